From an optimization exercise on the open Yosys and OpenROAD flow, aimed at small area; shortcuts taken in it are not production practice. Where RTL was checked, it was by simulation tests only, not by an equivalence proof against the original. Runs are listed by start time; runs that overlapped did not see each other's results, and the first one shown may already differ from the original design. The series may have gaps, and a smaller design here may also do less where the tests do not look. For runs 4 to 7, only the layout was checked, not whether the RTL still works. Power is estimated from default activity; no workload was simulated.

**design.v**
```verilog
module stream_parser #(
  parameter int NUM_STREAMS = 32,
  parameter int MAX_BYTES   = 37,
  parameter int QDEPTH      = 2
) (
  input  logic                   clk,
  input  logic                   reset,
  input  logic [31:0]            dataIn,
  input  logic                   dataIn_val,
  output logic                   dataIn_ready,
  input  logic                   dataIN_last,
  output logic [MAX_BYTES*8-1:0] dataOut,
  output logic [8:0]             dataOut_bytes,
  output logic [15:0]            dataOut_stream,
  output logic [31:0]            dataOut_seq,
  output logic                   dataOut_val,
  input  logic                   dataOut_ready,
  output logic                   packetLost,
  output logic                   lenError
);
  localparam int IDX_W = (NUM_STREAMS > 1) ? $clog2(NUM_STREAMS) : 1;
  localparam int PAY_W = MAX_BYTES * 8;
  localparam int GAP_W = 0;
  localparam int LOST_LSB   = GAP_W;
  localparam int SEQ_LSB    = GAP_W + 1;
  localparam int STREAM_LSB = GAP_W + 33;
  localparam int BYTES_LSB  = GAP_W + 49;
  localparam int PAY_LSB    = GAP_W + 58;
  localparam int ENTRY_W    = PAY_LSB + PAY_W;
  typedef enum logic [2:0] {IDLE, GET_SEQ, GET_DATA, DRAIN, COMMIT} stateType;
  stateType          stateReg, stateNext;
  logic [8:0]        bytesReg, bytesLeftReg, byteOffReg;
  logic [15:0]       streamReg;
  logic [31:0]       seqReg, prevSeqReg;
  logic [PAY_W-1:0]  payloadReg, payloadNext;
  logic [31:0]       seqs [NUM_STREAMS];
  logic              lenErrorReg, lenErrorNext;
  logic [ENTRY_W-1:0] queue [QDEPTH];
  logic [ENTRY_W-1:0] newEntry, head;
  logic [2:0]        countReg;
  logic              accept, push, pop;
  logic              loadHeader, loadSeq, storeWord, advance, clearPayload;
  logic [15:0]       headerLen;
  logic              badLen, finalWord;
  logic [31:0]       expectedSeq;
  logic              lostNow;
  logic [7:0]        inLane [4];
  logic [PAY_W-1:0]  laneData, laneMask;
  assign headerLen = dataIn[31:16];
  assign badLen    = (headerLen < 16'd9) || ((headerLen - 16'd8) > 16'(MAX_BYTES));
  assign finalWord = (bytesLeftReg <= 9'd4);
  assign dataIn_ready = (stateReg != COMMIT) &&
                        ((countReg < 3'(QDEPTH)) || (stateReg == IDLE) ||
                         (stateReg == GET_SEQ) || (stateReg == DRAIN));
  assign accept = dataIn_val && dataIn_ready;
  assign push   = (stateReg == COMMIT);
  assign pop    = (countReg != 3'd0) && dataOut_ready;
  for (genvar gi = 0; gi < 4; gi++) begin : gInLane
    assign inLane[gi] = dataIn[31-8*gi -: 8];
  end
  for (genvar gi = 0; gi < MAX_BYTES; gi++) begin : gByteLane
    logic [9:0] rel;
    logic       hit;
    assign rel = 10'(gi) - {1'b0, byteOffReg};
    assign hit = (rel < 10'd4);
    assign laneMask[(MAX_BYTES-1-gi)*8 +: 8] = {8{hit}};
    assign laneData[(MAX_BYTES-1-gi)*8 +: 8] =
      (hit && (rel < {1'b0, bytesLeftReg})) ? inLane[rel[1:0]] : 8'h00;
  end
  always_comb begin
    stateNext    = stateReg;
    lenErrorNext = 1'b0;
    loadHeader   = 1'b0;
    loadSeq      = 1'b0;
    storeWord    = 1'b0;
    advance      = 1'b0;
    clearPayload = 1'b0;
    case (stateReg)
      IDLE: begin
        if (accept) begin
          loadHeader   = 1'b1;
          clearPayload = 1'b1;
          if (dataIN_last) begin
            lenErrorNext = 1'b1;
          end else if (badLen) begin
            lenErrorNext = 1'b1;
            stateNext    = DRAIN;
          end else begin
            stateNext = GET_SEQ;
          end
        end
      end
      GET_SEQ: begin
        if (accept) begin
          if (dataIN_last) begin
            lenErrorNext = 1'b1;
            stateNext    = IDLE;
          end else begin
            loadSeq   = 1'b1;
            stateNext = GET_DATA;
          end
        end
      end
      GET_DATA: begin
        if (accept) begin
          if (finalWord) begin
            if (dataIN_last) begin
              storeWord = 1'b1;
              stateNext = COMMIT;
            end else begin
              lenErrorNext = 1'b1;
              clearPayload = 1'b1;
              stateNext    = DRAIN;
            end
          end else if (dataIN_last) begin
            lenErrorNext = 1'b1;
            clearPayload = 1'b1;
            stateNext    = IDLE;
          end else begin
            storeWord = 1'b1;
            advance   = 1'b1;
          end
        end
      end
      DRAIN: begin
        if (accept && dataIN_last) stateNext = IDLE;
      end
      COMMIT: begin
        clearPayload = 1'b1;
        stateNext    = IDLE;
      end
      default: stateNext = IDLE;
    endcase
  end
  always_comb begin
    payloadNext = payloadReg;
    if (clearPayload) begin
      payloadNext = '0;
    end else if (storeWord) begin
      payloadNext = (payloadReg & ~laneMask) | laneData;
    end
  end
  always_ff @(posedge clk) begin
    if (reset) begin
      stateReg     <= IDLE;
      lenErrorReg  <= 1'b0;
      payloadReg   <= '0;
      bytesReg     <= '0;
      bytesLeftReg <= '0;
      byteOffReg   <= '0;
      streamReg    <= '0;
      seqReg       <= '0;
      prevSeqReg   <= '0;
    end else begin
      stateReg    <= stateNext;
      lenErrorReg <= lenErrorNext;
      payloadReg  <= payloadNext;
      if (loadHeader) begin
        bytesReg     <= 9'(headerLen - 16'd8);
        bytesLeftReg <= 9'(headerLen - 16'd8);
        byteOffReg   <= '0;
        streamReg    <= dataIn[15:0];
        prevSeqReg   <= seqs[dataIn[IDX_W-1:0]];
      end
      if (loadSeq) seqReg <= dataIn;
      if (advance) begin
        bytesLeftReg <= bytesLeftReg - 9'd4;
        byteOffReg   <= byteOffReg + 9'd4;
      end
    end
  end
  always_ff @(posedge clk) begin
    if (reset) begin
      for (int i = 0; i < NUM_STREAMS; i++) seqs[i] <= '0;
    end else if (push) begin
      seqs[streamReg[IDX_W-1:0]] <= seqReg;
    end
  end
  assign expectedSeq = prevSeqReg + 32'd1;
  assign lostNow     = (seqReg != expectedSeq);
  assign newEntry = {payloadReg, bytesReg, streamReg, seqReg, lostNow};
  always_ff @(posedge clk) begin
    if (reset) begin
      countReg <= '0;
      for (int i = 0; i < QDEPTH; i++) queue[i] <= '0;
    end else begin
      for (int i = 0; i < QDEPTH; i++) begin
        if (pop) begin
          if (push && (i == int'(countReg) - 1)) queue[i] <= newEntry;
          else queue[i] <= queue[(i < QDEPTH-1) ? i+1 : i];
        end else if (push && (i == int'(countReg))) begin
          queue[i] <= newEntry;
        end
      end
      if (push && !pop) countReg <= countReg + 3'd1;
      else if (pop && !push) countReg <= countReg - 3'd1;
    end
  end
  assign head           = queue[0];
  assign dataOut_val    = (countReg != 3'd0);
  assign dataOut        = dataOut_val ? head[PAY_LSB +: PAY_W] : '0;
  assign dataOut_bytes  = dataOut_val ? head[BYTES_LSB +: 9] : '0;
  assign dataOut_stream = dataOut_val ? head[STREAM_LSB +: 16] : '0;
  assign dataOut_seq    = dataOut_val ? head[SEQ_LSB +: 32] : '0;
  assign packetLost     = dataOut_val && head[LOST_LSB];
  assign lenError       = lenErrorReg;
endmodule
```
**run.sh**
```bash
#!/bin/bash
# synth_recipe.tcl (not shown) runs the flow's synth.tcl, then flattens the netlist and writes it again
# the make line also repeats each setting of config.mk as NAME=value (left out here)
make -C /OpenROAD-flow-scripts/flow DESIGN_CONFIG=/design/flow/config.mk WORK_HOME=/design/flow/orfs CLKGATE_MAP_FILE= SYNTH_SCRIPT=/design/flow/synth_recipe.tcl finish
```
**config.mk**
```make
export PLATFORM = sky130hd
export DESIGN_NAME = stream_parser
export DESIGN_NICKNAME = stream_parser
export VERILOG_FILES = /design/flow/design.v
export SDC_FILE = /design/flow/constraint.sdc
export NUM_CORES = 4
export LEC_CHECK = 0
export CAP_MARGIN = 20
export CORE_MARGIN = 2
export CORE_UTILIZATION = 40
export SLEW_MARGIN = 20
```
**constraint.sdc**
```tcl
create_clock -name core_clock -period 6.0 [get_ports {clk}]
set_input_delay 1.2000 -clock core_clock [delete_from_list [all_inputs] [get_ports {clk}]]
set_output_delay 1.2000 -clock core_clock [all_outputs]
set_load 0.01 [all_outputs]
```
==> run summary, run 1 <==
status no timing/DRC/antenna violations; Residual DRC 0; worst reg-to-reg path cell count 9; EDFF count, synth about 1000; post-layout util 0.460; initial antenna violation count 15; # fillers roughly 22000; I/O Buffers ~390; CTS sink cnt roughly 2100; vias in the first global route between 60000 and 70000; PostCTS Resize Cnt 0; Initial Util 0.401; Worst setup SP type register; Yosys reg bits roughly 2100; Achievable Freq about 0.2 GHz; endpoints failing setup 0; Fin. Hold Viols 0; Slew HR 0.210; Worst Hold End queue[1][177]; clk_skew approximately 32 ps; Yosys warnings 3; async set-reset flop share out of synthesis 0; global-route wire length before repair 438 mm; Reg clk slew, reported paths approximately 60 ps; WL final 303 mm; worst setup path class register to output pin; sequential-to-total area share from yosys stat 0.551; reg-to-reg critical path startpoint countReg[1]; drt first-iter violations a little under 7000; CTS tree built; hold_buf cts 0; WP data arrival between 3000 and 4000 ps; largest net degree at the start of global routing 180; Cell variety after synth 81; DP HPWL roughly 190 mm; Hold Path Stages 2; Final Cycle Share 0.840; most frequent cells in the layout 1391 x and2_1, 1116 x dfxtp_1, 1024 x edfxtp_1; Post-Syn Area per Cell between 10 and 15 sq um; total gr overflow 0; r2r setup slk ~1600 ps; gpl congestion 0.889; pins over their slew limit 0; post-route ant nets 0; core area around 240000 sq um; Post-Synthesis Cells 8705; worst vdd ir 0.384 mV; Max-Cap Viols 0; end of the worst register-to-register path queue[1][298]; Clock Path Buffers 3; RSZ-0062 raised after global routing false; Place WS 1230 ps; CP max stage cell nand2b_4; final net count ~9000; share of layout cells above drive strength 1 0.103; Vias between 60000 and 70000; clock period minus worst slack ~5000 ps; Pwr Density approximately 360 nW/um^2; GRT Util Overall 0.241; Layout Cells excl Fill 12100; placed instance area just over 100000 sq um; CTS root buf clkbuf_16; Final TNS setup 0 ps; Largest stage delay, worst path ~820 ps; Post-CTS Repair Setup Buffers 0; worst slew pin tran between 1000 and 1500 ps; I/O pin count approximately 390; Die Wd slightly below 500 um; Critical Path Sink Type output pin; WL/cell approximately 25 um; CP Max Fanout 77; Design Area, Final between 100000 and 150000 sq um; Syn-to-layout area delta 14.6%; placed cells approximately 12000; final setup margin approximately 960 ps; post-DR vias/cell between 5 and 6; most common cell after layout, fill and taps aside and2_1; Synth Flop Type dfxtp_1; cts bufs inserted ~220; htree depth 4; worst hold path class register to register; cell row count 180; Mapped Area around 96000 sq um; CP cell instances inv_1 > ha_1 > nand2b_4 > buf_4 > and2_1 > clkdlybuf4s50_1; total die area around 240000 sq um; Die Y-Extent 495 um; DRT Pass-1 Iters 10; Hold Crit Start payloadReg[119]; CP required 4800 ps; LEAKAGE 0.0385 uW; Clock Latency Late Sink 880 ps
-- final cells by class --
type | count | area [sq um] | share of cell area
inverter | 52 | 195 | 0.00177
clock buffer | 309 | 6160 | 0.0558
tap | 3185 | 3990 | 0.0361
multi-input combinational | 5722 | 40100 | 0.363
sequential | 2140 | 53100 | 0.481
clock inverter | 96 | 938 | 0.00850
timing repair buffer | 612 | 5930 | 0.0537
antenna | 7 | 17.5 | 0.000159
-- routing by layer --
metal	GRT usage	vias up	share of wire
li1	-	30800	-
met3	0.0337	487	0.063
met1	0.317	33200	0.41
met4	0.0962	2	0.042
met2	0.399	2352	0.48
met5	0	-	0.000043
-- report_power, final --
part	leakage [uW]	internal (uW)	switching, uW
registers	0.0196	16600	834
logic	0.0154	3390	5230
clock network	0.00348	7610	5950
total	0.0385	27600	12000
-- worst max-delay path by stage --
stage,from,end,slack [ps],cells after the start
global route,countReg[1],dataOut_seq[31],750,6
global placement,dataIN_last,payloadReg[202],1320,9
CTS,countReg[1],dataOut_seq[31],900,6
detailed placement,dataIN_last,payloadReg[204],1230,9
finish,countReg[1],dataOut_seq[31],960,6
floorplan,byteOffReg[4],payloadReg[264],2520,13
-- critical path, delay by kind of cell, from the launching register on --
family,cells,cell delay (ps)
flops,1,490
simple gates,2,1010
fa+ha+maj,1,230
buf+inv,3,1210
-- cell usage after synthesis, types with 13 or more instances --
library cell,n,area (sq um)
and3_1,14,87.6
and2_1,1392,8710
a22oi_1,137,1030
a21oi_1,491,2460
mux2i_1,483,4830
o21a_1,24,180
xor2_1,47,412
edfxtp_1,1024,30700
nand2b_1,24,150
nor4_1,16,100
a32oi_1,48,420
nand4_1,22,138
nor2_1,691,2590
buf_2,66,330
or2_2,39,244
a21boi_0,16,120
nor2b_1,13,81.3
clkbuf_1,672,2520
o21ai_0,87,435
dfxtp_1,1116,22300
buf_1,49,184
nand3_1,58,290
a211oi_1,393,2950
a21o_1,46,345
xnor2_1,78,683
inv_1,49,184
mux4_2,288,6490
nor3_1,27,135
a22o_1,56,490
nand2_1,941,3530
ha_1,160,2000
a31oi_1,13,81.3
-- state kept, by name, summed over array words and instances, names as in the netlist --
register / cells
countReg: 3
byteOffReg: 7
lenErrorReg: 1
seqReg: 32
stateReg: 3
seqs: 1024
bytesReg: 9
bytesLeftReg: 9
payloadReg: 296
streamReg: 16
prevSeqReg: 32
queue: 708
-- stage by stage --
stage / total power, uW / hold slack (ps)
detailed placement: 26400 / 446
finish: 39600 / 449
global route: 41300 / 468
global placement: 26200 / 440
floorplan: 23100 / 432
CTS: 39800 / 449
-- cell families after synthesis --
family,after synthesis,share of synthesized area
flip-flops,2140,0.551
multiplexers,773,0.118
buffers and inverters,843,0.0339
XOR/XNOR,125,0.0114
AND/OR/NAND/NOR,3295,0.172
AO/OA/AOI/OAI,1369,0.0936
adder cells (fa/ha/maj),160,0.0208
==> run 2: changes to the inputs <==
==> design.v (replaced) <==
module stream_parser #(
  parameter int NUM_STREAMS = 32,
  parameter int MAX_BYTES   = 37,
  parameter int QDEPTH      = 2
) (
  input  logic                   clk,
  input  logic                   reset,
  input  logic [31:0]            dataIn,
  input  logic                   dataIn_val,
  output logic                   dataIn_ready,
  input  logic                   dataIN_last,
  output logic [MAX_BYTES*8-1:0] dataOut,
  output logic [8:0]             dataOut_bytes,
  output logic [15:0]            dataOut_stream,
  output logic [31:0]            dataOut_seq,
  output logic                   dataOut_val,
  input  logic                   dataOut_ready,
  output logic                   packetLost,
  output logic                   lenError
);
  localparam int NW = (MAX_BYTES + 3) / 4;    
  typedef enum logic [2:0] {IDLE, GET_SEQ, GET_DATA, DRAIN, COMMIT} stateType;
  stateType    stateReg;
  logic        lenErrorReg;
  logic [5:0]  bytesReg;         
  logic [3:0]  wordReg;          
  logic [15:0] streamReg;
  logic [31:0] seqReg;
  logic [1:0]  cntReg;
  logic        rdReg;
  logic [7:0]  slotPay [2][MAX_BYTES];
  logic [5:0]  slotBytes [2];
  logic [15:0] slotStream [2];
  logic [31:0] slotSeq [2];
  logic        slotLost [2];
  logic [31:0] seqs [NUM_STREAMS];
  logic [NUM_STREAMS-1:0] seqValid;
  logic        accept, push, pop, full, wr;
  logic [15:0] headerLen;
  logic        badLen, finalWord;
  logic [3:0]  lastWord;
  logic [4:0]  idx;
  logic [31:0] prevSeq;
  logic        lostNow;
  assign headerLen = dataIn[31:16];
  assign badLen    = (headerLen < 16'd9) || (headerLen > 16'(MAX_BYTES + 8));
  assign lastWord  = 4'((bytesReg - 6'd1) >> 2);
  assign finalWord = (wordReg == lastWord);
  assign full         = cntReg[1];
  assign dataIn_ready = (stateReg != COMMIT) && !((stateReg == GET_DATA) && full);
  assign accept       = dataIn_val && dataIn_ready;
  assign push         = (stateReg == COMMIT);
  assign pop          = dataOut_val && dataOut_ready;
  assign wr           = rdReg ^ cntReg[0];    
  always_ff @(posedge clk) begin
    if (reset) begin
      stateReg    <= IDLE;
      lenErrorReg <= 1'b0;
    end else begin
      lenErrorReg <= 1'b0;
      case (stateReg)
        IDLE: if (accept) begin
          if (dataIN_last) lenErrorReg <= 1'b1;
          else if (badLen) begin
            lenErrorReg <= 1'b1;
            stateReg    <= DRAIN;
          end else stateReg <= GET_SEQ;
        end
        GET_SEQ: if (accept) begin
          if (dataIN_last) begin
            lenErrorReg <= 1'b1;
            stateReg    <= IDLE;
          end else stateReg <= GET_DATA;
        end
        GET_DATA: if (accept) begin
          if (finalWord) begin
            if (dataIN_last) stateReg <= COMMIT;
            else begin
              lenErrorReg <= 1'b1;
              stateReg    <= DRAIN;
            end
          end else if (dataIN_last) begin
            lenErrorReg <= 1'b1;
            stateReg    <= IDLE;
          end
        end
        DRAIN: if (accept && dataIN_last) stateReg <= IDLE;
        default: stateReg <= IDLE;
      endcase
    end
  end
  always_ff @(posedge clk) begin
    if (stateReg == IDLE && accept) begin
      bytesReg  <= 6'(headerLen[5:0] - 6'd8);
      streamReg <= dataIn[15:0];
    end
    if (stateReg == GET_SEQ && accept) seqReg <= dataIn;
    if (stateReg == IDLE) wordReg <= '0;
    else if (stateReg == GET_DATA && accept) wordReg <= wordReg + 4'd1;
  end
  for (genvar s = 0; s < 2; s++) begin : gSlot
    for (genvar b = 0; b < MAX_BYTES; b++) begin : gByte
      always_ff @(posedge clk) begin
        if (stateReg == GET_DATA && !full && wr == s && wordReg == 4'(b / 4))
          slotPay[s][b] <= dataIn[31-8*(b%4) -: 8];
      end
    end
    always_ff @(posedge clk) begin
      if (push && wr == s) begin
        slotBytes[s]  <= bytesReg;
        slotStream[s] <= streamReg;
        slotSeq[s]    <= seqReg;
        slotLost[s]   <= lostNow;
      end
    end
  end
  always_ff @(posedge clk) begin
    if (reset) begin
      cntReg <= '0;
      rdReg  <= 1'b0;
    end else begin
      cntReg <= cntReg + {1'b0, push} - {1'b0, pop};
      if (pop) rdReg <= ~rdReg;
    end
  end
  assign idx     = streamReg[4:0];
  assign prevSeq = seqValid[idx] ? seqs[idx] : 32'd0;
  assign lostNow = (seqReg != prevSeq + 32'd1);
  always_ff @(posedge clk) begin
    if (push) seqs[idx] <= seqReg;
  end
  always_ff @(posedge clk) begin
    if (reset) seqValid <= '0;
    else if (push) seqValid[idx] <= 1'b1;
  end
  logic [5:0] headBytes;
  assign headBytes = slotBytes[rdReg];
  for (genvar b = 0; b < MAX_BYTES; b++) begin : gOut
    logic keep;
    assign keep = (6'(b) < headBytes);
    assign dataOut[(MAX_BYTES-1-b)*8 +: 8] =
      ({8{keep && !rdReg}} & slotPay[0][b]) | ({8{keep && rdReg}} & slotPay[1][b]);
  end
  assign dataOut_val    = (cntReg != 2'd0);
  assign dataOut_bytes  = {3'b000, headBytes};
  assign dataOut_stream = slotStream[rdReg];
  assign dataOut_seq    = slotSeq[rdReg];
  assign packetLost     = slotLost[rdReg];
  assign lenError       = lenErrorReg;
endmodule
==> run summary, run 2 <==
status no timing/DRC/antenna violations; CP Max Fanout 28; htree depth 4; RSZ-0062 raised after global routing false; total gr overflow 0; CP required between 4000 and 5000 ps; Mapped Area about 71000 sq um; core area 176000 sq um; gpl congestion between 0.8 and 0.9; Synth area leader edfxtp_1; final setup margin 262 ps; Cell variety after synth 77; Clock Path Buffers 3; share of layout cells above drive strength 1 0.168; worst hold path class register to register; CP max stage cell a21oi_1; Gate power share 0.173; Synth Flop Type edfxtp_1; Final TNS setup 0 ps; max reg flops between 1000 and 1500; DP HPWL roughly 140 mm; clk_skew 49.8 ps; drt first-iter violations between 4000 and 5000; Place WS 696 ps; worst vdd ir 0.282 mV; endpoints failing setup 0; Clk pwr share 0.363; Slew HR 0.219; CTS tree built; CTS root buf clkbuf_16; Top delay family on crit path buffers and inverters; Yosys reg bits around 1800; Initial Util 0.403; Reg with most FFs seqs; final net count about 4500; most common cell after layout, fill and taps aside edfxtp_1; I/O pin count around 400; I/O Buffers between 300 and 400; Yosys warnings 6; Post-Synthesis Cells 3807; Residual DRC 0; Achievable Freq roughly 0.17 GHz; initial antenna violation count 9; largest net degree at the start of global routing slightly above 60; LEAKAGE approximately 0.028 uW; Post-Syn Area per Cell 18.6 sq um; post-DR vias/cell slightly below 6; PostCTS Resize Cnt 0; total die area between 150000 and 200000 sq um; Max-Cap Viols 0; Vias between 30000 and 40000; cts bufs inserted roughly 180; Reg clk slew, reported paths about 60 ps; pins over their slew limit 0; GRT Util Overall 0.239; async set-reset flop share out of synthesis 0; Clock Latency Late Sink slightly above 800 ps; Pwr Density ~360 nW/um^2; Seq pwr share 0.464; Worst setup SP type register; most frequent cell after synthesis edfxtp_1; Die Wd about 430 um; clock period minus worst slack approximately 5700 ps; Fin. Hold Viols 0; most frequent cells in the layout 1780 x edfxtp_1, 387 x clkdlybuf4s50_1, 294 x mux2i_1; Critical Path Sink Type output pin; DRT Pass-1 Iters 6; Post-synth top cells 1780 x edfxtp_1, 295 x mux2i_1, 248 x nor2_1; post-route ant nets 0; vias in the first global route around 40000; Syn-to-layout area delta 19.0%; post-synth top area share 0.754; WP data arrival about 4500 ps; switching share of power 0.264; EDFF count, synth 1780; Buf/Inv on CP 4; sequential-to-total area share from yosys stat 0.767; CP cell instances buf_4 > mux2i_1 > inv_1 > nor2_1 > a21oi_1 > nor2b_1 > buf_4 > a22o_1 > clkdlybuf4s50_1; internal power roughly 22000 uW; CTS sink cnt 1828; Largest regs seqs (1024), slotPay (592), slotSeq (64); cell row count between 150 and 200; Largest stage delay, worst path around 860 ps; worst setup path class register to output pin; synth top area cells edfxtp_1 75%, mux4_2 5.4%, mux2i_1 4.2%, a22o_1 2.9%, dfxtp_1 1.4%; WL final 218 mm; Final Cycle Share 0.956; crit-path most repeated cell buf_4; Die Y-Extent ~430 um; worst slew pin tran about 1200 ps; Post-CTS Repair Setup Buffers 0; NetSw 8050 uW; global-route wire length before repair 305 mm; hold_buf cts 0; WL/cell 31.6 um
run 2: cells by family after synthesis:
family,count (synthesis),share of synthesized area
AND/OR/NAND/NOR,654,0.0448
XOR/XNOR,42,0.00519
buffers and inverters,187,0.0156
flip-flops,1828,0.767
other,1,0.0000529
multiplexers,528,0.106
AO/OA/AOI/OAI,552,0.0586
adder cells (fa/ha/maj),15,0.00265
run 2: power groups by stage:
stage	Combinational, uW	Clock (uW)	Sequential (uW)
global route	5540	11700	14200
CTS	5290	11200	14200
global placement	5250	0	14400
detailed placement	5240	0	14400
finish	5280	11100	14200
floorplan	2600	0	14400
run 2: cell type report:
| type | instances | area, sq um |
|---|---|---|
| fill | 14800 | 91700 |
| sequential | 1828 | 54400 |
| multi-input combinational | 1794 | 15800 |
| timing repair buffer | 578 | 5450 |
| clock buffer | 242 | 4960 |
| tap | 2340 | 2930 |
| clock inverter | 93 | 790 |
| inverter | 25 | 93.8 |
| antenna | 1 | 2.50 |
run 2: path summary, 6_finish.rpt:
kind	slack, ps	cells past startpoint	to	startpoint
worst max-delay path	260	9	dataOut[0]	rdReg
worst min-delay path	450	0	slotStream[1][5]	streamReg[5]
worst max register to register	580	12	slotLost[0]	register
worst min register to register	450	0	slotStream[1][5]	streamReg[5]
run 2: metrics by stage:
stage / utilization / hold WS, ps / total power (uW) / cells / cell area, sq um
finish: 0.479 / 448 / 30500 / 6901 / 84400
global route: 0.479 / 465 / 31400 / 6900 / 84400
CTS: 0.479 / 447 / 30700 / 6900 / 84400
detailed placement: 0.447 / 430 / 19700 / 6565 / 78700
global placement: 0.446 / 422 / 19700 / 6561 / 78600
floorplan: - / 421 / 17000 / 3809 / 70900
run 2: routing by layer:
layer,wire length [um],vias up,global-route usage
met3,20800,301,0.0665
met4,6050,8,0.0702
met5,44,-,0
met2,106000,1857,0.392
met1,85100,21000,0.309
li1,-,16700,-
==> run 3: changes to the inputs <==
--- a/design.v
+++ b/design.v
@@ -33,7 +33,6 @@
   logic [15:0] slotStream [2];
   logic [31:0] slotSeq [2];
   logic        slotLost [2];
-  logic [31:0] seqs [NUM_STREAMS];
   logic [NUM_STREAMS-1:0] seqValid;
   logic        accept, push, pop, full, wr;
   logic [15:0] headerLen;
@@ -123,12 +122,44 @@
       if (pop) rdReg <= ~rdReg;
     end
   end
+  logic [31:0] ring [NUM_STREAMS];
+  logic [4:0]  rotReg;
+  logic        lastValid;
+  logic        lastSlot;
+  logic [4:0]  lastIdx, wpos, ridx, rpos;
+  logic [31:0] lastSeq, portVal, capReg;
+  logic        aligned, hitLast;
+  assign lastSlot = ~wr;
+  assign lastIdx  = slotStream[lastSlot][4:0];
+  assign lastSeq  = slotSeq[lastSlot];
+  assign wpos     = lastIdx + rotReg + 5'd1;
+  always_ff @(posedge clk) begin
+    for (int p = 0; p < NUM_STREAMS; p++) begin
+      if (p % 4 == 0 && lastValid && wpos == 5'(p)) ring[p] <= lastSeq;
+      else ring[p] <= ring[(p + NUM_STREAMS - 1) % NUM_STREAMS];
+    end
+  end
+  always_ff @(posedge clk) begin
+    if (reset) begin
+      rotReg    <= '0;
+      lastValid <= 1'b0;
+    end else begin
+      rotReg <= rotReg + 5'd1;
+      if (push) lastValid <= 1'b1;
+    end
+  end
+  assign ridx    = (stateReg == IDLE) ? dataIn[4:0] : streamReg[4:0];
+  assign rpos    = ridx + rotReg;
+  assign aligned = (rpos[1:0] == 2'd0);
+  assign portVal = ring[{rpos[4:2], 2'b00}];
+  always_ff @(posedge clk) begin
+    if (aligned) capReg <= portVal;
+  end
   assign idx     = streamReg[4:0];
-  assign prevSeq = seqValid[idx] ? seqs[idx] : 32'd0;
+  assign hitLast = lastValid && (lastIdx == idx);
+  assign prevSeq = hitLast ? lastSeq :
+                   seqValid[idx] ? (aligned ? portVal : capReg) : 32'd0;
   assign lostNow = (seqReg != prevSeq + 32'd1);
-  always_ff @(posedge clk) begin
-    if (push) seqs[idx] <= seqReg;
-  end
   always_ff @(posedge clk) begin
     if (reset) seqValid <= '0;
     else if (push) seqValid[idx] <= 1'b1;
==> run summary, run 3 <==
pins over their slew limit 0; core area 150000 sq um; CP required 6520 ps; Cell variety after synth roughly 110; CTS sink cnt approximately 1900; r2r setup slk ~460 ps; final net count about 5200; Synth Flop Type dfxtp_1; initial antenna violation count 8; global-route wire length before repair 264 mm; Post-synth top cells 1105 x dfxtp_1, 756 x edfxtp_1, 412 x nor2_1; Residual DRC 0; Critical Path Sink Type register; DRT Pass-1 Iters 5; Die Wd ~400 um; Vias about 38000; gpl congestion 0.948; I/O Buffers 390; most frequent cell after synthesis dfxtp_1; Reg with most FFs ring; clk_skew 52.8 ps; WP data arrival around 6400 ps; worst slew pin tran between 1000 and 1500 ps; cell row count roughly 140; share of layout cells above drive strength 1 0.165; worst setup path class input port to register; Register Area approximately 45000 sq um; end of the worst register-to-register path slotLost[0]; EDFF count, synth roughly 760; cts bufs inserted approximately 180; Pwr Density between 400 and 500 nW/um^2; Hold Path Stages 0; status no timing/DRC/antenna violations; vias in the first global route between 30000 and 40000; WL final around 180 mm; GRT Util Overall 0.235; I/O pin count around 390; drt first-iter violations ~3500; Max-Cap Viols 0; clock period minus worst slack ~5800 ps; Fin. Hold Viols 0; async set-reset flop share out of synthesis 0; max reg flops ~1000; Worst setup SP type input port; most frequent cells in the layout 1104 x dfxtp_1, 756 x edfxtp_1, 402 x nor2_1; Largest regs ring (1024), slotPay (592), slotSeq (64); worst hold path class register to register; Die Y-Extent between 300 and 400 um; CTS root buf clkbuf_16; post-synth top area share 0.376; DP HPWL 128 mm; Final Cycle Share 0.974; largest net degree at the start of global routing 65; WL/cell about 25 um; Reg clk slew, reported paths roughly 60 ps; Post-Synthesis Cells approximately 4400; final setup margin around 160 ps; Overall Power between 30000 and 40000 uW; Post-Syn Area per Cell around 14 sq um; total gr overflow 0; reg-to-reg critical path startpoint stateReg[1]; # fillers about 13000; htree depth 4; Mapped Area roughly 60000 sq um; worst vdd ir 0.333 mV; Slew HR 0.219; Clock Path Buffers 3; worst reg-to-reg path cell count 25; Syn-to-layout area delta 24.7%; hold_buf cts 0; multi-input logic area approximately 15000 sq um; synth top area cells edfxtp_1 38%, dfxtp_1 37%, a22o_1 3.2%, nor2_1 2.6%, mux2i_1 2.1%; RSZ-0062 raised after global routing false; Synth area leader edfxtp_1; Yosys reg bits about 1900; Yosys warnings 7; total die area between 150000 and 200000 sq um; Achievable Freq between 0.15 and 0.2 GHz; post-route ant nets 0; CTS tree built; Clock Latency Late Sink approximately 800 ps; sequential-to-total area share from yosys stat 0.742; Worst Setup SP dataIn[0]; CP Max Fanout 9; Place WS -964 ps; Critical path destination slotLost[0]; most common cell after layout, fill and taps aside dfxtp_1; endpoints failing setup 0; post-DR vias/cell around 5.3; LEAKAGE about 0.028 uW; Initial Util 0.403
## run 3: worst min path at each step
stage	startpoint	endpoint
2_1_floorplan	ring[9][0]	ring[10][0]
5_1_grt	ring[18][29]	ring[19][29]
6_report	ring[26][27]	ring[27][27]
3_3_place_gp	ring[22][19]	ring[23][19]
3_5_place_dp	ring[9][16]	ring[10][16]
4_1_cts	ring[18][29]	ring[19][29]
## run 3: where the power goes
| group | switching, uW | total [uW] | internal, uW |
|---|---|---|---|
| sequential | 134 | 13600 | 13400 |
| clock | 4890 | 11300 | 6450 |
| combinational | 4510 | 7760 | 3250 |
| total | 9530 | 32700 | 23100 |
## run 3: kinds of logic after synthesis
logic type	Yosys count	share of synthesized area
simple gates	988	0.0746
flops	1861	0.742
mux	190	0.0339
other cells	1	0.0000621
compound gates	981	0.116
fa+ha+maj	27	0.00571
buf+inv	242	0.0177
xor+xnor	66	0.0106
## run 3: critical path: stages
cell and delay [ps]:
clkdlybuf4s50_1 390, buf_4 180, nand2_1 90, o21ai_2 80, ha_2 220, fa_2 380
buf_12 160, xor2_2 190, buf_4 180, buf_4 140, a2111oi_0 360, nor2_1 100
nor4b_1 170, buf_4 170, nor4_4 270, o211ai_2 230, nor4_4 380, and3_2 300
nand3_2 90, or4_1 530, o211ai_2 140, o211ai_1 110, a211o_1 290
## run 3: area by class of cell
| cell class | instances | area share |
|---|---|---|
| sequential | 1861 | 0.595 |
| multi-input combinational | 2255 | 0.197 |
| timing repair buffer | 777 | 0.0926 |
| clock buffer | 242 | 0.0686 |
| tap | 2016 | 0.0335 |
| clock inverter | 91 | 0.0118 |
| inverter | 39 | 0.00194 |
| antenna | 1 | 0.0000332 |
## run 3: per-stage QoR
step                setup TNS, ps  cell area [sq um]  utilization  hold slack, ps  cells
floorplan                       0              60400            -             310   4358
global placement            -1970              69100        0.461             310   6941
detailed placement          -1930              69100        0.461             312   6942
CTS                             0              75200        0.501             279   7276
global route                    0              75400        0.503             299   7281
finish                          0              75400        0.503             291   7282
## run 3: repair_timing
action,4_1_cts,5_1_grt
pin swaps,2,12
resized for setup,8,33
setup buffers,1,5
endpoints found under the setup margin,2,2
## run 3: metal layers
metal | up-vias | global-route usage | share of wire
met4 | 2 | 0.0706 | 0.028
li1 | 17500 | - | -
met3 | 267 | 0.0774 | 0.091
met2 | 1342 | 0.373 | 0.46
met1 | 19200 | 0.306 | 0.42
met5 | - | 0 | 0.000071
==> run 4: changes to the inputs <==
--- a/design.v
+++ b/design.v
@@ -28,11 +28,16 @@
   logic [31:0] seqReg;
   logic [1:0]  cntReg;
   logic        rdReg;
-  logic [7:0]  slotPay [2][MAX_BYTES];
-  logic [5:0]  slotBytes [2];
-  logic [15:0] slotStream [2];
-  logic [31:0] slotSeq [2];
   logic        slotLost [2];
+  logic        phReg;
+  logic [7:0]  payA [MAX_BYTES], payB [MAX_BYTES];
+  logic [5:0]  bytesA, bytesB;
+  logic [15:0] streamA, streamB;
+  logic [31:0] seqA, seqB;
+  logic [31:0] stageReg;
+  logic [3:0]  stageGrp;
+  logic        stageV;
+  logic        inAsm, wrAtB, headAtA;
   logic [NUM_STREAMS-1:0] seqValid;
   logic        accept, push, pop, full, wr;
   logic [15:0] headerLen;
@@ -97,20 +102,51 @@
     if (stateReg == IDLE) wordReg <= '0;
     else if (stateReg == GET_DATA && accept) wordReg <= wordReg + 4'd1;
   end
+  assign inAsm   = (stateReg == GET_DATA) && !full;
+  assign wrAtB   = (phReg != wr);
+  assign headAtA = (phReg == rdReg);
+  logic [31:0] busE, busO;
+  always_ff @(posedge clk) begin
+    if (reset) begin
+      phReg  <= 1'b0;
+      stageV <= 1'b0;
+    end else begin
+      phReg  <= ~phReg;
+      stageV <= accept && inAsm && !wrAtB;
+    end
+    stageReg <= dataIn;
+    stageGrp <= wordReg;
+  end
+  assign busE = (stageV && !stageGrp[0]) ? stageReg : dataIn;
+  assign busO = (stageV &&  stageGrp[0]) ? stageReg : dataIn;
+  for (genvar b = 0; b < MAX_BYTES; b++) begin : gByte
+    logic wen;
+    assign wen = (inAsm && wrAtB && (wordReg == 4'(b / 4))) ||
+                 (stageV && (stageGrp == 4'(b / 4)));
+    always_ff @(posedge clk) begin
+      payB[b] <= payA[b];
+      if (wen) payA[b] <= ((b / 4) % 2 == 0) ? busE[31-8*(b%4) -: 8]
+                                             : busO[31-8*(b%4) -: 8];
+      else     payA[b] <= payB[b];
+    end
+  end
+  always_ff @(posedge clk) begin
+    bytesB  <= bytesA;
+    streamB <= streamA;
+    seqB    <= seqA;
+    if ((inAsm || push) && wrAtB) begin
+      bytesA  <= bytesReg;
+      streamA <= streamReg;
+      seqA    <= seqReg;
+    end else begin
+      bytesA  <= bytesB;
+      streamA <= streamB;
+      seqA    <= seqB;
+    end
+  end
   for (genvar s = 0; s < 2; s++) begin : gSlot
-    for (genvar b = 0; b < MAX_BYTES; b++) begin : gByte
-      always_ff @(posedge clk) begin
-        if (stateReg == GET_DATA && !full && wr == s && wordReg == 4'(b / 4))
-          slotPay[s][b] <= dataIn[31-8*(b%4) -: 8];
-      end
-    end
     always_ff @(posedge clk) begin
-      if (push && wr == s) begin
-        slotBytes[s]  <= bytesReg;
-        slotStream[s] <= streamReg;
-        slotSeq[s]    <= seqReg;
-        slotLost[s]   <= lostNow;
-      end
+      if (push && wr == s) slotLost[s] <= lostNow;
     end
   end
   always_ff @(posedge clk) begin
@@ -130,8 +166,8 @@
   logic [31:0] lastSeq, portVal, capReg;
   logic        aligned, hitLast;
   assign lastSlot = ~wr;
-  assign lastIdx  = slotStream[lastSlot][4:0];
-  assign lastSeq  = slotSeq[lastSlot];
+  assign lastIdx  = (phReg == lastSlot) ? streamA[4:0] : streamB[4:0];
+  assign lastSeq  = (phReg == lastSlot) ? seqA : seqB;
   assign wpos     = lastIdx + rotReg + 5'd1;
   always_ff @(posedge clk) begin
     for (int p = 0; p < NUM_STREAMS; p++) begin
@@ -165,17 +201,17 @@
     else if (push) seqValid[idx] <= 1'b1;
   end
   logic [5:0] headBytes;
-  assign headBytes = slotBytes[rdReg];
+  assign headBytes = headAtA ? bytesA : bytesB;
   for (genvar b = 0; b < MAX_BYTES; b++) begin : gOut
     logic keep;
     assign keep = (6'(b) < headBytes);
     assign dataOut[(MAX_BYTES-1-b)*8 +: 8] =
-      ({8{keep && !rdReg}} & slotPay[0][b]) | ({8{keep && rdReg}} & slotPay[1][b]);
+      ({8{keep && headAtA}} & payA[b]) | ({8{keep && !headAtA}} & payB[b]);
   end
   assign dataOut_val    = (cntReg != 2'd0);
   assign dataOut_bytes  = {3'b000, headBytes};
-  assign dataOut_stream = slotStream[rdReg];
-  assign dataOut_seq    = slotSeq[rdReg];
+  assign dataOut_stream = headAtA ? streamA : streamB;
+  assign dataOut_seq    = headAtA ? seqA : seqB;
   assign packetLost     = slotLost[rdReg];
   assign lenError       = lenErrorReg;
 endmodule
--- a/config.mk
+++ b/config.mk
@@ -5,7 +5,9 @@
 export SDC_FILE = /design/flow/constraint.sdc
 export NUM_CORES = 4
 export LEC_CHECK = 0
+export ABC_AREA = 1
 export CAP_MARGIN = 20
 export CORE_MARGIN = 2
-export CORE_UTILIZATION = 40
+export CORE_UTILIZATION = 60
+export GPL_TIMING_DRIVEN = 0
 export SLEW_MARGIN = 20
==> run summary, run 4 <==
status no timing/DRC/antenna violations; CP cell instances inv_2 > nand2_1 > nand2_2 > nand2_1 > nand2_1 > inv_1 > nor2_1 > clkinv_1 > nand2_1 > nand2_1 > o21ai_0 > clkdlybuf4s50_1; LEAKAGE a little over 0.03 uW; Slew HR 0.180; Post-Syn Area per Cell around 10 sq um; total gr overflow 0; Die Wd around 320 um; final net count 6635; cts bufs inserted 176; WL/cell 21.7 um; CP Max Fanout 11; placed cells around 7700; Top delay family on crit path simple AND/OR/NAND/NOR gates; Pwr Density about 510 nW/um^2; most frequent cell after synthesis dfxtp_1; Residual DRC 0; Synth area leader dfxtp_1; Achievable Freq between 0.15 and 0.2 GHz; vias in the first global route between 40000 and 50000; worst slew pin tran 1220 ps; async set-reset flop share out of synthesis 0; DRT Pass-1 Iters 6; Max-Cap Viols 0; CP required 4800 ps; # fillers approximately 7300; Largest regs ring (1024), payA (296), payB (296); WP data arrival ~4700 ps; Post-Synthesis Cells between 5000 and 6000; Crit. path cell count 12; Mapped Area 58900 sq um; CTS tree built; Register Area between 30000 and 40000 sq um; worst vdd ir between 0.3 and 0.4 mV; Design Area, Final roughly 71000 sq um; clk_skew about 20 ps; sequential-to-total area share from yosys stat 0.655; Final Cycle Share 0.979; Yosys reg bits 1899; I/O pin count 394; Buf/Inv on CP 4; Reg clk slew, reported paths 60 ps; cell row count roughly 110; worst reg-to-reg path cell count 32; Syn-to-layout area delta 19.7%; CTS root buf clkbuf_16; pins over their slew limit 0; most common cell after layout, fill and taps aside dfxtp_1; Clock Path Buffers 3; end of the worst register-to-register path slotLost[0]; post-route ant nets 0; GRT Util Overall 0.336; total die area between 100000 and 150000 sq um; Die Y-Extent approximately 320 um; largest net degree at the start of global routing 23; EDFF count, synth 56; max reg flops 1024; post-synth top area share 0.626; gpl congestion between 0.9 and 1; drt first-iter violations 3818; Yosys warnings 5; synth top area cells dfxtp_1 63%, nand2_1 7.0%, o21ai_0 6.5%, mux2_2 5.0%, inv_1 3.7%; initial antenna violation count 15; CTS sink cnt approximately 1900; Largest stage delay, worst path approximately 700 ps; Synth Flop Type dfxtp_1; DP HPWL 124 mm; WL final 174 mm; hold_buf cts 0; Cell variety after synth 54; Layout Cells excl Fill roughly 8000; Reg with most FFs ring; CP max stage cell o21ai_0; Hold Path Stages 0; Critical Path Sink Type output pin; placed instance area ~65000 sq um; global-route wire length before repair between 200 and 300 mm; clock period minus worst slack just under 6000 ps; Worst Hold End ring[15][29]; reg-to-reg critical path startpoint stateReg[0]; htree depth 4; I/O Buffers 389; most frequent cells in the layout 1843 x dfxtp_1, 1101 x nand2_1, 725 x o21ai_0; Initial Util 0.608; worst hold path class register to register; Worst setup SP type register; Hold Crit Start ring[14][29]; worst setup path class register to output pin; Clock Latency Late Sink between 700 and 800 ps; multi-input logic area around 17000 sq um; post-DR vias/cell 5.38; r2r setup slk between 300 and 400 ps; share of layout cells above drive strength 1 0.114; crit-path most repeated cell nand2_1; endpoints failing setup 0; Post-synth top cells 1843 x dfxtp_1, 1106 x nand2_1, 771 x o21ai_0; Vias 43100; core area 97000 sq um; post-layout util 0.728; Fin. Hold Viols 0
[run 4: cells by family (layout without fill, tap and decap cells)]
| group | after synthesis | in the layout | share of synthesized area |
|---|---|---|---|
| AOI/OAI and AO/OA | 924 | 924 | 0.0797 |
| xor gates and xnor gates | 29 | 29 | 0.00431 |
| adders and majority gates | 26 | 26 | 0.00565 |
| buffers and inverters | 820 | 1560 | 0.0561 |
| DFF | 1899 | 1899 | 0.655 |
| muxes | 260 | 260 | 0.0497 |
| other | 1 | 12 | 0.0000636 |
| and+or+nand+nor | 2017 | 2017 | 0.150 |
[run 4: how the worst max path moves through the flow]
stage | startpoint | end | slack, ps
floorplan | dataIn_val | seqReg[0] | 1120
global placement | dataIn[0] | slotLost[1] | -1280
detailed placement | dataIn[0] | slotLost[1] | -1320
CTS | dataIn[1] | slotLost[1] | 20
global route | rdReg | dataOut[204] | -10
finish | rdReg | dataOut[204] | 130
[run 4: what timing repair did]
action,in CTS,in global routing
setup endpoints to repair,182,9
pin swaps,0,6
gates resized for setup,24,27
setup buffers,0,13
endpoints found under the hold margin,0,0
[run 4: metal layers]
metal  vias to the layer above  wire [um]  track usage
met5                         -         78            0
met1                     20600      73600        0.440
met4                        12       7150        0.137
li1                      20500          -            -
met3                       358      12800       0.0682
met2                      1649      80400        0.545
[run 4: final cells by class]
type	instances	area share
plain buffers	213	0.0147
multi-input cells	3259	0.244
repair buffers	418	0.0581
diodes	9	0.000319
flip-flops and latches	1899	0.547
clock buffers	261	0.0736
clock inverters	63	0.00787
inverters	605	0.0326
well taps	1276	0.0226
[run 4: stage by stage]
| step | hold slack (ps) | worst slack (ps) | TNS, ps | power [uW] |
|---|---|---|---|---|
| 3_5_place_dp | 312 | -1320 | -2640 | 24800 |
| 5_1_grt | 320 | -9.65 | -9.65 | 37100 |
| 6_report | 315 | 128 | 0 | 35900 |
| 3_3_place_gp | 310 | -1280 | -23810 | 24800 |
| 2_1_floorplan | 310 | 1120 | 0 | 18700 |
| 4_1_cts | 317 | 24.3 | 0 | 35800 |
[run 4: report_power, final]
part	leakage, uW	internal [uW]	total, uW	switching [uW]
clock	0.00285	6230	11000	4760
sequential	0.0155	13600	14000	405
combinational	0.0127	4240	10900	6670
total	0.0311	24100	35900	11800
==> run 5: changes to the inputs <==
--- a/design.v
+++ b/design.v
@@ -38,7 +38,6 @@
   logic [3:0]  stageGrp;
   logic        stageV;
   logic        inAsm, wrAtB, headAtA;
-  logic [NUM_STREAMS-1:0] seqValid;
   logic        accept, push, pop, full, wr;
   logic [15:0] headerLen;
   logic        badLen, finalWord;
@@ -158,21 +157,27 @@
       if (pop) rdReg <= ~rdReg;
     end
   end
-  logic [31:0] ring [NUM_STREAMS];
-  logic [4:0]  rotReg;
+  localparam int NRING = NUM_STREAMS / 4;
+  logic [32:0] ring [NRING][4];
+  logic [1:0]  rotReg;
   logic        lastValid;
   logic        lastSlot;
-  logic [4:0]  lastIdx, wpos, ridx, rpos;
-  logic [31:0] lastSeq, portVal, capReg;
-  logic        aligned, hitLast;
+  logic [4:0]  lastIdx, ridx;
+  logic [31:0] lastSeq, seqM1;
+  logic [32:0] portVal, capReg, src;
+  logic        wAligned, aligned, hitLast;
   assign lastSlot = ~wr;
   assign lastIdx  = (phReg == lastSlot) ? streamA[4:0] : streamB[4:0];
   assign lastSeq  = (phReg == lastSlot) ? seqA : seqB;
-  assign wpos     = lastIdx + rotReg + 5'd1;
-  always_ff @(posedge clk) begin
-    for (int p = 0; p < NUM_STREAMS; p++) begin
-      if (p % 4 == 0 && lastValid && wpos == 5'(p)) ring[p] <= lastSeq;
-      else ring[p] <= ring[(p + NUM_STREAMS - 1) % NUM_STREAMS];
+  assign wAligned = (2'(lastIdx[1:0] + rotReg) == 2'd3);
+  for (genvar j = 0; j < NRING; j++) begin : gRing
+    always_ff @(posedge clk) begin
+      for (int q = 1; q < 4; q++) begin
+        ring[j][q][31:0] <= ring[j][q-1][31:0];
+        ring[j][q][32]   <= ring[j][q-1][32] && !reset;
+      end
+      if (lastValid && !reset && wAligned && lastIdx[4:2] == 3'(j)) ring[j][0] <= {1'b1, lastSeq};
+      else ring[j][0] <= {ring[j][3][32] && !reset, ring[j][3][31:0]};
     end
   end
   always_ff @(posedge clk) begin
@@ -180,26 +185,22 @@
       rotReg    <= '0;
       lastValid <= 1'b0;
     end else begin
-      rotReg <= rotReg + 5'd1;
+      rotReg <= rotReg + 2'd1;
       if (push) lastValid <= 1'b1;
     end
   end
   assign ridx    = (stateReg == IDLE) ? dataIn[4:0] : streamReg[4:0];
-  assign rpos    = ridx + rotReg;
-  assign aligned = (rpos[1:0] == 2'd0);
-  assign portVal = ring[{rpos[4:2], 2'b00}];
+  assign aligned = (2'(ridx[1:0] + rotReg) == 2'd0);
+  assign portVal = ring[ridx[4:2]][0];
   always_ff @(posedge clk) begin
     if (aligned) capReg <= portVal;
   end
   assign idx     = streamReg[4:0];
   assign hitLast = lastValid && (lastIdx == idx);
-  assign prevSeq = hitLast ? lastSeq :
-                   seqValid[idx] ? (aligned ? portVal : capReg) : 32'd0;
-  assign lostNow = (seqReg != prevSeq + 32'd1);
-  always_ff @(posedge clk) begin
-    if (reset) seqValid <= '0;
-    else if (push) seqValid[idx] <= 1'b1;
-  end
+  assign src     = aligned ? portVal : capReg;
+  assign prevSeq = hitLast ? lastSeq : (src[32] ? src[31:0] : 32'd0);
+  assign seqM1   = seqReg - 32'd1;
+  assign lostNow = (prevSeq != seqM1);
   logic [5:0] headBytes;
   assign headBytes = headAtA ? bytesA : bytesB;
   for (genvar b = 0; b < MAX_BYTES; b++) begin : gOut
--- a/config.mk
+++ b/config.mk
@@ -5,9 +5,11 @@
 export SDC_FILE = /design/flow/constraint.sdc
 export NUM_CORES = 4
 export LEC_CHECK = 0
-export ABC_AREA = 1
 export CAP_MARGIN = 20
 export CORE_MARGIN = 2
-export CORE_UTILIZATION = 60
+export CORE_UTILIZATION = 55
+export CTS_BUF_LIST = sky130_fd_sc_hd__clkbuf_8
+export CTS_CLUSTER_DIAMETER = 50
+export CTS_CLUSTER_SIZE = 16
 export GPL_TIMING_DRIVEN = 0
 export SLEW_MARGIN = 20
==> run summary, run 5 <==
Post-Syn Area per Cell about 11 sq um; r2r setup slk 220 ps; most frequent cells in the layout 1841 x dfxtp_1, 572 x a21oi_1, 557 x nor2_1; Post-CTS Repair Setup Buffers 0; Synth Flop Type dfxtp_1; DRT Pass-1 Iters 6; I/O pin count 394; adder-cell share of the synthesized area 0.00292; Final Cycle Share 1.00; Largest regs ring (1056), payA (296), payB (296); post-synth top area share 0.661; Cell variety after synth slightly below 90; Clock Path Buffers 3; EDFF count, synth 56; Yosys reg bits between 1500 and 2000; CP required roughly 4800 ps; Slew HR 0.165; Residual DRC 0; total gr overflow 0; synth top area cells dfxtp_1 66%, a21oi_1 5.2%, nor2_1 3.9%, a22o_1 3.5%, nand2_1 3.4%; total die area 104000 sq um; simple-gate area share of the yosys netlist 0.101; Syn-to-layout area delta 16.3%; Post-synth top cells 1841 x dfxtp_1, 584 x a21oi_1, 576 x nor2_1; Mapped Area ~56000 sq um; sequential-to-total area share from yosys stat 0.691; I/O Buffers 390; largest net degree at the start of global routing 23; post-layout util 0.646; worst slew pin tran 1250 ps; Place WS -868 ps; Die Wd between 300 and 400 um; Initial Util 0.556; cts bufs inserted about 150; initial antenna violation count 17; max reg flops roughly 1100; Worst Hold End ring[7][21]; most common cell after layout, fill and taps aside dfxtp_1; WL/cell 26.4 um; CTS root buf clkbuf_8; global-route wire length before repair ~260 mm; vias in the first global route between 30000 and 40000; clk_skew between 30 and 40 ps; Reg clk slew, reported paths approximately 90 ps; Hold Crit Start ring[6][21]; final net count 5614; most frequent cell after synthesis dfxtp_1; hold_buf cts 0; worst reg-to-reg path cell count 17; share of layout cells above drive strength 1 0.0872; combinational family with the most area after synthesis compound AO/OA/AOI/OAI gates; worst setup path class register to output pin; CTS tree built; clock period minus worst slack roughly 6000 ps; LEAKAGE about 0.026 uW; status failed layout checks; Hold Path Stages 0; XOR/XNOR Fraction of Synth Area 0.0109; Fin. Hold Viols 0; CTS sink cnt 1897; Layout Check Fail Reasons setup timing; Clock Latency Late Sink 910 ps; Synth area leader dfxtp_1; Critical Path Sink Type output pin; CP Max Fanout 10; pins over their slew limit 0; cell row count 116; WL final roughly 180 mm; Pwr Density approximately 490 nW/um^2; reg-to-reg critical path startpoint stateReg[2]; final setup margin -19.5 ps; GRT Util Overall 0.348; RSZ-0062 raised after global routing true; DP HPWL around 130 mm; gpl congestion 0.984; WP data arrival between 4000 and 5000 ps; Reg with most FFs ring; htree depth 4; Achievable Freq between 0.15 and 0.2 GHz; endpoints failing setup 3; Die Y-Extent about 320 um; worst vdd ir 0.422 mV; Post-Synthesis Cells 5000; drt first-iter violations 3789; post-DR vias/cell 5.68; Max-Cap Viols 0; end of the worst register-to-register path slotLost[1]; worst hold path class register to register; post-route ant nets 0; Worst setup SP type register; core area roughly 100000 sq um; Hold WS between 300 and 400 ps; Vias about 40000; mux contribution to synthesized area 0.0389; complex-gate fraction of the synthesized area 0.133; Yosys warnings 5; async set-reset flop share out of synthesis 0
-- run 5: cell count changes after synthesis, moves of 61 or more --
cell | previous run | this run
nand4_1 | 63 | 2
a22o_1 | 0 | 221
nor2_1 | 248 | 576
nand3_1 | 433 | 47
nand2_1 | 1106 | 507
a21oi_1 | 72 | 584
mux2i_1 | 0 | 135
mux2_2 | 260 | 67
o21ai_0 | 771 | 191
inv_1 | 587 | 40
-- run 5: kinds of logic (layout without fill, tap and decap cells) --
| kind of cell | Yosys count | after routing |
|---|---|---|
| flops | 1897 | 1897 |
| simple gates | 1331 | 1331 |
| compound gates | 1190 | 1190 |
| buf+inv | 294 | 925 |
| mux | 206 | 206 |
| xor+xnor | 68 | 68 |
| fa+ha+maj | 13 | 13 |
| other cells | 1 | 10 |
-- run 5: final cells by class --
type / count / area [sq um]
tap: 1357 / 1700
timing repair buffer: 407 / 4050
clock buffer: 165 / 2270
antenna: 7 / 17.5
fill: 8180 / 35500
sequential: 1897 / 38500
clock inverter: 59 / 567
inverter: 41 / 154
multi-input combinational: 2811 / 16500
buffer: 253 / 1070
-- run 5: per-layer routing --
metal	part of all wire	GRT usage	wire, um
met1	0.39	0.433	72800
met2	0.47	0.572	86600
met3	0.084	0.0859	15500
met4	0.051	0.160	9320
met5	0.00075	0	138
-- run 5: per-stage QoR --
step                cell area, sq um  setup TNS [ps]  power [uW]  instances
floorplan                      55800               0       18800       5002
CTS                            64700               0       31700       6989
finish                         64800           -46.4       31900       6997
global placement               61400           -2980       24500       6749
detailed placement             61800           -1740       24700       6765
global route                   64800           -3890       32900       6994
-- run 5: where the power goes --
part | total (uW) | internal, uW | switching [uW]
clock network | 7030 | 2840 | 4190
logic | 10900 | 4210 | 6710
registers | 14000 | 13400 | 522
-- run 5: worst max-delay path by stage --
stage | startpoint | endpoint | slack, ps
after global routing | phReg | dataOut[1] | -210
final | phReg | dataOut[0] | -20
after detailed placement | dataIn[3] | slotLost[0] | -870
after CTS | phReg | dataOut[3] | 6
after global placement | dataIn[3] | slotLost[0] | -1430
after floorplan | dataIn[2] | slotLost[0] | 1570
-- run 5: critical path, stage by stage (launching register included) --
cell	delay (ps)
dfxtp_1	360
clkbuf_2	340
xor2_2	340
nand2_1	80
and2_1	220
inv_1	220
nor2_1	180
a21oi_2	560
nor2b_1	380
clkbuf_1	390
a22o_1	280
clkdlybuf4s50_1	570
-- run 5: repair_timing --
| action | CTS | global route |
|---|---|---|
| resized for setup | 47 | 17 |
| endpoints found under the hold margin | 0 | 0 |
| endpoints found under the setup margin | 314 | 53 |
==> run 6: changes to the inputs <==
==> flow/run.sh (new file) <==
#!/bin/bash
# The standard layout (standard.sh: the ORFS flow with the standard
# synthesis, unchanged) with a few OpenROAD options changed:
#  - the buffers Yosys/ABC put in are removed at floorplan, as placement
#    repair re-buffers what needs it;
#  - every input and output port still gets its own buffer, a buf_1;
#  - the clock tree uses larger sink clusters and no dummy loads.
# ORFS's own logs stay under orfs/logs; the make output goes to standard.log.
set -euo pipefail
export REMOVE_ABC_BUFFERS=1
export BUFFER_PORTS_ARGS="-buffer_cell sky130_fd_sc_hd__buf_1"
export CTS_ARGS="-sink_clustering_enable -repair_clock_nets -dont_use_dummy_load -buf_list {sky130_fd_sc_hd__clkbuf_8} -sink_clustering_size 16 -sink_clustering_max_diameter 50"
bash standard.sh > standard.log 2>&1
==> standard.sh (new file) <==
#!/bin/bash
# synth_recipe.tcl (not shown) runs the flow's synth.tcl, then flattens the netlist and writes it again
# the make line also repeats each setting of config.mk as NAME=value (left out here)
make -C /OpenROAD-flow-scripts/flow DESIGN_CONFIG=/design/flow/config.mk WORK_HOME=/design/flow/orfs CLKGATE_MAP_FILE= SYNTH_SCRIPT=/design/flow/synth_recipe.tcl "${@:-finish}"
--- a/config.mk
+++ b/config.mk
@@ -8,8 +8,5 @@
 export CAP_MARGIN = 20
 export CORE_MARGIN = 2
 export CORE_UTILIZATION = 55
-export CTS_BUF_LIST = sky130_fd_sc_hd__clkbuf_8
-export CTS_CLUSTER_DIAMETER = 50
-export CTS_CLUSTER_SIZE = 16
 export GPL_TIMING_DRIVEN = 0
 export SLEW_MARGIN = 20
removed: run.sh
==> run summary, run 6 <==
status no timing/DRC/antenna violations; DP HPWL about 110 mm; total die area 104000 sq um; vias in the first global route approximately 36000; most frequent cells in the layout 1838 x dfxtp_1, 579 x a21oi_1, 566 x nor2_1; core area roughly 100000 sq um; Max-Cap Viols 0; Mapped Area around 56000 sq um; Reg with most FFs ring; total gr overflow 0; hold_buf cts 0; Hold WS roughly 290 ps; async set-reset flop share out of synthesis 0; CP cell instances xor2_4 > buf_16 > buf_16 > buf_8 > nand2_1 > and2_1 > inv_1 > nor2_1 > nand2_1 > nand3_1 > nor2_4 > a22o_1 > buf_1; Vias between 30000 and 40000; clock period minus worst slack about 5800 ps; htree depth 4; WL/cell 23.7 um; Die Y-Extent 322 um; Clock Path Buffers 3; CTS root buf clkbuf_8; Largest regs ring (1056), payA (296), payB (296); pins over their slew limit 0; Worst setup SP type register; Critical Path Sink Type output pin; Pwr Density around 470 nW/um^2; I/O Buffers slightly below 400; Buf/Inv on CP 5; worst slew pin tran 1110 ps; Die Wd 322 um; Final TNS setup 0 ps; worst setup path class register to output pin; share of layout cells above drive strength 1 0.0749; Final Cycle Share 0.963; post-route ant nets 0; CP Max Fanout 20; Largest stage delay, worst path between 500 and 600 ps; Syn-to-layout area delta 11.0%; global-route wire length before repair about 230 mm; Synth area leader dfxtp_1; Top delay family on crit path simple AND/OR/NAND/NOR gates; drt first-iter violations 2721; Post-Synthesis Cells 5000; Overall Power approximately 29000 uW; Slew HR 0.236; post-DR vias/cell 5.49; sequential-to-total area share from yosys stat 0.691; synth top area cells dfxtp_1 66%, a21oi_1 5.2%, nor2_1 3.9%, a22o_1 3.5%, nand2_1 3.4%; endpoints failing setup 0; worst vdd ir 0.347 mV; placed cells roughly 6600; Fin. Hold Viols 0; LEAKAGE 0.0248 uW; Initial Util 0.556; Yosys reg bits approximately 1900; CP required about 4800 ps; DRT Pass-1 Iters 6; WP data arrival about 4600 ps; cell row count 116; GRT Util Overall 0.302; r2r setup slk 390 ps; CTS sink cnt ~1900; most common cell after layout, fill and taps aside dfxtp_1; Cell variety after synth between 80 and 90; RSZ-0062 raised after global routing false; clk_skew approximately 80 ps; Post-Syn Area per Cell approximately 11 sq um; Reg clk slew, reported paths 90 ps; final net count approximately 5400; Layout Cells excl Fill just under 7000; EDFF count, synth between 50 and 60; gpl congestion ~0.93; initial antenna violation count 14; CTS tree built; max reg flops 1056; largest net degree at the start of global routing 65; WL final between 150 and 200 mm; CP max stage cell dfxtp_2; I/O pin count a little under 400; post-synth top area share 0.661; Yosys warnings 5; Achievable Freq ~0.17 GHz; Synth Flop Type dfxtp_1; cts bufs inserted between 150 and 200; most frequent cell after synthesis dfxtp_1; Post-synth top cells 1841 x dfxtp_1, 584 x a21oi_1, 576 x nor2_1; Clock Latency Late Sink approximately 870 ps; worst hold path class register to register; Residual DRC 0
run 6: cell counts after synthesis:
Identical to the previous run, type by type.
run 6: final cells by class:
cell class	count	area, sq um
flip-flops and latches	1897	38500
diodes	5	12.5
repair buffers	458	2790
inverters	41	154
clock buffers	156	2150
multi-input cells	2812	16500
well taps	1357	1700
fillers	8421	38400
run 6: worst paths after layout:
check / end / cells after the start / from
hold reg to reg: ring[11][16] / 0 / ring[10][16]
setup reg to reg: slotLost[1] / 15 / stateReg[0]
hold / removal: ring[11][16] / 0 / ring[10][16]
setup / recovery: dataOut[135] / 13 / phReg
run 6: stage by stage:
step	setup slack [ps]	area (sq um)	utilization
floorplan	-4300	54700	-
global placement	-14460	57900	0.577
detailed placement	-268	59500	0.594
CTS	-201	61800	0.616
global route	31.5	61900	0.617
finish	224	61900	0.617
run 6: repair_timing:
action / CTS / global route
gates resized for setup: 20 / 10
endpoints found under the hold margin: 0 / 0
setup buffers: 1 / 0
endpoints found under the setup margin: 224 / 162
pin swaps: 2 / 1
gates cloned: 0 / 1
run 6: cells by family (layout without fill, tap and decap cells):
| kind of cell | Yosys count | in the layout | share of synthesized area |
|---|---|---|---|
| DFF | 1897 | 1897 | 0.691 |
| and+or+nand+nor | 1331 | 1332 | 0.101 |
| AOI/OAI and AO/OA | 1190 | 1190 | 0.133 |
| buffers and inverters | 294 | 655 | 0.0216 |
| muxes | 206 | 206 | 0.0389 |
| xor gates and xnor gates | 68 | 68 | 0.0109 |
| adders and majority gates | 13 | 13 | 0.00292 |
| other | 1 | 8 | 0.0000673 |
run 6: where the power goes:
group	switching [uW]	internal [uW]	total, uW
clock	3800	2330	6120
combinational	6010	2700	8710
sequential	559	13400	14000
run 6: per-layer routing:
layer / vias up / global-route usage / routed length, um
met1: 17900 / 0.382 / 67400
met2: 1005 / 0.495 / 74700
met5: - / 0 / 115
met4: 18 / 0.118 / 6110
met3: 306 / 0.0782 / 10900
li1: 17700 / - / -
==> run 7: changes to the inputs <==
--- a/flow/run.sh
+++ b/flow/run.sh
@@ -9,5 +9,5 @@
 set -euo pipefail
 export REMOVE_ABC_BUFFERS=1
 export BUFFER_PORTS_ARGS="-buffer_cell sky130_fd_sc_hd__buf_1"
-export CTS_ARGS="-sink_clustering_enable -repair_clock_nets -dont_use_dummy_load -buf_list {sky130_fd_sc_hd__clkbuf_8} -sink_clustering_size 16 -sink_clustering_max_diameter 50"
+export CTS_ARGS="-sink_clustering_enable -repair_clock_nets -dont_use_dummy_load -buf_list {sky130_fd_sc_hd__clkbuf_16} -sink_clustering_size 30 -sink_clustering_max_diameter 60"
 bash standard.sh > standard.log 2>&1
==> run summary, run 7 <==
status no timing/DRC/antenna violations; max reg flops ~1100; Hold Path Stages 0; RSZ-0062 raised after global routing true; Cell variety after synth 88; simple-gate area share of the yosys netlist 0.101; Pwr Density about 480 nW/um^2; Place WS -268 ps; cell row count around 120; Syn-to-layout area delta 12.4%; Clock Latency Late Sink around 740 ps; WP data arrival 4670 ps; CP cell instances xnor2_2 > buf_6 > buf_6 > buf_6 > nand2_1 > and2_1 > nor3_2 > a21oi_1 > nor2_1 > a22o_1 > buf_1; most common cell after layout, fill and taps aside dfxtp_1; sequential-to-total area share from yosys stat 0.691; CTS root buf clkbuf_16; Synth Flop Type dfxtp_1; most frequent cells in the layout 1841 x dfxtp_1, 579 x a21oi_1, 566 x nor2_1; Reg clk slew, reported paths about 110 ps; Initial Util 0.556; Largest regs ring (1056), payA (296), payB (296); largest net degree at the start of global routing 65; post-synth top area share 0.661; core area between 100000 and 150000 sq um; synth top area cells dfxtp_1 66%, a21oi_1 5.2%, nor2_1 3.9%, a22o_1 3.5%, nand2_1 3.4%; drt first-iter violations 2870; DRT Pass-1 Iters 6; Synth area leader dfxtp_1; combinational family with the most area after synthesis compound AO/OA/AOI/OAI gates; htree depth 3; Gate power share 0.288; Yosys reg bits 1897; complex-gate fraction of the synthesized area 0.133; Residual DRC 0; Mapped Area approximately 56000 sq um; mux contribution to synthesized area 0.0389; worst vdd ir about 0.35 mV; Worst Hold End ring[23][17]; clock period minus worst slack 5870 ps; vias in the first global route between 30000 and 40000; hold_buf cts 0; I/O Buffers just under 400; Die Wd ~320 um; worst reg-to-reg path cell count 14; Yosys warnings 5; GRT Util Overall 0.300; NetSw around 10000 uW; switching share of power 0.348; # fillers ~8300; Final TNS setup 0 ps; reg-to-reg critical path startpoint stateReg[1]; Reg with most FFs ring; gpl congestion just over 0.9; worst hold path class register to register; endpoints failing setup 0; initial antenna violation count 12; internal power around 20000 uW; Overall Power between 30000 and 40000 uW; global-route wire length before repair ~230 mm; Max-Cap Viols 0; clk_skew 75.9 ps; worst setup path class register to output pin; most frequent cell after synthesis dfxtp_1; Hold Crit Start ring[22][17]; Final Cycle Share 0.978; LEAKAGE roughly 0.025 uW; EDFF count, synth 56; final net count approximately 5400; total gr overflow 0; CP max stage cell nor2_1; post-DR vias/cell ~5.5; r2r setup slk between 300 and 400 ps; CP Max Fanout 14; Critical Path Sink Type output pin; async set-reset flop share out of synthesis 0; Clock Path Buffers 3; CTS tree built; cts bufs inserted between 100 and 150; Post-Syn Area per Cell between 10 and 15 sq um; total die area a little over 100000 sq um; Post-Synthesis Cells 5000; adder-cell share of the synthesized area 0.00292; Post-synth top cells 1841 x dfxtp_1, 584 x a21oi_1, 576 x nor2_1; Vias between 30000 and 40000; pins over their slew limit 0; crit-path most repeated cell buf_6; end of the worst register-to-register path slotLost[1]; Buf/Inv on CP 4; Fin. Hold Viols 0; share of layout cells above drive strength 1 0.0680; DP HPWL around 110 mm; Top delay family on crit path simple AND/OR/NAND/NOR gates; XOR/XNOR Fraction of Synth Area 0.0109; final setup margin between 100 and 150 ps; Hold WS around 270 ps; WL/cell about 24 um; CTS sink cnt 1897; Achievable Freq between 0.15 and 0.2 GHz; Seq pwr share 0.465; CP required approximately 4800 ps; worst slew pin tran about 1100 ps; Worst setup SP type register; Die Y-Extent 322 um; I/O pin count roughly 390; Slew HR 0.217; post-route ant nets 0; Clk pwr share 0.246; WL final around 160 mm; Largest stage delay, worst path 770 ps
[run 7: changes by cell type in the layout (fill, tap and decap cells not counted), sizes merged]
cell / change
clkbuf: -37
diode: -2
[run 7: timing repair]
item,in CTS,in global routing
cloned,0,1
pin swaps,2,1
setup buffers,1,0
resized for setup,13,12
endpoints found under the setup margin,205,81
[run 7: cell type report]
class | instances | area (sq um) | area share
Sequential cell | 1897 | 38500 | 0.615
Multi-Input combinational cell | 2812 | 16500 | 0.263
Clock buffer | 119 | 2980 | 0.0475
Timing Repair Buffer | 458 | 2790 | 0.0445
Tap cell | 1357 | 1700 | 0.0271
Inverter | 41 | 154 | 0.00246
Antenna cell | 3 | 7.51 | 0.000120
[run 7: worst max-delay path by stage]
stage | startpoint | endpoint | slack (ps) | cells after the start
after floorplan | phReg | dataOut[112] | -4300 | 8
after global placement | phReg | dataOut[135] | -14460 | 9
after detailed placement | dataIn[0] | slotLost[1] | -270 | 15
after CTS | rdReg | dataOut[292] | -40 | 11
after global routing | rdReg | dataOut[135] | -10 | 13
final | rdReg | dataOut[55] | 130 | 11
[run 7: power groups by stage]
stage | clock [uW] | sequential [uW] | combinational (uW)
after floorplan | 0 | 14100 | 4710
after global placement | 0 | 14200 | 8280
after detailed placement | 0 | 14300 | 8540
after CTS | 7540 | 14000 | 8620
after global routing | 7970 | 14100 | 9230
final | 7410 | 14000 | 8680
[run 7: layer usage]
layer  routed length [um]  part of all wire  GRT usage  vias to the layer above
met4                 6400             0.040      0.112                       18
met3                10600             0.067     0.0719                      277
met5                  127           0.00080          0                        -
met1                67300              0.42      0.382                    17800
met2                74500              0.47      0.496                     1042
li1                     -                 -          -                    17700
[run 7: kinds of logic after synthesis]
family / count (synthesis)
adders and majority gates: 13
muxes: 206
AOI/OAI and AO/OA: 1190
DFF: 1897
and+or+nand+nor: 1331
other: 1
xor gates and xnor gates: 68
buffers and inverters: 294
[run 7: stage by stage]
stage	util	instance area (sq um)	cells
global placement	0.577	57900	6496
floorplan	-	54700	4749
global route	0.625	62700	6686
detailed placement	0.594	59500	6563
CTS	0.624	62600	6683
finish	0.625	62700	6687
==> run 8: changes to the inputs <==
--- a/design.v
+++ b/design.v
@@ -103,7 +103,10 @@
   end
   assign inAsm   = (stateReg == GET_DATA) && !full;
   assign wrAtB   = (phReg != wr);
-  assign headAtA = (phReg == rdReg);
+  always_ff @(posedge clk) begin
+    if (reset) headAtA <= 1'b1;
+    else       headAtA <= (~phReg == (rdReg ^ pop));
+  end
   logic [31:0] busE, busO;
   always_ff @(posedge clk) begin
     if (reset) begin
@@ -204,10 +207,11 @@
   logic [5:0] headBytes;
   assign headBytes = headAtA ? bytesA : bytesB;
   for (genvar b = 0; b < MAX_BYTES; b++) begin : gOut
-    logic keep;
-    assign keep = (6'(b) < headBytes);
+    logic keepA, keepB;
+    assign keepA = (6'(b) < bytesA);
+    assign keepB = (6'(b) < bytesB);
     assign dataOut[(MAX_BYTES-1-b)*8 +: 8] =
-      ({8{keep && headAtA}} & payA[b]) | ({8{keep && !headAtA}} & payB[b]);
+      ({8{keepA && headAtA}} & payA[b]) | ({8{keepB && !headAtA}} & payB[b]);
   end
   assign dataOut_val    = (cntReg != 2'd0);
   assign dataOut_bytes  = {3'b000, headBytes};
==> flow/run.sh (replaced) <==
#!/bin/bash
# The standard layout (standard.sh: the ORFS flow with the standard
# synthesis, unchanged) with a few OpenROAD options changed:
#  - the buffers Yosys/ABC put in are removed at floorplan, as placement
#    repair re-buffers what needs it;
#  - every input and output port still gets its own buffer, a buf_1;
#  - the clock tree uses clkbuf_8 buffers, sink clusters of up to 16 and
#    no dummy loads.
# ORFS's own logs stay under orfs/logs; the make output goes to standard.log.
set -euo pipefail
export REMOVE_ABC_BUFFERS=1
export BUFFER_PORTS_ARGS="-buffer_cell sky130_fd_sc_hd__buf_1"
export CTS_ARGS="-sink_clustering_enable -repair_clock_nets -dont_use_dummy_load -buf_list {sky130_fd_sc_hd__clkbuf_8} -sink_clustering_size 16 -sink_clustering_max_diameter 50"
bash standard.sh > standard.log 2>&1
==> run summary, run 8 <==
worst reg-to-reg path cell count 16; vias in the first global route 34800; gpl congestion around 0.92; global-route wire length before repair about 230 mm; WL final around 150 mm; Pwr Density approximately 460 nW/um^2; Largest regs ring (1056), payA (296), payB (296); Post-Synthesis Cells around 4700; post-synth top area share 0.665; total gr overflow 0; Worst setup SP type register; Post-CTS Repair Setup Buffers 0; Post-synth top cells 1842 x dfxtp_1, 567 x nor2_1, 527 x a21oi_1; NetSw 9830 uW; Mapped Area ~55000 sq um; Achievable Freq ~0.18 GHz; clk_skew about 64 ps; Final Cycle Share 0.943; Critical path destination slotLost[1]; Clock Latency Late Sink around 860 ps; sequential-to-total area share from yosys stat 0.695; Initial Util 0.555; worst hold path class register to register; Synth area leader dfxtp_1; post-DR vias/cell 5.57; share of layout cells above drive strength 1 0.0804; I/O pin count between 300 and 400; Clk pwr share 0.215; switching share of power 0.348; Gate power share 0.285; Syn-to-layout area delta 10.3%; Vias around 36000; EDFF count, synth 56; CTS root buf clkbuf_8; DP HPWL around 110 mm; Global Route met3 Usage 0.0718; internal power 18400 uW; Max-Cap Viols 0; global routing's busiest layer met2; htree depth 4; met2 track demand over resource 0.473; Hold Crit Start ring[10][6]; GRT Util Overall 0.293; WL/cell 24.1 um; r2r setup slk approximately 340 ps; Post-Syn Area per Cell between 10 and 15 sq um; Yosys warnings 5; cell row count roughly 120; LEAKAGE 0.0243 uW; final net count 5165; Residual DRC 0; CP required around 6500 ps; max reg flops 1056; post-layout util 0.612; Die Y-Extent roughly 320 um; post-route ant nets 0; endpoints failing setup 0; status no timing/DRC/antenna violations; Reg clk slew, reported paths around 90 ps; synth top area cells dfxtp_1 66%, a21oi_1 4.8%, a22o_1 4.7%, nor2_1 3.8%, edfxtp_1 3.0%; most frequent cells in the layout 1841 x dfxtp_1, 564 x nor2_1, 526 x a21oi_1; largest net degree at the start of global routing 65; Yosys reg bits about 1900; cts bufs inserted 154; met1 usage 0.378; Cell variety after synth 83; reg-to-reg critical path startpoint stateReg[2]; worst vdd ir ~0.28 mV; CTS sink cnt roughly 1900; total die area a little over 100000 sq um; Overall Power between 20000 and 30000 uW; DRT Pass-1 Iters 6; core area ~100000 sq um; pins over their slew limit 0; Synth Flop Type dfxtp_1; worst setup path class register to register; worst slew pin tran 1220 ps; Die Wd approximately 320 um; drt first-iter violations approximately 2700; Seq pwr share 0.499; most common cell after layout, fill and taps aside dfxtp_1; end of the worst register-to-register path slotLost[1]; Slew HR 0.187; clock period minus worst slack about 5700 ps; initial antenna violation count 16; most frequent cell after synthesis dfxtp_1; Critical Path Sink Type register; Reg with most FFs ring; CTS tree built; Fin. Hold Viols 0; async set-reset flop share out of synthesis 0; RSZ-0062 raised after global routing false; Clock Path Buffers 3; CP Max Fanout 34; I/O Buffers 390; WP data arrival between 6000 and 7000 ps; Worst Setup SP stateReg[2]
==> run 8: stage by stage <==
step / TNS [ps] / setup slack [ps] / std cells / cell area (sq um) / hold WS [ps]
finish: 0 / 342 / 6419 / 61200 / 291
global route: 0 / 44.7 / 6417 / 61200 / 285
CTS: 0 / 238 / 6409 / 61100 / 277
detailed placement: -794 / -397 / 6255 / 59000 / 312
global placement: -1456030 / -4200 / 6200 / 57600 / 310
floorplan: 0 / 29.8 / 4512 / 54500 / 310
==> run 8: cell type report <==
class	instances	area (sq um)
Tap cell	1298	1620
Sequential cell	1898	38600
Clock buffer	154	2120
Antenna cell	8	20.0
Inverter	52	195
Multi-Input combinational cell	2562	16100
Timing Repair Buffer	447	2530
Fill cell	8255	38800
==> run 8: timing repair <==
| action | in CTS | in global routing |
|---|---|---|
| gates resized for setup | 1 | 1 |
| hold buffers | 0 | 0 |
| setup endpoints to repair | 2 | 2 |
| endpoints found under the hold margin | 0 | 0 |
==> run 8: critical path, stage by stage (launching register included) <==
cell and delay (ps):
dfxtp_1 530, or3_2 880, nand2_1 160, nand2_1 70, ha_1 190, xnor2_1 160, nor2b_1 320, mux2_8 440
o2111ai_1 250, o21bai_2 490, inv_1 450, nand3_1 190, o21ai_0 140, a2111o_1 320, a22o_1 250, nor4_2 130
nand4_1 300
==> run 8: cell families (layout without fill, tap and decap cells) <==
kind of cell / after synthesis / in the layout / share of synthesized area
flops: 1898 / 1898 / 0.695
compound gates: 1238 / 1238 / 0.144
simple gates: 993 / 993 / 0.0776
buf+inv: 285 / 653 / 0.0209
mux: 253 / 253 / 0.0491
xor+xnor: 62 / 62 / 0.0103
fa+ha+maj: 13 / 13 / 0.00293
other cells: 1 / 11 / 0.0000676
==> run 8: power groups by stage <==
| stage | registers, uW | clock network, uW | logic (uW) |
|---|---|---|---|
| 6_report | 14100 | 6080 | 8060 |
| 4_1_cts | 14100 | 6230 | 8050 |
| 5_1_grt | 14200 | 6700 | 8490 |
| 3_5_place_dp | 14400 | 0 | 7990 |
| 3_3_place_gp | 14400 | 0 | 7690 |
| 2_1_floorplan | 14200 | 0 | 4350 |
==> run 8: worst min-delay path by stage <==
stage                   end  slack [ps]  cells after the start
2_1_floorplan   ring[10][0]         310                      0
3_5_place_dp    ring[10][7]         310                      0
4_1_cts         ring[11][6]         280                      0
3_3_place_gp   ring[19][18]         310                      0
6_report        ring[11][6]         290                      0
5_1_grt        ring[19][11]         280                      0
==> run 8: metal layers <==
layer | up-vias | routed length [um] | share of wire
met5 | - | 42 | 0.00027
met4 | 6 | 5930 | 0.038
met3 | 287 | 10300 | 0.067
met2 | 1026 | 71300 | 0.46
met1 | 17300 | 66900 | 0.43
li1 | 17100 | - | -
==> run 9: changes to the inputs <==
--- a/design.v
+++ b/design.v
@@ -161,27 +161,31 @@
     end
   end
   localparam int NRING = NUM_STREAMS / 4;
-  logic [32:0] ring [NRING][4];
-  logic [1:0]  rotReg;
-  logic        lastValid;
+  logic [31:0] ring [NRING][4];
+  logic [1:0]  rotReg, clrCnt;
+  logic        lastValid, clr;
   logic        lastSlot;
   logic [4:0]  lastIdx, ridx;
-  logic [31:0] lastSeq, seqM1;
-  logic [32:0] portVal, capReg, src;
+  logic [31:0] lastSeq, seqM1, wrData;
+  logic [31:0] portVal, capReg, src;
   logic        wAligned, aligned, hitLast;
   assign lastSlot = ~wr;
   assign lastIdx  = (phReg == lastSlot) ? streamA[4:0] : streamB[4:0];
   assign lastSeq  = (phReg == lastSlot) ? seqA : seqB;
   assign wAligned = (2'(lastIdx[1:0] + rotReg) == 2'd3);
+  assign clr      = reset || (clrCnt != 2'd0);
+  assign wrData   = ({32{!clr && (phReg == lastSlot)}} & seqA) |
+                    ({32{!clr && (phReg != lastSlot)}} & seqB);
   for (genvar j = 0; j < NRING; j++) begin : gRing
     always_ff @(posedge clk) begin
-      for (int q = 1; q < 4; q++) begin
-        ring[j][q][31:0] <= ring[j][q-1][31:0];
-        ring[j][q][32]   <= ring[j][q-1][32] && !reset;
-      end
-      if (lastValid && !reset && wAligned && lastIdx[4:2] == 3'(j)) ring[j][0] <= {1'b1, lastSeq};
-      else ring[j][0] <= {ring[j][3][32] && !reset, ring[j][3][31:0]};
-    end
+      for (int q = 1; q < 4; q++) ring[j][q] <= ring[j][q-1];
+      if (clr || (lastValid && wAligned && lastIdx[4:2] == 3'(j))) ring[j][0] <= wrData;
+      else ring[j][0] <= ring[j][3];
+    end
+  end
+  always_ff @(posedge clk) begin
+    if (reset) clrCnt <= 2'd3;
+    else if (clrCnt != 2'd0) clrCnt <= clrCnt - 2'd1;
   end
   always_ff @(posedge clk) begin
     if (reset) begin
@@ -201,7 +205,7 @@
   assign idx     = streamReg[4:0];
   assign hitLast = lastValid && (lastIdx == idx);
   assign src     = aligned ? portVal : capReg;
-  assign prevSeq = hitLast ? lastSeq : (src[32] ? src[31:0] : 32'd0);
+  assign prevSeq = hitLast ? lastSeq : src;
   assign seqM1   = seqReg - 32'd1;
   assign lostNow = (prevSeq != seqM1);
   logic [5:0] headBytes;
--- a/flow/run.sh
+++ b/flow/run.sh
@@ -10,5 +10,5 @@
 set -euo pipefail
 export REMOVE_ABC_BUFFERS=1
 export BUFFER_PORTS_ARGS="-buffer_cell sky130_fd_sc_hd__buf_1"
-export CTS_ARGS="-sink_clustering_enable -repair_clock_nets -dont_use_dummy_load -buf_list {sky130_fd_sc_hd__clkbuf_8} -sink_clustering_size 16 -sink_clustering_max_diameter 50"
+export CTS_ARGS="-sink_clustering_enable -repair_clock_nets -dont_use_dummy_load -buf_list {sky130_fd_sc_hd__clkbuf_8} -sink_clustering_size 20 -sink_clustering_max_diameter 50"
 bash standard.sh > standard.log 2>&1
--- a/config.mk
+++ b/config.mk
@@ -5,8 +5,8 @@
 export SDC_FILE = /design/flow/constraint.sdc
 export NUM_CORES = 4
 export LEC_CHECK = 0
-export CAP_MARGIN = 20
+export CAP_MARGIN = 10
 export CORE_MARGIN = 2
 export CORE_UTILIZATION = 55
 export GPL_TIMING_DRIVEN = 0
-export SLEW_MARGIN = 20
+export SLEW_MARGIN = 10
==> run summary, run 9 <==
Fin. Hold Viols 0; global-route wire length before repair about 220 mm; drt first-iter violations approximately 2500; WL final about 150 mm; Die Y-Extent roughly 320 um; cts bufs inserted 142; final setup margin ~370 ps; global routing's busiest layer met2; worst vdd ir 0.259 mV; Clock Path Buffers 3; Mapped Area between 50000 and 60000 sq um; CP Max Fanout 21; total gr overflow 0; Slew HR 0.123; combinational family with the most area after synthesis compound AO/OA/AOI/OAI gates; DRT Pass-1 Iters 5; Critical Path Sink Type register; EDFF count, synth 56; worst hold path class register to register; clk_skew between 80 and 90 ps; sequential-to-total area share from yosys stat 0.690; Clock Latency Late Sink 880 ps; Register Area about 38000 sq um; complex-gate fraction of the synthesized area 0.153; Synth area leader dfxtp_1; largest net degree at the start of global routing 69; adder-cell share of the synthesized area 0.00319; most common cell after layout, fill and taps aside dfxtp_1; Reg with most FFs ring; core area between 90000 and 100000 sq um; pins over their slew limit 0; post-layout util 0.612; CTS root buf clkbuf_8; Post-CTS Repair Setup Buffers 0; Global Route met3 Usage 0.0736; max reg flops between 1000 and 1500; Yosys reg bits between 1500 and 2000; Synth Flop Type dfxtp_1; multi-input logic area between 15000 and 20000 sq um; final net count 5012; Initial Util 0.557; Achievable Freq 0.178 GHz; RSZ-0062 raised after global routing false; CTS sink cnt about 1900; Final Cycle Share 0.938; Pwr Density about 450 nW/um^2; Residual DRC 0; I/O pin count between 300 and 400; async set-reset flop share out of synthesis 0; Design Area, Final roughly 60000 sq um; simple-gate area share of the yosys netlist 0.0710; Vias roughly 35000; Reg clk slew, reported paths 100 ps; post-route ant nets 0; DP HPWL roughly 110 mm; met2 track demand over resource 0.483; post-synth top area share 0.660; post-DR vias/cell roughly 5.6; Worst setup SP type register; WP data arrival 6020 ps; vias in the first global route roughly 34000; XOR/XNOR Fraction of Synth Area 0.0153; gpl congestion 0.920; most frequent cell after synthesis dfxtp_1; Post-Syn Area per Cell 11.9 sq um; Post-synth top cells 1811 x dfxtp_1, 664 x nor2_1, 365 x a21oi_1; clock period minus worst slack between 5000 and 6000 ps; worst slew pin tran approximately 1300 ps; share of layout cells above drive strength 1 0.0756; total die area approximately 100000 sq um; Yosys warnings 5; htree depth 4; most frequent cells in the layout 1810 x dfxtp_1, 656 x nor2_1, 390 x buf_1; hold_buf cts 0; Syn-to-layout area delta 9.90%; # fillers approximately 8300; worst setup path class register to register; Post-Synthesis Cells 4611; met1 usage 0.372; I/O Buffers 390; placed instance area 58400 sq um; Cell variety after synth 86; synth top area cells dfxtp_1 66%, a22o_1 4.8%, nor2_1 4.5%, a211oi_1 3.6%, a21oi_1 3.3%; initial antenna violation count 14; endpoints failing setup 0; WL/cell 24.5 um; Largest regs ring (1024), payA (296), payB (296); Max-Cap Viols 0; status no timing/DRC/antenna violations; cell row count ~120; Die Wd between 300 and 400 um; LEAKAGE roughly 0.023 uW; GRT Util Overall 0.294; mux contribution to synthesized area 0.0455; CP required 6390 ps; CTS tree built; Place WS -386 ps
[run 9: final timing paths]
| path | start | endpoint | slack (ps) | depth (start not counted) |
|---|---|---|---|---|
| worst max-delay path | stateReg[0] | slotLost[1] | 370 | 13 |
| worst min-delay path | ring[14][14] | ring[15][14] | 270 | 0 |
| worst max register to register | stateReg[0] | slotLost[1] | 370 | 13 |
| worst min register to register | ring[14][14] | ring[15][14] | 270 | 0 |
[run 9: layout make-up]
type / instances / area share
well taps: 1287 / 0.0267
inverters: 40 / 0.00255
diodes: 6 / 0.000249
repair buffers: 447 / 0.0431
flip-flops and latches: 1867 / 0.628
multi-input cells: 2463 / 0.267
clock buffers: 142 / 0.0324
[run 9: kinds of logic (layout without fill, tap and decap cells)]
family / Yosys count / count (layout)
and+or+nand+nor: 913 / 913
DFF: 1867 / 1867
xor gates and xnor gates: 95 / 95
adders and majority gates: 14 / 14
muxes: 231 / 231
AOI/OAI and AO/OA: 1207 / 1207
other: 1 / 9
buffers and inverters: 283 / 629
[run 9: stage by stage]
stage                     TNS (ps)  total power (uW)  hold WS [ps]  cells
after floorplan            -322300             18200           310   4370
after global placement    -3843370             21700           310   6047
after detailed placement      -773             21800           312   6104
after CTS                        0             27600           267   6246
after global routing             0             28500           269   6248
final                            0             27400           273   6252
[run 9: metal layers]
layer | part of all wire | wire length, um
met5 | 0.00045 | 69
met4 | 0.038 | 5880
met3 | 0.067 | 10300
met2 | 0.47 | 72400
met1 | 0.42 | 64800
[run 9: where the power goes]
group	internal [uW]	total, uW	switching (uW)	leakage (uW)
logic	2530	7740	5210	0.00626
clock network	2130	5830	3700	0.00102
registers	13200	13900	655	0.0156
[run 9: critical path, stage by stage, from the launching register on]
cell       delay [ps]
dfxtp_1           510
nor3_2            570
o21ai_0           170
ha_1              220
xnor2_1           280
and4b_1           440
or2_2             630
o21ai_0           230
o21ai_2           320
xor2_1            200
nand4_1           220
or4_1             670
a221oi_2          280
o2111ai_1         420
[run 9: what timing repair did]
| action | in CTS | in global routing |
|---|---|---|
| gates resized for setup | 2 | 1 |
| pin swaps | 0 | 0 |
| setup endpoints to repair | 10 | 10 |
==> run 10: changes to the inputs <==
--- a/flow/run.sh
+++ b/flow/run.sh
@@ -10,5 +10,5 @@
 set -euo pipefail
 export REMOVE_ABC_BUFFERS=1
 export BUFFER_PORTS_ARGS="-buffer_cell sky130_fd_sc_hd__buf_1"
-export CTS_ARGS="-sink_clustering_enable -repair_clock_nets -dont_use_dummy_load -buf_list {sky130_fd_sc_hd__clkbuf_8} -sink_clustering_size 20 -sink_clustering_max_diameter 50"
+export CTS_ARGS="-sink_clustering_enable -repair_clock_nets -dont_use_dummy_load -buf_list {sky130_fd_sc_hd__clkbuf_8} -sink_clustering_size 16 -sink_clustering_max_diameter 50"
 bash standard.sh > standard.log 2>&1
==> run summary, run 10 <==
status no timing/DRC/antenna violations; CP cell instances nor3_2 > o21ai_0 > ha_1 > xnor2_1 > and4b_1 > or2_2 > o21ai_0 > o21ai_2 > xor2_1 > nand4_1 > or4_1 > a221oi_2 > o2111ai_1; post-route ant nets 0; I/O pin count about 390; Achievable Freq 0.180 GHz; final net count about 5000; Clock Path Buffers 3; Fin. Hold Viols 0; Reg clk slew, reported paths ~90 ps; DP HPWL between 100 and 150 mm; crit-path most repeated cell o21ai_0; Hold Path Stages 0; pins over their slew limit 0; Initial Util 0.557; most frequent cell after synthesis dfxtp_1; Hold WS about 270 ps; LEAKAGE around 0.023 uW; most common cell after layout, fill and taps aside dfxtp_1; Critical Path Sink Type register; Hold Crit Start ring[18][28]; reg-to-reg critical path startpoint stateReg[0]; DRT Pass-1 Iters 9; multi-input logic area 16100 sq um; endpoints failing setup 0; Reg with most FFs ring; WP data arrival about 6000 ps; Die Wd ~320 um; clk_skew 65.4 ps; global-route wire length before repair about 230 mm; CP max stage cell or4_1; CP Max Fanout 21; clock period minus worst slack ~5600 ps; Worst Hold End ring[19][28]; drt first-iter violations between 2000 and 3000; post-synth top area share 0.660; max reg flops 1024; Pwr Density around 460 nW/um^2; post-DR vias/cell between 5 and 6; worst vdd ir 0.265 mV; Worst setup SP type register; synth top area cells dfxtp_1 66%, a22o_1 4.8%, nor2_1 4.5%, a211oi_1 3.6%, a21oi_1 3.3%; Yosys reg bits roughly 1900; Post-Synthesis Cells 4611; sequential-to-total area share from yosys stat 0.690; CTS tree built; # fillers about 8300; worst reg-to-reg path cell count 13; Residual DRC 0; total gr overflow 0; CTS sink cnt roughly 1900; Vias around 35000; worst hold path class register to register; Slew HR 0.125; EDFF count, synth 56; total die area 102000 sq um; Register Area about 38000 sq um; Clock Latency Late Sink around 860 ps; placed cells a little over 6000; WL/cell between 20 and 25 um; Post-synth top cells 1811 x dfxtp_1, 664 x nor2_1, 365 x a21oi_1; Die Y-Extent roughly 320 um; RSZ-0062 raised after global routing false; vias in the first global route around 34000; cell row count roughly 120; Overall Power 27600 uW; CTS root buf clkbuf_8; end of the worst register-to-register path slotLost[1]; r2r setup slk around 440 ps; core area slightly below 100000 sq um; Worst Setup SP stateReg[0]; Post-Syn Area per Cell 11.9 sq um; CP required about 6400 ps; Final Cycle Share 0.927; Cell variety after synth 86; async set-reset flop share out of synthesis 0; initial antenna violation count 13; Layout Cells excl Fill approximately 6300; Synth Flop Type dfxtp_1; most frequent cells in the layout 1810 x dfxtp_1, 656 x nor2_1, 390 x buf_1; I/O Buffers 390; Mapped Area 55000 sq um; cts bufs inserted 152; Largest regs ring (1024), payA (296), payB (296); gpl congestion 0.920; Yosys warnings 5; share of layout cells above drive strength 1 0.0775; Max-Cap Viols 0; Post-CTS Repair Setup Buffers 0; htree depth 4; largest net degree at the start of global routing 69; GRT Util Overall 0.295; worst slew pin tran 1280 ps; worst setup path class register to register; WL final about 150 mm; Syn-to-layout area delta 10.1%; Largest stage delay, worst path approximately 660 ps; Synth area leader dfxtp_1
==> run 10: cell types whose count changed in the layout (fill, tap and decap cells not counted), sizes merged <==
cell	change
clkbuf	+10
==> run 10: final cells by class <==
class | count | share of cell area
inverters | 40 | 0.00254
clock buffers | 152 | 0.0346
flip-flops and latches | 1867 | 0.627
well taps | 1287 | 0.0266
diodes | 6 | 0.000248
repair buffers | 447 | 0.0430
multi-input cells | 2463 | 0.266
==> run 10: cell families (layout without fill, tap and decap cells) <==
kind of cell / after synthesis / after routing / share of synthesized area
buffers and inverters: 283 / 639 / 0.0214
DFF: 1867 / 1867 / 0.690
muxes: 231 / 231 / 0.0455
and+or+nand+nor: 913 / 913 / 0.0710
AOI/OAI and AO/OA: 1207 / 1207 / 0.153
other: 1 / 9 / 0.0000682
xor gates and xnor gates: 95 / 95 / 0.0153
adders and majority gates: 14 / 14 / 0.00319
==> run 10: worst max-delay path: cells and delay by family (launching register included) <==
kind,cells,cell delay (ps)
adder cells (fa/ha/maj),1,220
XOR/XNOR,2,470
flip-flops,1,510
AND/OR/NAND/NOR,5,2510
AO/OA/AOI/OAI,5,1410
==> run 10: power breakdown <==
group	leakage, uW	switching, uW	internal [uW]
combinational	0.00626	5210	2530
clock	0.00109	3760	2270
sequential	0.0156	655	13200
total	0.0229	9620	18000
==> run 10: worst max path at each step <==
stage,endpoint,slack [ps],cells past startpoint
after floorplan,ring[12][0],-1280,11
after global placement,seqA[22],-9100,4
after detailed placement,slotLost[1],-390,14
after CTS,dataOut[155],40,6
after global routing,slotLost[0],130,13
final,slotLost[1],440,13
==> run 10: through the flow <==
stage	util	setup slack (ps)	area, sq um	setup TNS [ps]
after CTS	0.613	39.2	60500	0
after global routing	0.613	131	60500	0
after floorplan	-	-1280	53900	-322300
after global placement	0.578	-9100	57000	-3843370
final	0.613	436	60500	0
after detailed placement	0.592	-386	58400	-773
==> run 10: what timing repair did <==
action | 4_1_cts | 5_1_grt
resized for setup | 2 | 1
hold buffers | 0 | 0
cloned | 0 | 0
endpoints found under the setup margin | 7 | 8
pin swaps | 0 | 0
==> run 10: layer usage <==
layer,track usage,share of wire,up-vias
met5,0,0.00046,-
met1,0.371,0.42,17200
li1,-,-,16900
met4,0.117,0.038,12
met2,0.484,0.47,1008
met3,0.0782,0.069,291
==> run 11: changes to the inputs <==
==> flow/run.sh (replaced) <==
#!/bin/bash
# The standard layout (standard.sh: the ORFS flow with the standard
# synthesis, unchanged) with a few OpenROAD options changed:
#  - the buffers Yosys/ABC put in are removed at floorplan, as placement
#    repair re-buffers what needs it;
#  - every input and output port still gets its own buffer, a buf_1;
#  - the clock tree uses clkbuf_8 buffers, sink clusters of up to 20 and
#    no dummy loads.
# ORFS's own logs stay under orfs/logs; the make output goes to standard.log.
set -euo pipefail
export REMOVE_ABC_BUFFERS=1
export BUFFER_PORTS_ARGS="-buffer_cell sky130_fd_sc_hd__buf_1"
export CTS_ARGS="-sink_clustering_enable -repair_clock_nets -dont_use_dummy_load -buf_list {sky130_fd_sc_hd__clkbuf_8} -sink_clustering_size 20 -sink_clustering_max_diameter 50"
bash standard.sh > standard.log 2>&1
==> run summary, run 11 <==
status no timing/DRC/antenna violations; end of the worst register-to-register path slotLost[1]; Slew HR 0.123; drt first-iter violations 2486; Final TNS setup 0 ps; Yosys reg bits approximately 1900; worst reg-to-reg path cell count 13; Pwr Density ~450 nW/um^2; CTS root buf clkbuf_8; WP data arrival around 6000 ps; Residual DRC 0; Max-Cap Viols 0; WL final 153 mm; Clock Latency Late Sink 880 ps; largest net degree at the start of global routing 69; DRT Pass-1 Iters 5; EDFF count, synth 56; Design Area, Final a little over 60000 sq um; endpoints failing setup 0; Clock Path Buffers 3; LEAKAGE ~0.023 uW; most frequent cell after synthesis dfxtp_1; combinational family with the most area after synthesis compound AO/OA/AOI/OAI gates; r2r setup slk around 370 ps; Achievable Freq ~0.18 GHz; adder-cell share of the synthesized area 0.00319; CP required 6390 ps; worst vdd ir 0.259 mV; RSZ-0062 raised after global routing false; complex-gate fraction of the synthesized area 0.153; Post-synth top cells 1811 x dfxtp_1, 664 x nor2_1, 365 x a21oi_1; Post-Synthesis Cells between 4000 and 5000; Hold Crit Start ring[14][14]; Hold Path Stages 0; clk_skew just under 90 ps; post-synth top area share 0.660; mux contribution to synthesized area 0.0455; vias in the first global route 34300; share of layout cells above drive strength 1 0.0756; Post-Syn Area per Cell roughly 12 sq um; clock period minus worst slack roughly 5600 ps; Syn-to-layout area delta 9.90%; core area a little under 100000 sq um; Initial Util 0.557; placed instance area slightly below 60000 sq um; post-route ant nets 0; CP Max Fanout 21; final net count 5012; Reg clk slew, reported paths around 100 ps; Vias ~35000; reg-to-reg critical path startpoint stateReg[0]; GRT Util Overall 0.294; post-DR vias/cell 5.65; htree depth 4; cell row count roughly 120; worst hold path class register to register; Die Wd 320 um; I/O pin count roughly 390; most frequent cells in the layout 1810 x dfxtp_1, 656 x nor2_1, 390 x buf_1; Final Cycle Share 0.938; CTS sink cnt 1867; async set-reset flop share out of synthesis 0; Fin. Hold Viols 0; synth top area cells dfxtp_1 66%, a22o_1 4.8%, nor2_1 4.5%, a211oi_1 3.6%, a21oi_1 3.3%; max reg flops between 1000 and 1500; cts bufs inserted about 140; total gr overflow 0; WL/cell roughly 25 um; CTS tree built; Place WS -386 ps; Yosys warnings 5; DP HPWL 107 mm; simple-gate area share of the yosys netlist 0.0710; Reg with most FFs ring; initial antenna violation count 14; I/O Buffers between 300 and 400; most common cell after layout, fill and taps aside dfxtp_1; sequential-to-total area share from yosys stat 0.690; Worst setup SP type register; Largest regs ring (1024), payA (296), payB (296); XOR/XNOR Fraction of Synth Area 0.0153; gpl congestion just over 0.9; Mapped Area about 55000 sq um; Cell variety after synth 86; Die Y-Extent roughly 320 um; final setup margin between 300 and 400 ps; Synth Flop Type dfxtp_1; worst setup path class register to register; Worst Hold End ring[15][14]; worst slew pin tran about 1300 ps; Critical Path Sink Type register; Synth area leader dfxtp_1; global-route wire length before repair between 200 and 250 mm; hold_buf cts 0; total die area a little over 100000 sq um; Worst Setup SP stateReg[0]; pins over their slew limit 0
[run 11: worst max-delay path by stage]
stage | cells past startpoint | slack (ps) | to
after floorplan | 11 | -1280 | ring[12][0]
after global placement | 4 | -9100 | seqA[22]
after detailed placement | 14 | -390 | slotLost[1]
after CTS | 6 | 5 | dataOut[155]
after global routing | 13 | 100 | slotLost[1]
final | 13 | 370 | slotLost[1]
[run 11: layout make-up]
class,instances,area [sq um]
Multi-Input combinational cell,2463,16100
Antenna cell,6,15.0
Timing Repair Buffer,447,2610
Tap cell,1287,1610
Fill cell,8286,38300
Inverter,40,154
Sequential cell,1867,37900
Clock buffer,142,1950
[run 11: kinds of logic after synthesis]
group	after synthesis
buf+inv	283
compound gates	1207
simple gates	913
mux	231
flops	1867
xor+xnor	95
other cells	1
fa+ha+maj	14
[run 11: power by group]
group	internal [uW]	switching, uW
registers	13200	655
logic	2530	5210
clock network	2130	3700
[run 11: critical path, cell delays in order, from the launching register on]
cell       delay (ps)
dfxtp_1           510
nor3_2            570
o21ai_0           170
ha_1              220
xnor2_1           280
and4b_1           440
or2_2             630
o21ai_0           230
o21ai_2           320
xor2_1            200
nand4_1           220
or4_1             670
a221oi_2          280
o2111ai_1         420
[run 11: per-stage QoR]
stage,std cells,util,hold slack [ps],power [uW]
after floorplan,4370,-,310,18200
after global placement,6047,0.578,310,21700
after detailed placement,6104,0.592,312,21800
after CTS,6246,0.612,267,27600
after global routing,6248,0.612,269,28500
final,6252,0.612,273,27400
[run 11: layer usage]
metal	track usage	up-vias	share of wire
met2	0.483	1019	0.47
met5	0	-	0.00045
met1	0.372	17100	0.42
met3	0.0736	284	0.067
li1	-	16900	-
met4	0.115	12	0.038
[run 11: what timing repair did]
action	4_1_cts	5_1_grt
endpoints found under the setup margin	10	10
gates resized for setup	2	1
setup buffers	0	0
==> run 12: changes to the inputs <==
--- a/flow/run.sh
+++ b/flow/run.sh
@@ -10,5 +10,5 @@
 set -euo pipefail
 export REMOVE_ABC_BUFFERS=1
 export BUFFER_PORTS_ARGS="-buffer_cell sky130_fd_sc_hd__buf_1"
-export CTS_ARGS="-sink_clustering_enable -repair_clock_nets -dont_use_dummy_load -buf_list {sky130_fd_sc_hd__clkbuf_8} -sink_clustering_size 20 -sink_clustering_max_diameter 50"
+export CTS_ARGS="-sink_clustering_enable -repair_clock_nets -dont_use_dummy_load -buf_list {sky130_fd_sc_hd__clkbuf_16} -sink_clustering_size 40 -sink_clustering_max_diameter 50"
 bash standard.sh > standard.log 2>&1
--- a/config.mk
+++ b/config.mk
@@ -7,6 +7,6 @@
 export LEC_CHECK = 0
 export CAP_MARGIN = 10
 export CORE_MARGIN = 2
-export CORE_UTILIZATION = 55
+export CORE_UTILIZATION = 68
 export GPL_TIMING_DRIVEN = 0
 export SLEW_MARGIN = 10
==> run summary, run 12 <==
Slew HR 0.111; DP HPWL 103 mm; global-route wire length before repair between 200 and 250 mm; Layout Cells excl Fill roughly 6000; Seq pwr share 0.469; Design Area, Final roughly 61000 sq um; Clock Latency Late Sink between 700 and 800 ps; DRT Pass-1 Iters 5; post-route ant nets 0; EDFF count, synth 56; CP required between 6000 and 7000 ps; share of layout cells above drive strength 1 0.0743; CP Max Fanout 21; Clk pwr share 0.269; pins over their slew limit 0; Critical Path Sink Type register; Residual DRC 0; Yosys warnings 5; Post-synth top cells 1811 x dfxtp_1, 664 x nor2_1, 365 x a21oi_1; Synth area leader dfxtp_1; vias in the first global route approximately 36000; Yosys reg bits about 1900; I/O Buffers 390; Reg clk slew, reported paths roughly 80 ps; Post-Synthesis Cells 4611; Worst setup SP type register; Fin. Hold Viols 0; status no timing/DRC/antenna violations; CTS tree built; WL/cell about 25 um; Achievable Freq about 0.17 GHz; Gate power share 0.262; post-synth top area share 0.660; met1 usage 0.446; sequential-to-total area share from yosys stat 0.690; total die area ~83000 sq um; LEAKAGE 0.0235 uW; Cell variety after synth 86; met2 track demand over resource 0.576; async set-reset flop share out of synthesis 0; CTS sink cnt approximately 1900; initial antenna violation count 8; WP data arrival between 6000 and 7000 ps; synth top area cells dfxtp_1 66%, a22o_1 4.8%, nor2_1 4.5%, a211oi_1 3.6%, a21oi_1 3.3%; most common cell after layout, fill and taps aside dfxtp_1; Hold WS between 200 and 300 ps; Largest regs ring (1024), payA (296), payB (296); Register Area about 38000 sq um; placed instance area slightly below 60000 sq um; core area approximately 80000 sq um; r2r setup slk 190 ps; Die Wd 288 um; RSZ-0062 raised after global routing false; drt first-iter violations 2849; NetSw a little under 10000 uW; Syn-to-layout area delta 11.9%; Initial Util 0.684; # fillers about 5200; clock period minus worst slack about 5800 ps; CTS root buf clkbuf_16; global routing's busiest layer met2; worst slew pin tran about 1300 ps; Mapped Area ~55000 sq um; gpl congestion 0.994; endpoints failing setup 0; cts bufs inserted roughly 140; WL final approximately 150 mm; GRT Util Overall 0.358; post-DR vias/cell 6.11; Max-Cap Viols 0; total gr overflow 0; htree depth 4; worst hold path class register to register; I/O pin count ~390; Post-Syn Area per Cell about 12 sq um; placed cells about 5900; Clock Path Buffers 3; final net count approximately 5000; most frequent cell after synthesis dfxtp_1; post-layout util 0.766; Die Y-Extent slightly below 300 um; largest net degree at the start of global routing 70; Reg with most FFs ring; multi-input logic area about 16000 sq um; Vias roughly 37000; max reg flops around 1000; Final TNS setup 0 ps; Global Route met3 Usage 0.0903; Final Cycle Share 0.968; clk_skew 72.0 ps; hold_buf cts 0; worst setup path class register to register; internal power slightly below 20000 uW; cell row count between 100 and 150; Synth Flop Type dfxtp_1; Pwr Density between 400 and 500 nW/um^2; switching share of power 0.332; most frequent cells in the layout 1810 x dfxtp_1, 656 x nor2_1, 390 x buf_1; worst vdd ir 0.391 mV
-- run 12: power groups by stage --
stage | sequential (uW) | clock [uW] | combinational, uW
2_1_floorplan | 13900 | 0 | 4330
3_3_place_gp | 14100 | 0 | 7380
3_5_place_dp | 14100 | 0 | 7510
4_1_cts | 13800 | 7990 | 7600
5_1_grt | 14000 | 8440 | 8100
6_report | 13900 | 7950 | 7760
-- run 12: cell type report --
class | count | share of cell area
flip-flops and latches | 1867 | 0.617
multi-input cells | 2463 | 0.262
clock buffers | 137 | 0.0558
repair buffers | 444 | 0.0409
well taps | 1060 | 0.0216
inverters | 40 | 0.00246
diodes | 2 | 0.0000814
-- run 12: cell families (layout without fill, tap and decap cells) --
group,Yosys count,count (layout),synth area share
fa+ha+maj,14,14,0.00319
compound gates,1207,1207,0.153
xor+xnor,95,95,0.0153
mux,231,231,0.0455
buf+inv,283,621,0.0214
simple gates,913,913,0.0710
flops,1867,1867,0.690
other cells,1,5,0.0000682
-- run 12: per-stage QoR --
step | total power [uW] | worst slack [ps]
detailed placement | 21600 | -269
finish | 29600 | 194
floorplan | 18200 | -1280
global route | 30500 | 65.1
CTS | 29400 | 362
global placement | 21500 | -7820
-- run 12: critical path, cell delays in order, from the launching register on --
cell and delay [ps]:
dfxtp_1 720, nor3_2 180, nand2_1 110, o21ai_0 100, ha_1 210, xnor2_1 280
and4b_1 390, or2_1 990, o21ai_0 250, o21ai_1 480, xor2_1 300, nand3_1 100
or4_1 470, a221oi_2 290, o2111ai_1 470
-- run 12: metal layers --
| layer | part of all wire | vias to the layer above |
|---|---|---|
| met5 | 0.00061 | - |
| met4 | 0.057 | 14 |
| met3 | 0.080 | 397 |
| met2 | 0.46 | 1472 |
| met1 | 0.40 | 18000 |
| li1 | - | 16900 |
-- run 12: timing repair --
| action | in CTS | in global routing |
|---|---|---|
| setup buffers | 0 | 0 |
| endpoints found under the setup margin | 13 | 0 |
| resized for setup | 2 | 0 |
-- run 12: path summary, 6_finish.rpt --
check	depth (start not counted)	startpoint	end
setup / recovery	14	stateReg[0]	slotLost[0]
hold / removal	0	ring[18][17]	ring[19][17]
setup reg to reg	14	stateReg[0]	slotLost[0]
hold reg to reg	0	ring[18][17]	ring[19][17]
==> run 13: changes to the inputs <==
--- a/flow/run.sh
+++ b/flow/run.sh
@@ -10,5 +10,5 @@
 set -euo pipefail
 export REMOVE_ABC_BUFFERS=1
 export BUFFER_PORTS_ARGS="-buffer_cell sky130_fd_sc_hd__buf_1"
-export CTS_ARGS="-sink_clustering_enable -repair_clock_nets -dont_use_dummy_load -buf_list {sky130_fd_sc_hd__clkbuf_16} -sink_clustering_size 40 -sink_clustering_max_diameter 50"
+export CTS_ARGS="-sink_clustering_enable -repair_clock_nets -dont_use_dummy_load -buf_list {sky130_fd_sc_hd__clkbuf_8} -sink_clustering_size 24 -sink_clustering_max_diameter 40"
 bash standard.sh > standard.log 2>&1
==> run summary, run 13 <==
status no timing/DRC/antenna violations; EDFF count, synth 56; Clk pwr share 0.217; Largest stage delay, worst path 1000 ps; pins over their slew limit 0; I/O Buffers between 300 and 400; DP HPWL slightly above 100 mm; post-synth top area share 0.660; Yosys reg bits around 1900; max reg flops around 1000; core area between 80000 and 90000 sq um; crit-path most repeated cell o21ai_0; Yosys warnings 5; Syn-to-layout area delta 9.48%; htree depth 4; async set-reset flop share out of synthesis 0; Worst setup SP type register; Post-CTS Repair Setup Buffers 0; Die Y-Extent between 200 and 300 um; WL/cell 24.7 um; clock period minus worst slack 5640 ps; I/O pin count approximately 400; initial antenna violation count 9; Largest regs ring (1024), payA (296), payB (296); Die Wd between 200 and 300 um; LEAKAGE 0.0229 uW; drt first-iter violations about 2900; Clock Latency Late Sink between 800 and 900 ps; CP Max Fanout 21; WP data arrival 6060 ps; Gate power share 0.280; most frequent cells in the layout 1810 x dfxtp_1, 656 x nor2_1, 390 x buf_1; CTS sink cnt around 1900; Cell variety after synth 86; Reg clk slew, reported paths around 110 ps; final net count about 5000; Seq pwr share 0.503; Synth area leader dfxtp_1; Design Area, Final 60200 sq um; post-route ant nets 0; Overall Power 27600 uW; total gr overflow 0; global-route wire length before repair between 200 and 250 mm; sequential-to-total area share from yosys stat 0.690; switching share of power 0.347; Post-Synthesis Cells roughly 4600; most frequent cell after synthesis dfxtp_1; WL final between 100 and 150 mm; synth top area cells dfxtp_1 66%, a22o_1 4.8%, nor2_1 4.5%, a211oi_1 3.6%, a21oi_1 3.3%; share of layout cells above drive strength 1 0.0769; CP required 6420 ps; Max-Cap Viols 0; RSZ-0062 raised after global routing false; Vias between 30000 and 40000; gpl congestion 0.994; Buf/Inv on CP 0; Mapped Area 55000 sq um; Post-synth top cells 1811 x dfxtp_1, 664 x nor2_1, 365 x a21oi_1; CTS root buf clkbuf_8; Final Cycle Share 0.940; Reg with most FFs ring; Critical Path Sink Type register; clk_skew ~110 ps; Fin. Hold Viols 0; cts bufs inserted around 150; r2r setup slk about 360 ps; total die area ~83000 sq um; NetSw 9550 uW; cell row count around 100; worst setup path class register to register; GRT Util Overall 0.351; worst slew pin tran 1330 ps; largest net degree at the start of global routing 70; vias in the first global route approximately 35000; CP max stage cell or2_1; Synth Flop Type dfxtp_1; Residual DRC 0; Top delay family on crit path simple AND/OR/NAND/NOR gates; endpoints failing setup 0; placed instance area roughly 58000 sq um; Slew HR 0.111; worst vdd ir approximately 0.34 mV; internal power 18000 uW; CP cell instances nor3_2 > o21ai_0 > ha_1 > xnor2_1 > and4b_1 > or2_1 > o21ai_0 > o21ai_1 > xor2_1 > nand3_1 > or4_1 > a221oi_2 > o2111ai_1; Clock Path Buffers 3; post-DR vias/cell around 6; DRT Pass-1 Iters 5; Post-Syn Area per Cell approximately 12 sq um; Achievable Freq between 0.15 and 0.2 GHz; Initial Util 0.684; Final TNS setup 0 ps; most common cell after layout, fill and taps aside dfxtp_1; CTS tree built; Pwr Density around 460 nW/um^2; worst hold path class register to register
run 13: cell counts after synthesis:
Identical to the previous run, type by type.
run 13: stage by stage:
stage	util	cells	hold slack, ps	setup WS [ps]
3_5_place_dp	0.722	5870	312	-269
6_report	0.749	6033	254	359
4_1_cts	0.748	6024	246	391
3_3_place_gp	0.707	5820	310	-7820
2_1_floorplan	-	4370	310	-1280
5_1_grt	0.749	6028	264	230
run 13: cell families after synthesis:
family,share of synthesized area
other cells,0.0000682
compound gates,0.153
xor+xnor,0.0153
fa+ha+maj,0.00319
mux,0.0455
buf+inv,0.0214
simple gates,0.0710
flops,0.690
run 13: worst reg2reg max path, cell delays in order, from the launching register on:
cell,delay (ps)
dfxtp_1,500
nor3_2,470
o21ai_0,160
ha_1,210
xnor2_1,280
and4b_1,380
or2_1,1000
o21ai_0,230
o21ai_1,430
xor2_1,300
nand3_1,100
or4_1,470
a221oi_2,300
o2111ai_1,410
run 13: power groups by stage:
| stage | sequential [uW] | combinational [uW] | clock [uW] |
|---|---|---|---|
| 4_1_cts | 13800 | 7570 | 6020 |
| 3_5_place_dp | 14100 | 7510 | 0 |
| 6_report | 13900 | 7720 | 5970 |
| 5_1_grt | 14000 | 8060 | 6460 |
| 3_3_place_gp | 14100 | 7380 | 0 |
| 2_1_floorplan | 13900 | 4330 | 0 |
run 13: worst paths after layout:
| path | startpoint | endpoint | depth (start not counted) |
|---|---|---|---|
| setup / recovery | stateReg[2] | slotLost[0] | 13 |
| hold / removal | ring[18][17] | ring[19][17] | 0 |
| setup reg to reg | stateReg[2] | slotLost[0] | 13 |
| hold reg to reg | ring[18][17] | ring[19][17] | 0 |
run 13: layout make-up:
| cell class | count | area (sq um) |
|---|---|---|
| Tap cell | 1060 | 1330 |
| Clock buffer | 154 | 2120 |
| Antenna cell | 7 | 17.5 |
| Timing Repair Buffer | 442 | 2500 |
| Multi-Input combinational cell | 2463 | 16100 |
| Fill cell | 5467 | 20100 |
| Sequential cell | 1867 | 37900 |
| Inverter | 40 | 151 |
run 13: timing repair:
item / in CTS / in global routing
gates resized for setup: 1 / 0
hold buffers: 0 / 0
setup endpoints to repair: 23 / 0
run 13: layer usage:
metal  GRT usage  part of all wire
met5           0           0.00030
met4       0.182             0.055
met3      0.0964             0.084
met2       0.564              0.46
met1       0.436              0.40
==> run 14: changes to the inputs <==
--- a/flow/run.sh
+++ b/flow/run.sh
@@ -10,5 +10,5 @@
 set -euo pipefail
 export REMOVE_ABC_BUFFERS=1
 export BUFFER_PORTS_ARGS="-buffer_cell sky130_fd_sc_hd__buf_1"
-export CTS_ARGS="-sink_clustering_enable -repair_clock_nets -dont_use_dummy_load -buf_list {sky130_fd_sc_hd__clkbuf_8} -sink_clustering_size 24 -sink_clustering_max_diameter 40"
+export CTS_ARGS="-sink_clustering_enable -repair_clock_nets -dont_use_dummy_load -buf_list {sky130_fd_sc_hd__clkbuf_8} -sink_clustering_size 20 -sink_clustering_max_diameter 50"
 bash standard.sh > standard.log 2>&1
==> run summary, run 14 <==
clk_skew 79.2 ps; worst reg-to-reg path cell count 13; Yosys reg bits around 1900; largest net degree at the start of global routing 70; Worst setup SP type register; I/O Buffers between 300 and 400; Seq pwr share 0.508; vias in the first global route between 30000 and 40000; CTS tree built; WP data arrival around 6000 ps; Max-Cap Viols 0; Initial Util 0.684; # fillers roughly 5500; drt first-iter violations about 2800; global-route wire length before repair about 220 mm; Pwr Density around 460 nW/um^2; end of the worst register-to-register path slotLost[0]; CP required about 6400 ps; pins over their slew limit 0; post-DR vias/cell slightly above 6; Cell variety after synth 86; GRT Util Overall 0.351; CTS sink cnt 1867; total die area 83100 sq um; Post-CTS Repair Setup Buffers 0; post-route ant nets 0; Vias ~36000; post-synth top area share 0.660; RSZ-0062 raised after global routing false; endpoints failing setup 0; final setup margin between 300 and 400 ps; r2r setup slk between 300 and 400 ps; Post-Synthesis Cells about 4600; WL final ~150 mm; final net count around 5000; total gr overflow 0; worst hold path class register to register; Final TNS setup 0 ps; async set-reset flop share out of synthesis 0; CTS root buf clkbuf_8; Die Wd between 200 and 300 um; Critical Path Sink Type register; hold_buf cts 0; worst slew pin tran approximately 1300 ps; Achievable Freq around 0.18 GHz; NetSw around 9500 uW; Gate power share 0.283; initial antenna violation count 7; Place WS -269 ps; worst setup path class register to register; Die Y-Extent 288 um; CP Max Fanout 21; Synth area leader dfxtp_1; Critical path destination slotLost[0]; Hold WS roughly 270 ps; WL/cell around 25 um; Clock Latency Late Sink approximately 800 ps; max reg flops 1024; DP HPWL 103 mm; Slew HR 0.120; internal power between 15000 and 20000 uW; EDFF count, synth 56; Yosys warnings 5; LEAKAGE ~0.023 uW; switching share of power 0.348; sequential-to-total area share from yosys stat 0.690; Largest regs ring (1024), payA (296), payB (296); Syn-to-layout area delta 9.04%; Reg with most FFs ring; gpl congestion 0.994; Residual DRC 0; worst vdd ir 0.348 mV; Worst Setup SP stateReg[2]; Post-synth top cells 1811 x dfxtp_1, 664 x nor2_1, 365 x a21oi_1; share of layout cells above drive strength 1 0.0739; Fin. Hold Viols 0; Mapped Area between 50000 and 60000 sq um; Clk pwr share 0.209; core area about 80000 sq um; htree depth 4; reg-to-reg critical path startpoint stateReg[2]; clock period minus worst slack approximately 5600 ps; I/O pin count approximately 390; Post-Syn Area per Cell 11.9 sq um; Hold Path Stages 0; most frequent cell after synthesis dfxtp_1; Final Cycle Share 0.935; DRT Pass-1 Iters 6; cts bufs inserted 138; most frequent cells in the layout 1810 x dfxtp_1, 656 x nor2_1, 390 x buf_1; cell row count 104; synth top area cells dfxtp_1 66%, a22o_1 4.8%, nor2_1 4.5%, a211oi_1 3.6%, a21oi_1 3.3%; Reg clk slew, reported paths between 100 and 150 ps; Synth Flop Type dfxtp_1; status no timing/DRC/antenna violations; Clock Path Buffers 3; most common cell after layout, fill and taps aside dfxtp_1
==> run 14: cell families after synthesis <==
| logic type | share of synthesized area |
|---|---|
| mux | 0.0455 |
| compound gates | 0.153 |
| simple gates | 0.0710 |
| fa+ha+maj | 0.00319 |
| xor+xnor | 0.0153 |
| other cells | 0.0000682 |
| flops | 0.690 |
| buf+inv | 0.0214 |
==> run 14: per-layer routing <==
metal  wire, um  GRT usage
met4       8250      0.182
met1      59700      0.439
met5         52          0
met2      68800      0.564
met3      11800     0.0900
==> run 14: how the worst min path moves through the flow <==
| stage | start | to | slack (ps) |
|---|---|---|---|
| 3_5_place_dp | ring[9][19] | ring[10][19] | 310 |
| 6_report | ring[24][5] | ring[25][5] | 270 |
| 2_1_floorplan | ring[9][0] | ring[10][0] | 310 |
| 3_3_place_gp | ring[10][1] | ring[11][1] | 310 |
| 4_1_cts | ring[24][5] | ring[25][5] | 260 |
| 5_1_grt | ring[24][5] | ring[25][5] | 250 |
==> run 14: per-stage QoR <==
step | util | total power (uW) | instance area (sq um) | std cells
floorplan | - | 18200 | 53900 | 4370
global placement | 0.707 | 21500 | 56700 | 5820
detailed placement | 0.722 | 21600 | 58000 | 5870
CTS | 0.746 | 27100 | 59900 | 6008
global route | 0.746 | 28200 | 59900 | 6012
finish | 0.746 | 27300 | 59900 | 6013
==> run 14: repair_timing <==
action	4_1_cts	5_1_grt
setup endpoints to repair	15	0
gates resized for setup	1	0
hold endpoints to repair	0	0
==> run 14: power groups by stage <==
stage	Clock (uW)	Combinational, uW	Sequential (uW)
after floorplan	0	4330	13900
after global placement	0	7380	14100
after detailed placement	0	7510	14100
after CTS	5740	7570	13800
after global routing	6180	8060	14000
final	5710	7720	13900
==> run 14: area by class of cell <==
cell class | instances | area, sq um | share of cell area
Sequential cell | 1867 | 37900 | 0.633
Multi-Input combinational cell | 2463 | 16100 | 0.269
Timing Repair Buffer | 443 | 2500 | 0.0417
Clock buffer | 138 | 1900 | 0.0317
Tap cell | 1060 | 1330 | 0.0221
Inverter | 40 | 151 | 0.00253
Antenna cell | 2 | 5.00 | 0.0000835
==> run 14: worst max-delay path: stages (launching register included) <==
cell and delay [ps]:
dfxtp_1 500, nor3_2 440, o21ai_0 160, ha_1 210
xnor2_1 280, and4b_1 390, or2_1 980, o21ai_0 220
o21ai_1 400, xor2_1 290, nand3_1 100, or4_1 470
a221oi_2 290, o2111ai_1 430
==> run 15: changes to the inputs <==
--- a/config.mk
+++ b/config.mk
@@ -5,8 +5,8 @@
 export SDC_FILE = /design/flow/constraint.sdc
 export NUM_CORES = 4
 export LEC_CHECK = 0
-export CAP_MARGIN = 10
+export CAP_MARGIN = 3
 export CORE_MARGIN = 2
 export CORE_UTILIZATION = 68
 export GPL_TIMING_DRIVEN = 0
-export SLEW_MARGIN = 10
+export SLEW_MARGIN = 3
==> run summary, run 15 <==
clock period minus worst slack ~5600 ps; CTS root buf clkbuf_8; hold_buf cts 0; CTS sink cnt ~1900; CP Max Fanout 21; gpl congestion 0.994; multi-input logic area about 16000 sq um; WL final 148 mm; GRT Util Overall 0.350; Achievable Freq ~0.18 GHz; initial antenna violation count 9; CP max stage cell or2_1; post-synth top area share 0.660; Post-Synthesis Cells roughly 4600; Clk pwr share 0.210; worst vdd ir about 0.31 mV; Seq pwr share 0.508; CP required between 6000 and 7000 ps; WP data arrival approximately 5900 ps; Syn-to-layout area delta 8.90%; Reg with most FFs ring; core area approximately 80000 sq um; endpoints failing setup 0; Die Y-Extent a little under 300 um; Gate power share 0.282; LEAKAGE about 0.023 uW; async set-reset flop share out of synthesis 0; Yosys warnings 5; Largest stage delay, worst path 1020 ps; Slew HR 0.0610; post-route ant nets 0; Final Cycle Share 0.929; post-DR vias/cell 6.03; Pwr Density 456 nW/um^2; synth top area cells dfxtp_1 66%, a22o_1 4.8%, nor2_1 4.5%, a211oi_1 3.6%, a21oi_1 3.3%; # fillers about 5600; PostCTS Resize Cnt 1; Final TNS setup 0 ps; post-layout util 0.745; switching share of power 0.348; WL/cell 24.7 um; pins over their slew limit 0; Max-Cap Viols 0; Reg clk slew, reported paths around 90 ps; DRT Pass-1 Iters 6; Worst setup SP type register; global-route wire length before repair ~220 mm; CTS tree built; Critical Path Sink Type register; most frequent cell after synthesis dfxtp_1; I/O Buffers just under 400; Residual DRC 0; Post-CTS Repair Setup Buffers 0; largest net degree at the start of global routing 76; clk_skew about 77 ps; cell row count between 100 and 150; I/O pin count between 300 and 400; EDFF count, synth 56; CP cell instances nor3_2 > nand2_1 > o21ai_0 > ha_1 > xnor2_1 > and4b_1 > or2_1 > o21ai_0 > o21ai_2 > xor2_1 > nand4_1 > or4_1 > a221oi_2 > o2111ai_1; total gr overflow 0; Cell variety after synth between 80 and 90; NetSw about 9500 uW; Synth Flop Type dfxtp_1; Clock Path Buffers 3; sequential-to-total area share from yosys stat 0.690; Synth area leader dfxtp_1; drt first-iter violations 2894; vias in the first global route 35000; Largest regs ring (1024), payA (296), payB (296); Post-synth top cells 1811 x dfxtp_1, 664 x nor2_1, 365 x a21oi_1; share of layout cells above drive strength 1 0.0719; Clock Latency Late Sink slightly above 800 ps; Yosys reg bits around 1900; Die Wd around 290 um; worst slew pin tran 1400 ps; worst hold path class register to register; Initial Util 0.684; most common cell after layout, fill and taps aside dfxtp_1; worst setup path class register to register; htree depth 4; RSZ-0062 raised after global routing false; max reg flops roughly 1000; Register Area ~38000 sq um; cts bufs inserted between 100 and 150; status no timing/DRC/antenna violations; total die area just over 80000 sq um; Vias between 30000 and 40000; Post-Syn Area per Cell 11.9 sq um; Mapped Area 55000 sq um; most frequent cells in the layout 1810 x dfxtp_1, 656 x nor2_1, 390 x buf_1; crit-path most repeated cell o21ai_0; DP HPWL between 100 and 150 mm; final net count 5001; Fin. Hold Viols 0; internal power 17800 uW
run 15: cell counts after synthesis:
Identical to the previous run, type by type.
run 15: area by class of cell:
type                       count  area share
multi-input combinational   2463       0.268
antenna                        4    0.000167
sequential                  1867       0.634
tap                         1060      0.0222
timing repair buffer         439      0.0410
clock buffer                 139      0.0320
inverter                      40     0.00253
run 15: kinds of logic after synthesis:
logic type | Yosys count | share of synthesized area
buf+inv | 283 | 0.0214
compound gates | 1207 | 0.153
mux | 231 | 0.0455
other cells | 1 | 0.0000682
xor+xnor | 95 | 0.0153
fa+ha+maj | 14 | 0.00319
flops | 1867 | 0.690
simple gates | 913 | 0.0710
run 15: path summary, 6_finish.rpt:
kind / startpoint / endpoint / cells past startpoint / slack [ps]
worst min-delay path: ring[18][30] / ring[19][30] / 0 / 270
worst max register to register: stateReg[0] / slotLost[0] / 14 / 430
worst min register to register: ring[18][30] / ring[19][30] / 0 / 270
worst max-delay path: stateReg[0] / slotLost[0] / 14 / 430
run 15: metrics by stage:
| step | worst slack, ps | cell area [sq um] | total power [uW] | instances | hold slack (ps) |
|---|---|---|---|---|---|
| 2_1_floorplan | -1280 | 53900 | 18200 | 4370 | 310 |
| 3_3_place_gp | -7820 | 56700 | 21500 | 5820 | 310 |
| 3_5_place_dp | -276 | 57900 | 21600 | 5868 | 312 |
| 4_1_cts | 399 | 59800 | 27100 | 6007 | 276 |
| 5_1_grt | 258 | 59800 | 28200 | 6010 | 283 |
| 6_report | 425 | 59800 | 27300 | 6012 | 273 |
run 15: routing by layer:
| metal | track usage | up-vias | part of all wire |
|---|---|---|---|
| met4 | 0.180 | 12 | 0.055 |
| met3 | 0.0890 | 407 | 0.077 |
| met1 | 0.442 | 17600 | 0.41 |
| li1 | - | 16800 | - |
| met2 | 0.557 | 1361 | 0.46 |
| met5 | 0 | - | 0.00049 |
run 15: worst max-delay path, delay by kind of cell, from the launching register on:
kind	cells	cell delay (ps)
flops	1	730
xor+xnor	2	440
simple gates	6	2390
fa+ha+maj	1	190
compound gates	5	1350
run 15: power groups by stage:
stage | sequential, uW | combinational [uW] | clock, uW
6_report | 13900 | 7680 | 5720
3_5_place_dp | 14100 | 7500 | 0
5_1_grt | 13900 | 8020 | 6200
4_1_cts | 13800 | 7560 | 5760
3_3_place_gp | 14100 | 7380 | 0
2_1_floorplan | 13900 | 4330 | 0
==> run 16: changes to the inputs <==
--- a/config.mk
+++ b/config.mk
@@ -5,8 +5,8 @@
 export SDC_FILE = /design/flow/constraint.sdc
 export NUM_CORES = 4
 export LEC_CHECK = 0
-export CAP_MARGIN = 3
+export CAP_MARGIN = 10
 export CORE_MARGIN = 2
-export CORE_UTILIZATION = 68
+export CORE_UTILIZATION = 78
 export GPL_TIMING_DRIVEN = 0
-export SLEW_MARGIN = 3
+export SLEW_MARGIN = 10
==> run summary, run 16 <==
worst hold path class register to register; vias in the first global route roughly 37000; clock period minus worst slack roughly 5700 ps; Max-Cap Viols 0; worst setup path class register to register; htree depth 3; I/O Buffers between 300 and 400; drt first-iter violations ~4200; post-DR vias/cell around 6.4; crit-path most repeated cell o21ai_0; synth top area cells dfxtp_1 66%, a22o_1 4.8%, nor2_1 4.5%, a211oi_1 3.6%, a21oi_1 3.3%; most frequent cell after synthesis dfxtp_1; Reg clk slew, reported paths between 100 and 150 ps; Design Area, Final 59500 sq um; async set-reset flop share out of synthesis 0; share of layout cells above drive strength 1 0.0700; final net count ~5000; Initial Util 0.786; Clock Latency Late Sink 780 ps; Largest regs ring (1024), payA (296), payB (296); Yosys warnings 5; core area about 70000 sq um; Post-Synthesis Cells 4611; Clock Path Buffers 3; CTS sink cnt around 1900; Pwr Density around 450 nW/um^2; total die area slightly above 70000 sq um; post-route ant nets 0; gpl congestion approximately 0.97; I/O pin count between 300 and 400; reg-to-reg critical path startpoint stateReg[2]; post-synth top area share 0.660; Cell variety after synth 86; Die Wd roughly 270 um; total gr overflow 0; post-layout util 0.851; worst slew pin tran about 1400 ps; CTS tree built; global-route wire length before repair around 230 mm; placed instance area around 58000 sq um; Critical Path Sink Type register; cts bufs inserted 120; most common cell after layout, fill and taps aside dfxtp_1; CTS root buf clkbuf_8; WL/cell about 26 um; Hold Crit Start ring[2][30]; WL final ~150 mm; clk_skew ~86 ps; Hold WS roughly 260 ps; Synth Flop Type dfxtp_1; pins over their slew limit 0; WP data arrival between 6000 and 7000 ps; Post-synth top cells 1811 x dfxtp_1, 664 x nor2_1, 365 x a21oi_1; CP max stage cell or2_1; CP Max Fanout 21; LEAKAGE between 0.02 and 0.025 uW; RSZ-0062 raised after global routing false; Reg with most FFs ring; DP HPWL about 110 mm; Syn-to-layout area delta 8.31%; EDFF count, synth 56; CP cell instances nor3_2 > nand2_1 > o21ai_0 > ha_1 > xnor2_1 > and4b_1 > or2_1 > o21ai_0 > o21ai_2 > xor2_1 > nand4_1 > or4_1 > a221oi_2 > o2111ai_1; most frequent cells in the layout 1810 x dfxtp_1, 656 x nor2_1, 389 x buf_1; Worst setup SP type register; initial antenna violation count 11; Die Y-Extent ~270 um; Mapped Area about 55000 sq um; status no timing/DRC/antenna violations; cell row count 97; Achievable Freq between 0.15 and 0.2 GHz; max reg flops 1024; Synth area leader dfxtp_1; Post-Syn Area per Cell approximately 12 sq um; Fin. Hold Viols 0; Final TNS setup 0 ps; Yosys reg bits about 1900; sequential-to-total area share from yosys stat 0.690; Final Cycle Share 0.954; GRT Util Overall 0.413; worst vdd ir 0.362 mV; Vias ~38000; CP required between 6000 and 7000 ps; largest net degree at the start of global routing 73; DRT Pass-1 Iters 7; Residual DRC 0; endpoints failing setup 0; Slew HR 0.0929; Worst Setup SP stateReg[2]; Largest stage delay, worst path between 900 and 1000 ps
run 16: cell counts after synthesis:
No cell type changed its count.
run 16: critical path: cells and delay by family (launching register included):
kind,cells,cell delay (ps)
fa+ha+maj,1,200
simple gates,6,2500
compound gates,5,1380
xor+xnor,2,450
flops,1,740
run 16: path summary, 6_finish.rpt:
path,end,slack (ps),depth (start not counted)
worst min register to register,ring[3][30],260,0
worst max register to register,slotLost[0],270,14
worst max-delay path,slotLost[0],270,14
worst min-delay path,ring[3][30],260,0
run 16: cell type report:
| cell class | instances | area, sq um |
|---|---|---|
| Sequential cell | 1867 | 37900 |
| Multi-Input combinational cell | 2463 | 16100 |
| Fill cell | 3734 | 10400 |
| Timing Repair Buffer | 442 | 2510 |
| Clock buffer | 120 | 1650 |
| Tap cell | 940 | 1180 |
| Inverter | 40 | 151 |
| Antenna cell | 6 | 15.0 |
run 16: logic make-up (layout without fill, tap and decap cells):
logic type,count (synthesis),in the layout,share of synthesized area
compound gates,1207,1207,0.153
xor+xnor,95,95,0.0153
fa+ha+maj,14,14,0.00319
buf+inv,283,602,0.0214
flops,1867,1867,0.690
mux,231,231,0.0455
other cells,1,9,0.0000682
simple gates,913,913,0.0710
run 16: report_power, final:
part | total (uW) | switching (uW) | leakage, uW | internal [uW]
sequential | 13900 | 705 | 0.0156 | 13200
clock | 5350 | 3560 | 0.000863 | 1790
combinational | 7760 | 5270 | 0.00624 | 2490
run 16: stage by stage:
step                      power (uW)  instances  setup WS (ps)
final                          27000       5878            274
after global routing           27700       5876           86.9
after CTS                      26700       5872            406
after detailed placement       21600       5752           -282
after global placement         21400       5700          -7810
after floorplan                18200       4370          -1280
run 16: metal layers:
| layer | wire [um] | vias up | share of wire | global-route usage |
|---|---|---|---|---|
| li1 | - | 16800 | - | - |
| met3 | 14300 | 570 | 0.093 | 0.107 |
| met5 | 58 | - | 0.00038 | 0 |
| met1 | 58000 | 18400 | 0.38 | 0.506 |
| met4 | 11200 | 8 | 0.073 | 0.262 |
| met2 | 70300 | 2089 | 0.46 | 0.656 |
run 16: what timing repair did:
action                                  4_1_cts  5_1_grt
endpoints found under the setup margin        5        0
hold buffers                                  0        0
gates resized for setup                       1        0
setup buffers                                 0        0
==> run 17: changes to the inputs <==
--- a/config.mk
+++ b/config.mk
@@ -5,8 +5,8 @@
 export SDC_FILE = /design/flow/constraint.sdc
 export NUM_CORES = 4
 export LEC_CHECK = 0
-export CAP_MARGIN = 10
+export CAP_MARGIN = 7
 export CORE_MARGIN = 2
 export CORE_UTILIZATION = 78
 export GPL_TIMING_DRIVEN = 0
-export SLEW_MARGIN = 10
+export SLEW_MARGIN = 7
==> run summary, run 17 <==
Largest regs ring (1024), payA (296), payB (296); Post-synth top cells 1811 x dfxtp_1, 664 x nor2_1, 365 x a21oi_1; Max-Cap Viols 0; clock period minus worst slack approximately 5600 ps; Post-Synthesis Cells around 4600; Global Route met3 Usage 0.111; CP required about 6400 ps; htree depth 4; Hold WS between 200 and 300 ps; Pwr Density ~460 nW/um^2; GRT Util Overall 0.414; Vias between 30000 and 40000; global routing's busiest layer met2; total gr overflow 0; status no timing/DRC/antenna violations; Yosys reg bits between 1500 and 2000; Overall Power ~27000 uW; worst setup path class input port to register; Synth Flop Type dfxtp_1; final net count around 5000; NetSw between 9000 and 10000 uW; Initial Util 0.786; Gate power share 0.284; core area 69900 sq um; RSZ-0062 raised after global routing false; DP HPWL around 100 mm; worst slew pin tran ~1400 ps; drt first-iter violations approximately 4200; Fin. Hold Viols 0; Yosys warnings 5; post-synth top area share 0.660; vias in the first global route 37400; Final Cycle Share 0.927; synth top area cells dfxtp_1 66%, a22o_1 4.8%, nor2_1 4.5%, a211oi_1 3.6%, a21oi_1 3.3%; switching share of power 0.352; I/O pin count between 300 and 400; WL/cell roughly 26 um; internal power 17700 uW; post-DR vias/cell around 6.4; CTS root buf clkbuf_8; initial antenna violation count 9; Critical Path Sink Type register; met2 track demand over resource 0.660; most frequent cell after synthesis dfxtp_1; gpl congestion 0.970; total die area about 73000 sq um; Reg clk slew, reported paths between 100 and 150 ps; global-route wire length before repair roughly 230 mm; Die Y-Extent 269 um; async set-reset flop share out of synthesis 0; WP data arrival ~6000 ps; most common cell after layout, fill and taps aside dfxtp_1; Die Wd approximately 270 um; Reg with most FFs ring; Slew HR 0.0601; most frequent cells in the layout 1810 x dfxtp_1, 656 x nor2_1, 389 x buf_1; cts bufs inserted 130; DRT Pass-1 Iters 7; largest net degree at the start of global routing between 70 and 80; Worst setup SP type input port; Clk pwr share 0.205; Final TNS setup 0 ps; LEAKAGE approximately 0.023 uW; I/O Buffers 390; r2r setup slk between 600 and 700 ps; Clock Latency Late Sink about 840 ps; clk_skew between 80 and 90 ps; Mapped Area approximately 55000 sq um; Post-Syn Area per Cell 11.9 sq um; Place WS -252 ps; CP Max Fanout 19; endpoints failing setup 0; pins over their slew limit 0; Achievable Freq around 0.18 GHz; CTS sink cnt between 1500 and 2000; WL final approximately 150 mm; EDFF count, synth 56; worst hold path class register to register; cell row count 97; max reg flops approximately 1000; Syn-to-layout area delta 8.62%; Cell variety after synth 86; post-route ant nets 0; met1 usage 0.507; Synth area leader dfxtp_1; worst vdd ir 0.519 mV; final setup margin approximately 440 ps; sequential-to-total area share from yosys stat 0.690; post-layout util 0.854; share of layout cells above drive strength 1 0.0722; CTS tree built; Residual DRC 0; Seq pwr share 0.511; Clock Path Buffers 3
## run 17: worst max-delay path: stages
cell and delay [ps]:
buf_1 930, nand3b_1 280, mux2i_4 900, buf_16 270
a22oi_1 110, and4_1 240, o21ai_2 250, xor2_1 170
nand4_1 170, or4_1 630, a221oi_2 270, o2111ai_1 460
## run 17: kinds of logic (layout without fill, tap and decap cells)
family | after synthesis | after routing | synth area share
muxes | 231 | 231 | 0.0455
buffers and inverters | 283 | 614 | 0.0214
AOI/OAI and AO/OA | 1207 | 1207 | 0.153
other | 1 | 11 | 0.0000682
adders and majority gates | 14 | 14 | 0.00319
and+or+nand+nor | 913 | 913 | 0.0710
xor gates and xnor gates | 95 | 95 | 0.0153
DFF | 1867 | 1867 | 0.690
## run 17: area by class of cell
type / instances / area, sq um
Sequential cell: 1867 / 37900
Clock buffer: 130 / 1790
Timing Repair Buffer: 444 / 2570
Fill cell: 3658 / 10200
Antenna cell: 8 / 20.0
Tap cell: 940 / 1180
Multi-Input combinational cell: 2463 / 16000
Inverter: 40 / 151
## run 17: layer usage
metal	wire, um	share of wire	vias to the layer above
met2	71100	0.46	2096
li1	-	-	16800
met1	57700	0.37	18500
met5	45	0.00029	-
met3	15000	0.097	615
met4	10400	0.068	6
## run 17: metrics by stage
| stage | std cells | area, sq um |
|---|---|---|
| global placement | 5700 | 56600 |
| CTS | 5883 | 59600 |
| finish | 5892 | 59700 |
| global route | 5889 | 59700 |
| detailed placement | 5753 | 57900 |
| floorplan | 4370 | 53900 |
## run 17: final timing paths
check / from / endpoint / depth (start not counted)
worst max-delay path: dataIn[4] / slotLost[1] / 12
worst min-delay path: ring[13][30] / ring[14][30] / 0
worst max register to register: stateReg[2] / slotLost[1] / 14
worst min register to register: ring[13][30] / ring[14][30] / 0
## run 17: power groups by stage
stage                     clock (uW)  sequential (uW)  combinational (uW)
after floorplan                    0            13900                4330
after global placement             0            14100                7230
after detailed placement           0            14100                7420
after CTS                       5550            13900                7510
after global routing            5980            14000                7980
final                           5580            13900                7740
## run 17: what timing repair did
item                                    CTS  global route
gates resized for setup                   1             1
hold buffers                              0             0
endpoints found under the setup margin    8             2
setup buffers                             0             0
pin swaps                                 0             0

[re-timing with driven ports]
How much do the figures lean on ideal ports? The routed layouts below were timed once more, with nothing changed but the port constraints.
Step 1: set_driving_cell puts a clkbuf_16 on clk and a buf_2 on each other input, an assumption about the parent block.
Step 2, shift: input delay + t, output delay - t, t = (earliest + latest rising clock arrival at the registers) / 2. This alone moves slack from input paths to output paths.
Slacks: ideal / step 1 / step 2; pairs: ideal / step 1.
| run | shift t [ns] | setup slack, ns | worst setup path at the end | worst register clock-pin slew, ns |
|---|---|---|---|---|
| run 1 | 0.956 | 0.960 / 0.865 / 1.023 | input to register | 0.07 / 0.07 |
| run 2 | 0.895 | 0.262 / 0.179 / 0.578 | register to register | 0.07 / 0.07 |
| run 3 | 0.859 | 0.156 / 0.159 / -0.647 | input to register | 0.07 / 0.07 |
| run 4 | 0.843 | 0.128 / 0.058 / -0.519 | input to register | 0.07 / 0.07 |
| run 5 | 0.968 | -0.020 / -0.096 / -0.907 | input to register | 0.10 / 0.10 |
| run 6 | 0.905 | 0.224 / 0.148 / -0.035 | input to register | 0.10 / 0.10 |
| run 7 | 0.782 | 0.134 / 0.058 / 0.003 | input to register | 0.11 / 0.11 |
| run 8 | 0.901 | 0.342 / 0.342 / -0.385 | input to register | 0.10 / 0.10 |
| run 9 | 0.909 | 0.373 / 0.373 / -0.195 | input to register | 0.11 / 0.11 |
| run 10 | 0.901 | 0.436 / 0.436 / -0.116 | input to register | 0.11 / 0.11 |
| run 11 | 0.909 | 0.373 / 0.373 / -0.195 | input to register | 0.11 / 0.11 |
| run 12 | 0.774 | 0.194 / 0.194 / -0.488 | input to register | 0.11 / 0.11 |
| run 13 | 0.875 | 0.359 / 0.359 / -0.344 | input to register | 0.13 / 0.13 |
| run 14 | 0.856 | 0.387 / 0.387 / -0.323 | input to register | 0.12 / 0.12 |
| run 15 | 0.871 | 0.425 / 0.362 / -0.304 | input to register | 0.12 / 0.12 |
| run 16 | 0.815 | 0.274 / 0.274 / -0.361 | input to register | 0.12 / 0.12 |
| run 17 | 0.869 | 0.437 / 0.433 / -0.422 | input to register | 0.12 / 0.12 |
Met with ideal ports but missed after step 2: setup timing in 13 of these runs. For run 5, which loses most, drivers alone change the setup slack by -0.076 ns; drivers and shift together by -0.887 ns.
